Source: an optimization exercise on an open RTL-to-GDS flow (aim: a short achievable clock period and few clock cycles). Production flows keep margins and buffers that such runs may drop. Only simulation tests tie the RTL to the original design; equivalence was not proved. The runs stand in the order in which they began. Some may have run side by side, so a run need not build on the results above it, and the first need not be the original design. The series may have gaps, and a smaller design here may also do less where the tests do not look. Power and IR drop assume default switching activity.

`design.v`:
```
package rv_pkg;
  typedef logic [32-1:0]    word_t;
  typedef logic [31:0]            inst_t;
  typedef logic [5-1:0] regno_t;
  typedef logic [6-1:0] pc_t;
  typedef enum logic [3:0] {
    ALU_NOP, ALU_ADD, ALU_SUB, ALU_AND, ALU_OR, ALU_XOR,
    ALU_SLT, ALU_SLTU, ALU_SLL, ALU_SRL, ALU_SRA, ALU_LUI
  } alu_op_e;
  typedef enum logic [1:0] {
    FMT_R, FMT_I, FMT_U, FMT_INVALID
  } inst_fmt_e;
  typedef enum logic {
    FETCH_IDLE, FETCH_RUN
  } fetch_state_e;
  parameter logic [7-1:0] OPC_OP     = 7'b0110011;
  parameter logic [7-1:0] OPC_OP_IMM = 7'b0010011;
  parameter logic [7-1:0] OPC_LUI    = 7'b0110111;
  parameter logic [3-1:0] F3_ADD_SUB = 3'b000;
  parameter logic [3-1:0] F3_SLL     = 3'b001;
  parameter logic [3-1:0] F3_SLT     = 3'b010;
  parameter logic [3-1:0] F3_SLTU    = 3'b011;
  parameter logic [3-1:0] F3_XOR     = 3'b100;
  parameter logic [3-1:0] F3_SRL_SRA = 3'b101;
  parameter logic [3-1:0] F3_OR      = 3'b110;
  parameter logic [3-1:0] F3_AND     = 3'b111;
  parameter logic [7-1:0] F7_BASE = 7'b0000000;
  parameter logic [7-1:0] F7_ALT  = 7'b0100000;
endpackage
`timescale 1ns/1ps
module fetch_stage (
  input  logic                 clk,
  input  logic                 reset,
  input  logic                 load_en,
  input  rv_pkg::pc_t          load_addr,
  input  rv_pkg::inst_t        load_data,
  input  logic                 start,
  input  logic [6:0] prog_len,
  input  logic                 stall,
  output logic                 fetch_valid,
  output rv_pkg::inst_t        fetch_inst,
  output rv_pkg::pc_t          fetch_pc,
  output logic                 fetch_active
);
  rv_pkg::inst_t imem [(1 << 6)];
  rv_pkg::fetch_state_e state;
  logic [6:0] issue_cnt;   
  logic [6:0] run_len;
  rv_pkg::pc_t          fetch_addr;
  logic                 launch;
  logic                 advance;
  logic                 all_issued;
  assign all_issued   = (issue_cnt == run_len);
  assign launch       = (state == rv_pkg::FETCH_IDLE) && start && (prog_len != '0);
  assign advance      = (state == rv_pkg::FETCH_RUN) && !stall && !all_issued;
  assign fetch_addr   = launch ? '0 : issue_cnt[6-1:0];
  assign fetch_active = (state == rv_pkg::FETCH_RUN);
  always_ff @(posedge clk) begin
    if (load_en)
      imem[load_addr] <= load_data;
  end
  always_ff @(posedge clk) begin
    if (reset) begin
      state       <= rv_pkg::FETCH_IDLE;
      fetch_valid <= 1'b0;
      issue_cnt   <= '0;
      run_len     <= '0;
    end else begin
      case (state)
        rv_pkg::FETCH_IDLE: begin
          if (launch) begin
            state       <= rv_pkg::FETCH_RUN;
            fetch_valid <= 1'b1;
            issue_cnt   <= 1;         
            run_len     <= prog_len;
          end
        end
        rv_pkg::FETCH_RUN: begin
          if (!stall) begin
            if (all_issued) begin   
              fetch_valid <= 1'b0;
              state       <= rv_pkg::FETCH_IDLE;
            end else begin
              issue_cnt <= issue_cnt + 1'b1;
            end
          end
        end
        default: state <= rv_pkg::FETCH_IDLE;
      endcase
    end
  end
  always_ff @(posedge clk) begin
    if (launch || advance) begin
      fetch_inst <= imem[fetch_addr];
      fetch_pc   <= fetch_addr;
    end
  end
endmodule
`timescale 1ns/1ps
module decode_stage (
  input  logic              clk,
  input  logic              reset,
  input  logic              fetch_valid,
  input  rv_pkg::inst_t     fetch_inst,
  input  logic              wb_valid,
  input  rv_pkg::regno_t    wb_regno,
  input  rv_pkg::word_t     wb_value,
  output logic              stall,
  output logic              dec_valid,
  output rv_pkg::alu_op_e   dec_op,
  output rv_pkg::regno_t    dec_rd,
  output logic              dec_wen,
  output rv_pkg::word_t     dec_opa,
  output rv_pkg::word_t     dec_opb
);
  rv_pkg::word_t regs [(1 << 5)];
  logic [(1 << 5)-1:0] busy;   
  logic [7-1:0] opcode;
  logic [3-1:0]  funct3;
  logic [7-1:0]  funct7;
  rv_pkg::regno_t       rs1;
  rv_pkg::regno_t       rs2;
  rv_pkg::regno_t       rd;
  rv_pkg::alu_op_e   op;
  rv_pkg::inst_fmt_e fmt;
  rv_pkg::word_t     imm_i;
  rv_pkg::word_t     imm_u;
  rv_pkg::word_t     rs1_val;
  rv_pkg::word_t     rs2_val;
  rv_pkg::word_t     opa;
  rv_pkg::word_t     opb;
  logic rs1_busy;
  logic rs2_busy;
  logic rd_busy;
  logic hazard;
  logic issue;
  logic writes_rd;
  assign opcode = fetch_inst[6:0];
  assign rd     = fetch_inst[11:7];
  assign funct3 = fetch_inst[14:12];
  assign rs1    = fetch_inst[19:15];
  assign rs2    = fetch_inst[24:20];
  assign funct7 = fetch_inst[31:25];
  assign imm_i = {{20{fetch_inst[31]}}, fetch_inst[31:20]};   
  assign imm_u = {fetch_inst[31:12], 12'b0};
  always_comb begin
    op  = rv_pkg::ALU_NOP;
    fmt = rv_pkg::FMT_INVALID;
    case (opcode)
      rv_pkg::OPC_OP: begin
        if (funct7 == rv_pkg::F7_BASE) begin
          case (funct3)
            rv_pkg::F3_ADD_SUB: op = rv_pkg::ALU_ADD;
            rv_pkg::F3_SLL:     op = rv_pkg::ALU_SLL;
            rv_pkg::F3_SLT:     op = rv_pkg::ALU_SLT;
            rv_pkg::F3_SLTU:    op = rv_pkg::ALU_SLTU;
            rv_pkg::F3_XOR:     op = rv_pkg::ALU_XOR;
            rv_pkg::F3_SRL_SRA: op = rv_pkg::ALU_SRL;
            rv_pkg::F3_OR:      op = rv_pkg::ALU_OR;
            rv_pkg::F3_AND:     op = rv_pkg::ALU_AND;
            default:            op = rv_pkg::ALU_NOP;
          endcase
        end else if (funct7 == rv_pkg::F7_ALT) begin
          if (funct3 == rv_pkg::F3_ADD_SUB)
            op = rv_pkg::ALU_SUB;
          else if (funct3 == rv_pkg::F3_SRL_SRA)
            op = rv_pkg::ALU_SRA;
        end
        if (op != rv_pkg::ALU_NOP)
          fmt = rv_pkg::FMT_R;
      end
      rv_pkg::OPC_OP_IMM: begin
        case (funct3)
          rv_pkg::F3_ADD_SUB: op = rv_pkg::ALU_ADD;
          rv_pkg::F3_SLT:     op = rv_pkg::ALU_SLT;
          rv_pkg::F3_SLTU:    op = rv_pkg::ALU_SLTU;
          rv_pkg::F3_XOR:     op = rv_pkg::ALU_XOR;
          rv_pkg::F3_OR:      op = rv_pkg::ALU_OR;
          rv_pkg::F3_AND:     op = rv_pkg::ALU_AND;
          rv_pkg::F3_SLL: begin
            if (funct7 == rv_pkg::F7_BASE)
              op = rv_pkg::ALU_SLL;
          end
          rv_pkg::F3_SRL_SRA: begin
            if (funct7 == rv_pkg::F7_BASE)
              op = rv_pkg::ALU_SRL;
            else if (funct7 == rv_pkg::F7_ALT)
              op = rv_pkg::ALU_SRA;
          end
          default: op = rv_pkg::ALU_NOP;
        endcase
        if (op != rv_pkg::ALU_NOP)
          fmt = rv_pkg::FMT_I;
      end
      rv_pkg::OPC_LUI: begin
        op  = rv_pkg::ALU_LUI;
        fmt = rv_pkg::FMT_U;
      end
      default: begin   
        op  = rv_pkg::ALU_NOP;
        fmt = rv_pkg::FMT_INVALID;
      end
    endcase
  end
  assign rs1_val = (rs1 == '0) ? '0 : regs[rs1];
  assign rs2_val = (rs2 == '0) ? '0 : regs[rs2];
  always_comb begin
    case (fmt)
      rv_pkg::FMT_R: begin
        opa = rs1_val;
        opb = rs2_val;
      end
      rv_pkg::FMT_I: begin
        opa = rs1_val;
        opb = imm_i;
      end
      rv_pkg::FMT_U: begin
        opa = '0;
        opb = imm_u;
      end
      default: begin
        opa = '0;
        opb = '0;
      end
    endcase
  end
  assign rs1_busy = (rs1 != '0) && busy[rs1];
  assign rs2_busy = (rs2 != '0) && busy[rs2];
  assign rd_busy  = (fmt != rv_pkg::FMT_INVALID) && (rd != '0) && busy[rd];
  always_comb begin
    case (fmt)
      rv_pkg::FMT_R: hazard = rs1_busy || rs2_busy || rd_busy;
      rv_pkg::FMT_I: hazard = rs1_busy || rd_busy;
      rv_pkg::FMT_U: hazard = rd_busy;
      default:       hazard = 1'b0;
    endcase
  end
  assign stall     = fetch_valid && hazard;
  assign issue     = fetch_valid && !hazard;
  assign writes_rd = (fmt != rv_pkg::FMT_INVALID);
  always_ff @(posedge clk) begin
    if (reset) begin
      busy <= '0;
    end else begin
      if (wb_valid)
        busy[wb_regno] <= 1'b0;
      if (issue && writes_rd && (rd != '0))
        busy[rd] <= 1'b1;
    end
  end
  always_ff @(posedge clk) begin
    if (reset) begin
      for (int i = 0; i < (1 << 5); i++)
        regs[i] <= '0;
    end else if (wb_valid && (wb_regno != '0)) begin
      regs[wb_regno] <= wb_value;
    end
  end
  always_ff @(posedge clk) begin
    if (reset) begin
      dec_valid <= 1'b0;
      dec_wen   <= 1'b0;
    end else begin
      dec_valid <= issue && writes_rd;
      dec_wen   <= issue && writes_rd;
    end
  end
  always_ff @(posedge clk) begin
    dec_op  <= op;
    dec_rd  <= rd;
    dec_opa <= opa;
    dec_opb <= opb;
  end
endmodule
`timescale 1ns/1ps
module execute_stage (
  input  logic              clk,
  input  logic              reset,
  input  logic              dec_valid,
  input  rv_pkg::alu_op_e   dec_op,
  input  rv_pkg::regno_t    dec_rd,
  input  logic              dec_wen,
  input  rv_pkg::word_t     dec_opa,
  input  rv_pkg::word_t     dec_opb,
  output logic              wb_valid,
  output rv_pkg::regno_t    wb_regno,
  output rv_pkg::word_t     wb_value
);
  rv_pkg::word_t result;
  logic [4:0]    shamt;
  logic          lt_signed;
  logic          lt_unsigned;
  assign shamt       = dec_opb[4:0];   
  assign lt_signed   = $signed(dec_opa) < $signed(dec_opb);
  assign lt_unsigned = dec_opa < dec_opb;
  always_comb begin
    case (dec_op)
      rv_pkg::ALU_ADD:  result = dec_opa + dec_opb;
      rv_pkg::ALU_SUB:  result = dec_opa - dec_opb;
      rv_pkg::ALU_AND:  result = dec_opa & dec_opb;
      rv_pkg::ALU_OR:   result = dec_opa | dec_opb;
      rv_pkg::ALU_XOR:  result = dec_opa ^ dec_opb;
      rv_pkg::ALU_SLT:  result = {{31{1'b0}}, lt_signed};
      rv_pkg::ALU_SLTU: result = {{31{1'b0}}, lt_unsigned};
      rv_pkg::ALU_SLL:  result = dec_opa << shamt;
      rv_pkg::ALU_SRL:  result = dec_opa >> shamt;
      rv_pkg::ALU_SRA:  result = rv_pkg::word_t'($signed(dec_opa) >>> shamt);
      rv_pkg::ALU_LUI:  result = dec_opb;   
      default:          result = '0;
    endcase
  end
  always_ff @(posedge clk) begin
    if (reset)
      wb_valid <= 1'b0;
    else
      wb_valid <= dec_valid && dec_wen && (dec_rd != '0);   
  end
  always_ff @(posedge clk) begin
    wb_regno <= dec_rd;
    wb_value <= result;
  end
endmodule
`timescale 1ns/1ps
module rv_core_top (
  input  logic                 clk,
  input  logic                 reset,
  input  logic                 load_en,
  input  rv_pkg::pc_t          load_addr,
  input  rv_pkg::inst_t        load_data,
  input  logic                 start,
  input  logic [6:0] prog_len,
  output logic                 wb_valid,
  output rv_pkg::regno_t       wb_regno,
  output rv_pkg::word_t        wb_value,
  output logic                 done
);
  logic            stall;
  logic            fetch_valid;
  rv_pkg::inst_t   fetch_inst;
  logic            fetch_active;
  logic            dec_valid;
  rv_pkg::alu_op_e dec_op;
  rv_pkg::regno_t  dec_rd;
  logic            dec_wen;
  rv_pkg::word_t   dec_opa;
  rv_pkg::word_t   dec_opb;
  logic            ran;   
  fetch_stage u_fetch (
    .clk          (clk),
    .reset        (reset),
    .load_en      (load_en),
    .load_addr    (load_addr),
    .load_data    (load_data),
    .start        (start),
    .prog_len     (prog_len),
    .stall        (stall),
    .fetch_valid  (fetch_valid),
    .fetch_inst   (fetch_inst),
    .fetch_pc     (),               
    .fetch_active (fetch_active)
  );
  decode_stage u_decode (
    .clk         (clk),
    .reset       (reset),
    .fetch_valid (fetch_valid),
    .fetch_inst  (fetch_inst),
    .wb_valid    (wb_valid),
    .wb_regno    (wb_regno),
    .wb_value    (wb_value),
    .stall       (stall),
    .dec_valid   (dec_valid),
    .dec_op      (dec_op),
    .dec_rd      (dec_rd),
    .dec_wen     (dec_wen),
    .dec_opa     (dec_opa),
    .dec_opb     (dec_opb)
  );
  execute_stage u_execute (
    .clk       (clk),
    .reset     (reset),
    .dec_valid (dec_valid),
    .dec_op    (dec_op),
    .dec_rd    (dec_rd),
    .dec_wen   (dec_wen),
    .dec_opa   (dec_opa),
    .dec_opb   (dec_opb),
    .wb_valid  (wb_valid),
    .wb_regno  (wb_regno),
    .wb_value  (wb_value)
  );
  assign done = ran && !fetch_active && !dec_valid && !wb_valid;
  always_ff @(posedge clk) begin
    if (reset)
      ran <= 1'b0;
    else if (fetch_active)
      ran <= 1'b1;
    else if (done)
      ran <= 1'b0;
  end
endmodule
```
`run.sh`:
```
#!/bin/bash
# synth_recipe.tcl (not shown) runs the flow's synth.tcl, then flattens the netlist and writes it again
# the make line also repeats each setting of config.mk as NAME=value (left out here)
make -C /OpenROAD-flow-scripts/flow DESIGN_CONFIG=/design/flow/config.mk WORK_HOME=/design/flow/orfs CLKGATE_MAP_FILE= SYNTH_SCRIPT=/design/flow/synth_recipe.tcl finish
```
`config.mk`:
```
export PLATFORM = sky130hd
export DESIGN_NAME = rv_core_top
export DESIGN_NICKNAME = rv_core_top
export VERILOG_FILES = /design/flow/design.v
export SDC_FILE = /design/flow/constraint.sdc
export NUM_CORES = 4
export LEC_CHECK = 0
export CAP_MARGIN = 20
export CORE_MARGIN = 2
export CORE_UTILIZATION = 30
export PLACE_DENSITY = 0.45
export SLEW_MARGIN = 20
```
`constraint.sdc`:
```
create_clock -name core_clock -period 5.0 [get_ports {clk}]
set_input_delay 1.0000 -clock core_clock [delete_from_list [all_inputs] [get_ports {clk}]]
set_output_delay 1.0000 -clock core_clock [all_outputs]
set_load 0.01 [all_outputs]
```
==> run summary, run 1 <==
Worst EP required ~5700 ps; vias per std cell between 5 and 6; worst hold start u_decode.dec_rd[0]; antenna violations before repair 61; class of the worst hold path flip-flop to flip-flop; chip height 712 µm; CP Launch Type primary input; core area 0.501 mm²; fin. max-slew vios 0; EDFF count, synth about 3100; largest area contributor in the netlist edfxtp_1; cell area power density about 370 mW/mm²; fin crit share 94.3%; worst skew pair latency around 1000 ps; row count between 200 and 300; worst slack, placed -711 ps; slowest CP cell a211oi_1; Sink Count about 3300; outcome no timing/DRC/antenna violations; Seq/Total Area, Yosys ~64%; drt first pass iters 5; Top FF cell, synth edfxtp_1; Fin. Hold Viols 0; CTS Buffer Depth 4; GR Util All Layers about 22%; Max-cap violations 0; largest net degree at the start of global routing 139; number of distinct library cells after synthesis 87; IO Pins 88; Final Net Count 11400; cell count after synthesis 10900; syn nets 11000; final hold slack about 350 ps; wire per inst roughly 30 µm; placed wire-length estimate 350000 µm; number of routed nets with antenna violations 0; vias in the first global route around 100000; reg2reg path depth 13; I/O Buffers 87; cts bufs inserted ~370; Slew Limit Headroom a little under a quarter; fin crit period 4710 ps; RR Startpoint u_fetch.fetch_inst[13]; RSZ-0062 raised after global routing false; Synth top area share between 60 and 70%; post-route cell area between 0.15 and 0.2 mm²; Total Die Area between 0.5 and 0.6 mm²; Highest Clock Rate between 200 and 250 MHz; CTS tree done; Crit path largest cell delay approximately 900 ps; CP startpoint prog_len[2]; area after detailed placement ~0.16 mm²; Leak roughly 0.059 µW; Crit Path Max Fanout 28; final setup vio count 0; most frequent cells in the layout 3104 x edfxtp_1, 1406 x nand2_1, 1045 x and2_1; first-pass GRT wire length between 700000 and 800000 µm; GPL Wtd Cong about 0.87; Crit. End Element flip-flop; Remaining DRCs 0; post-synth design cell area 0.150 mm²; Peak VDD IR ~0.30 mV; Initial Util around 30%; asr flop ratio synth 0%; syn avg cell area approximately 14 µm²; kind of critical path primary input to flip-flop; Clock Skew approximately 120 ps; final worst slack roughly 290 ps; sequential standard cell area around 0.096 mm²; share of cells above drive strength 1 just under 20%; CTS H-tree depth 5; most common cell after layout, fill and taps aside edfxtp_1; Total Routed Length approximately 560000 µm; Initial DRC Count 12100; power consumption around 66000 µW; area of the multi-input gates about 0.051 mm²; WP data arrival 5390 ps; Worst Tran Pin Value 1160 ps; most used cell, CP buf_4; synthesized flop and latch total roughly 3300; Area Growth Syn to Fin 17.2%; fillcell total about 48000; Clk pin slew, worst setup/hold paths around 60 ps; crit path cell chain clkdlybuf4s50_1 -> or4_4 -> o41ai_4 -> and2_4 -> buf_12 -> nand2_4 -> buf_4 -> buf_4 -> o221ai_1 -> a31oi_1 -> a211oi_1 -> a21oi_1; cts hold-fix bufs 0; yosys warns 4; CTS root buf clkbuf_16; Die Width around 710 µm; synth top area cells edfxtp_1 62%, mux4_2 10%, and2_1 4.4%, nand2_1 3.5%, dfxtp_1 2.1%; grt ovf 0; routed via count around 100000; Min-Delay Path Depth 0
[through the flow]
| stage | setup TNS (ps) | std cells | util, % |
|---|---|---|---|
| after CTS | 0 | 18200 | 35.2 |
| after global routing | 0 | 18300 | 35.2 |
| final | 0 | 18300 | 35.2 |
| after floorplan | 0 | 10900 | - |
| after global placement | -8670 | 17600 | 32.9 |
| after detailed placement | -7760 | 17600 | 32.9 |
[what timing repair did]
action                                  CTS  global route
endpoints found under the setup margin    0             3
hold endpoints to repair                  0             0
gates resized for setup                   0             1
setup buffers                             0             0
[state kept, by name, summed over array words and instances, names as in the netlist, 7 cells and up]
register and count:
u_fetch.imem 2048, u_decode.regs 1024, u_decode.busy 32, u_decode.dec_opa 32, u_decode.dec_opb 32, u_execute.wb_value 32
u_fetch.fetch_inst 32, u_fetch.issue_cnt 7, u_fetch.run_len 7
[layer usage]
metal	vias up	part of all wire [%]	global-route usage, %
li1	42400	-	-
met1	52500	43	29.9
met2	4157	47	35.1
met3	726	7.2	3.30
met4	6	3.1	6.15
met5	-	0.0071	0
[synthesized netlist by cell type, drive strengths merged, types with 124 or more instances]
cell type,number
o21ai,318
mux4,686
nand3,426
dfxtp,161
o221ai,140
and2,1051
a21oi,290
nand2,1414
mux2i,310
edfxtp,3104
nor2,556
clkbuf,705
a31oi,124
a211oi,150
buf,209
[critical path: cells and delay by family]
kind | cells | cell delay (ps)
buffers and inverters | 4 | 1120
AOI/OAI and AO/OA | 5 | 1910
and+or+nand+nor | 3 | 1320
[final timing paths]
path,to,slack [ps]
max,u_fetch.fetch_inst[2],290
min,u_execute.wb_regno[0],350
max reg2reg,u_fetch.issue_cnt[2],360
min reg2reg,u_execute.wb_regno[0],350
[kinds of logic after synthesis]
kind of cell | after synthesis | synth area share [%]
xor+xnor | 19 | 0.111
flops | 3265 | 64.1
mux | 1012 | 12.4
simple gates | 3836 | 12.3
buf+inv | 1022 | 2.65
compound gates | 1611 | 7.39
fa+ha+maj | 116 | 0.974
[final cells by class]
cell class	instances	area share [%]
diodes	19	0.0269
clock buffers	470	5.62
clock inverters	206	1.00
inverters	108	0.230
multi-input cells	6594	28.9
flip-flops and latches	3265	54.7
well taps	6681	4.74
repair buffers	921	4.86
[power by group]
part,internal [µW],switching (µW)
clock network,15000,11600
registers,30400,413
logic,3100,5050
total,48500,17100
Testbench counts, summed over its fixed seeds: cycles 16,021.
==> run 2: changes to the inputs <==
==> design.v (replaced) <==
package rv_pkg;
  typedef logic [32-1:0]    word_t;
  typedef logic [31:0]            inst_t;
  typedef logic [5-1:0] regno_t;
  typedef logic [6-1:0] pc_t;
  typedef struct packed {
    logic sub;    
    logic add;    
    logic slt;
    logic sltu;
    logic sll;
    logic srl;    
    logic sra;    
    logic lxor;
    logic lor;    
    logic land;
  } alu_ctl_t;
  parameter logic [7-1:0] OPC_OP     = 7'b0110011;
  parameter logic [7-1:0] OPC_OP_IMM = 7'b0010011;
  parameter logic [7-1:0] OPC_LUI    = 7'b0110111;
  parameter logic [3-1:0] F3_ADD_SUB = 3'b000;
  parameter logic [3-1:0] F3_SLL     = 3'b001;
  parameter logic [3-1:0] F3_SLT     = 3'b010;
  parameter logic [3-1:0] F3_SLTU    = 3'b011;
  parameter logic [3-1:0] F3_XOR     = 3'b100;
  parameter logic [3-1:0] F3_SRL_SRA = 3'b101;
  parameter logic [3-1:0] F3_OR      = 3'b110;
  parameter logic [3-1:0] F3_AND     = 3'b111;
  parameter logic [7-1:0] F7_BASE = 7'b0000000;
  parameter logic [7-1:0] F7_ALT  = 7'b0100000;
endpackage
`timescale 1ns/1ps
module fetch_stage (
  input  logic [63:0] vec,
  output logic [63:0] low,
  output logic        any
);
  logic [63:0] p;
  always_comb begin
    p = vec;
    p = p | (p << 1);
    p = p | (p << 2);
    p = p | (p << 4);
    p = p | (p << 8);
    p = p | (p << 16);
    p = p | (p << 32);
  end
  assign low = vec & ~(p << 1);
  assign any = p[63];
endmodule
`timescale 1ns/1ps
module decode_stage (
  input  rv_pkg::inst_t    inst,
  output logic             writes,
  output rv_pkg::alu_ctl_t ctl,
  output rv_pkg::regno_t   src1,     
  output rv_pkg::regno_t   src2,     
  output logic             b_reg,    
  output logic             a_zero,   
  output rv_pkg::word_t    imm
);
  logic [7-1:0] opcode;
  logic [3-1:0]  funct3;
  logic [7-1:0]  funct7;
  logic                 is_op, is_imm, is_lui;
  logic                 f7_base, f7_alt;
  logic                 valid;
  assign opcode  = inst[6:0];
  assign funct3  = inst[14:12];
  assign funct7  = inst[31:25];
  assign is_op   = (opcode == rv_pkg::OPC_OP);
  assign is_imm  = (opcode == rv_pkg::OPC_OP_IMM);
  assign is_lui  = (opcode == rv_pkg::OPC_LUI);
  assign f7_base = (funct7 == rv_pkg::F7_BASE);
  assign f7_alt  = (funct7 == rv_pkg::F7_ALT);
  always_comb begin
    ctl   = '0;
    valid = 1'b0;
    if (is_lui) begin
      valid   = 1'b1;
      ctl.lor = 1'b1;
    end else if (is_op || is_imm) begin
      case (funct3)
        rv_pkg::F3_ADD_SUB: begin
          if (is_imm || f7_base) begin
            valid = 1'b1; ctl.add = 1'b1;
          end else if (f7_alt) begin
            valid = 1'b1; ctl.add = 1'b1; ctl.sub = 1'b1;
          end
        end
        rv_pkg::F3_SLL: begin
          if (f7_base) begin
            valid = 1'b1; ctl.sll = 1'b1;
          end
        end
        rv_pkg::F3_SLT: begin
          if (is_imm || f7_base) begin
            valid = 1'b1; ctl.slt = 1'b1; ctl.sub = 1'b1;
          end
        end
        rv_pkg::F3_SLTU: begin
          if (is_imm || f7_base) begin
            valid = 1'b1; ctl.sltu = 1'b1; ctl.sub = 1'b1;
          end
        end
        rv_pkg::F3_XOR: begin
          if (is_imm || f7_base) begin
            valid = 1'b1; ctl.lxor = 1'b1;
          end
        end
        rv_pkg::F3_SRL_SRA: begin
          if (f7_base) begin
            valid = 1'b1; ctl.srl = 1'b1;
          end else if (f7_alt) begin
            valid = 1'b1; ctl.srl = 1'b1; ctl.sra = 1'b1;
          end
        end
        rv_pkg::F3_OR: begin
          if (is_imm || f7_base) begin
            valid = 1'b1; ctl.lor = 1'b1;
          end
        end
        default: begin   
          if (is_imm || f7_base) begin
            valid = 1'b1; ctl.land = 1'b1;
          end
        end
      endcase
    end
  end
  assign writes = valid && (inst[11:7] != '0);
  assign b_reg  = is_op;
  assign a_zero = is_lui;
  assign src1   = is_lui ? '0 : inst[19:15];
  assign src2   = is_op ? inst[24:20] : '0;
  assign imm    = is_lui ? {inst[31:12], 12'b0} : {{20{inst[31]}}, inst[31:20]};
endmodule
`timescale 1ns/1ps
module execute_stage (
  input  rv_pkg::alu_ctl_t ctl,
  input  rv_pkg::word_t    a,
  input  rv_pkg::word_t    bx,
  output rv_pkg::word_t    result
);
  logic [32:0]   gg, pp;      
  logic [32:0]   gn, pn;
  logic [31:0]   sum;
  logic          cout;
  logic [4:0]    shamt;
  logic          lt;
  rv_pkg::word_t shl, shr;
  always_comb begin
    gg = {a & bx, ctl.sub};
    pp = {a ^ bx, 1'b0};
    for (int d = 1; d < 33; d = d * 2) begin
      gn = gg;
      pn = pp;
      for (int i = d; i < 33; i++) begin
        gn[i] = gg[i] | (pp[i] & gg[i-d]);
        pn[i] = pp[i] & pp[i-d];
      end
      gg = gn;
      pp = pn;
    end
  end
  assign sum  = (a ^ bx) ^ gg[31:0];
  assign cout = gg[32];
  assign shamt = bx[4:0];
  assign lt    = ctl.slt ? ((a[31] ^ bx[31]) ? sum[31] : a[31]) : !cout;
  assign shl   = a << shamt;
  assign shr   = rv_pkg::word_t'($signed({ctl.sra & a[31], a}) >>> shamt);
  assign result = ({32{ctl.add}}             & sum)
                | ({32{ctl.slt | ctl.sltu}}  & {31'b0, lt})
                | ({32{ctl.sll}}             & shl)
                | ({32{ctl.srl}}             & shr)
                | ({32{ctl.lxor}}            & (a ^ bx))
                | ({32{ctl.lor}}             & (a | bx))
                | ({32{ctl.land}}            & (a & bx));
endmodule
`timescale 1ns/1ps
module rv_core_top (
  input  logic                 clk,
  input  logic                 reset,
  input  logic                 load_en,
  input  rv_pkg::pc_t          load_addr,
  input  rv_pkg::inst_t        load_data,
  input  logic                 start,
  input  logic [6:0] prog_len,
  output logic                 wb_valid,
  output rv_pkg::regno_t       wb_regno,
  output rv_pkg::word_t        wb_value,
  output logic                 done
);
  localparam int AW = 6;
  localparam int N  = (1 << 6);
  rv_pkg::inst_t  imem [N];
  logic [N-1:0]   wmask;    
  rv_pkg::word_t  regs [1:(1 << 5)-1];
  logic [N-1:0]   fp;       
  logic           fcur;     
  logic [N-1:0]   lenm;     
  logic           running;
  logic           f_v, f_cur;
  logic [AW-1:0]  f_addr;
  rv_pkg::inst_t  f_inst;
  logic             r_v, r_cur;
  logic [AW-1:0]    r_addr;
  rv_pkg::regno_t   r_rd, r_s1, r_s2;
  rv_pkg::alu_ctl_t r_ctl;
  rv_pkg::word_t    r_opa, r_opbx;   
  logic             r_fa, r_fbp, r_fbn;    
  logic           w_v, w_cur;
  logic [AW-1:0]  w_addr;
  rv_pkg::regno_t w_rd;
  rv_pkg::word_t  w_val;           
  rv_pkg::word_t  w_valn;          
  rv_pkg::word_t  rf_val;          
  logic           o_v, o_done;
  rv_pkg::regno_t o_rd;
  rv_pkg::word_t  o_val;
  assign wb_valid = o_v;
  assign wb_regno = o_rd;
  assign wb_value = o_val;
  assign done     = o_done;
  logic w_rep, w_free, r_move, r_free, f_move, f_free, fetch_go;
  assign w_rep    = w_v && w_cur;
  assign w_free   = !w_v || w_cur;
  assign r_move   = r_v && w_free;
  assign r_free   = !r_v || r_move;
  assign f_move   = f_v && r_free;
  assign f_free   = !f_v || f_move;
  assign fetch_go = (|fp) && f_free;
  rv_pkg::word_t a_eff, bx_eff, result;
  assign a_eff  = r_opa  | ({32{r_fa}} & w_val);
  assign bx_eff = r_opbx | ({32{r_fbp}} & w_val) | ({32{r_fbn}} & w_valn);
  execute_stage u_alu (
    .ctl    (r_ctl),
    .a      (a_eff),
    .bx     (bx_eff),
    .result (result)
  );
  logic             d_writes, d_breg, d_azero;
  rv_pkg::alu_ctl_t d_ctl;
  rv_pkg::regno_t   d_s1, d_s2;
  rv_pkg::word_t    d_imm, d_rv1, d_rv2, d_opa, d_opb;
  decode_stage u_dec (
    .inst   (f_inst),
    .writes (d_writes),
    .ctl    (d_ctl),
    .src1   (d_s1),
    .src2   (d_s2),
    .b_reg  (d_breg),
    .a_zero (d_azero),
    .imm    (d_imm)
  );
  always_comb begin
    d_rv1 = (d_s1 == '0) ? '0 : regs[d_s1];
    d_rv2 = (d_s2 == '0) ? '0 : regs[d_s2];
    if (w_v && w_rd == d_s1) d_rv1 = w_val;
    if (w_v && w_rd == d_s2) d_rv2 = w_val;
  end
  assign d_opa = d_azero ? '0 : d_rv1;
  assign d_opb = d_breg ? d_rv2 : d_imm;
  logic [N-1:0] plen_m, wm, above, ge_ld, first, nxt, fp1;
  logic         in_rng, rest, fcur1, ld_hit, ge_fp, ge_nxt;
  logic [5:1]   h, gk;
  logic [AW-1:0] fp_enc;
  rv_pkg::inst_t fp_word;
  for (genvar i = 0; i < N; i++) begin : g_therm
    assign plen_m[i] = (7'(i) < prog_len);
    assign ge_ld[i]  = (6'(i) >= load_addr);
  end
  assign wm = fcur ? (wmask & lenm) : wmask;
  always_comb begin
    above = fp << 1;
    above = above | (above << 1);
    above = above | (above << 2);
    above = above | (above << 4);
    above = above | (above << 8);
    above = above | (above << 16);
    above = above | (above << 32);
  end
  assign in_rng = |(fp & lenm);
  assign rest   = |(wm & above);
  for (genvar k = 1; k <= 5; k++) begin : g_win
    assign h[k]  = |(fp & (wm >> k));
    assign gk[k] = |(fp & (ge_ld >> k));
  end
  always_comb begin
    if (h[1])      begin nxt = fp << 1; ge_nxt = gk[1]; end
    else if (h[2]) begin nxt = fp << 2; ge_nxt = gk[2]; end
    else if (h[3]) begin nxt = fp << 3; ge_nxt = gk[3]; end
    else if (h[4]) begin nxt = fp << 4; ge_nxt = gk[4]; end
    else           begin nxt = fp << 5; ge_nxt = gk[5]; end
  end
  assign ge_fp = |(fp & ge_ld);
  fetch_stage u_first (.vec(wmask), .low(first), .any());
  always_comb begin
    if (fcur && !in_rng) begin
      fp1 = first; fcur1 = 1'b0;
    end else if (fetch_go) begin
      if (!rest) begin
        fp1 = (fcur || start) ? first : '0; fcur1 = 1'b0;
      end else begin
        fp1 = nxt; fcur1 = fcur || start;
      end
    end else if (start && !(|fp)) begin
      fp1 = first; fcur1 = 1'b0;
    end else begin
      fp1 = fp; fcur1 = fcur || start;
    end
  end
  assign ld_hit = load_en && (fetch_go ? (!rest || ge_nxt) : (!(|fp) || ge_fp));
  always_comb begin
    fp_enc  = '0;
    fp_word = '0;
    for (int i = 0; i < N; i++) begin
      fp_enc  = fp_enc  | ({AW{fp[i]}} & AW'(i));
      fp_word = fp_word | ({32{fp[i]}} & imem[i]);
    end
  end
  function automatic logic keep(input logic v, input logic cur, input logic [AW-1:0] addr,
                                input logic st, input logic [AW:0] plen,
                                input logic ld, input logic [AW-1:0] laddr);
    keep = v && (cur || !((st && {1'b0, addr} >= plen) || (ld && addr >= laddr)));
  endfunction
  logic           wn_v, wn_cur;
  logic [AW-1:0]  wn_addr;
  rv_pkg::regno_t wn_rd;
  rv_pkg::word_t  wn_val;
  logic           rn_v, rn_cur, rn_sub, fa_n, fb_n;
  logic [AW-1:0]  rn_addr;
  rv_pkg::regno_t rn_s1, rn_s2;
  logic           fn_v, fn_cur;
  logic [AW-1:0]  fn_addr;
  always_comb begin
    if (r_move) begin
      wn_v = 1'b1; wn_cur = r_cur; wn_addr = r_addr; wn_rd = r_rd; wn_val = result;
    end else begin
      wn_v = w_v && !w_rep; wn_cur = w_cur; wn_addr = w_addr; wn_rd = w_rd; wn_val = w_val;
    end
    if (f_move) begin
      rn_v = 1'b1; rn_cur = f_cur; rn_addr = f_addr; rn_s1 = d_s1; rn_s2 = d_s2; rn_sub = d_ctl.sub;
    end else begin
      rn_v = r_v && !r_move; rn_cur = r_cur; rn_addr = r_addr; rn_s1 = r_s1; rn_s2 = r_s2; rn_sub = r_ctl.sub;
    end
    if (fetch_go) begin
      fn_v = |(fp & wmask) && !(fcur && !in_rng); fn_cur = fcur; fn_addr = fp_enc;
    end else begin
      fn_v = f_v && !f_move; fn_cur = f_cur; fn_addr = f_addr;
    end
  end
  assign fa_n = wn_v && (wn_rd == rn_s1);
  assign fb_n = wn_v && (wn_rd == rn_s2);
  logic wk_v, rk_v, fk_v, wk_rep;
  logic running_n, done_n;
  assign wk_v = keep(wn_v, wn_cur, wn_addr, start, prog_len, load_en, load_addr);
  assign rk_v = keep(rn_v, rn_cur, rn_addr, start, prog_len, load_en, load_addr);
  assign fk_v = keep(fn_v, fn_cur, fn_addr, start, prog_len, load_en, load_addr);
  assign wk_rep = wk_v && (wn_cur || start);
  assign running_n = start || (running && !o_done);
  assign done_n    = running_n && !(rk_v && (rn_cur || start)) && !(fk_v && (fn_cur || start)) && !fcur1;
  logic d_ld_writes;
  decode_stage u_ld_dec (
    .inst   (load_data),
    .writes (d_ld_writes),
    .ctl    (),
    .src1   (),
    .src2   (),
    .b_reg  (),
    .a_zero (),
    .imm    ()
  );
  always_ff @(posedge clk) begin
    if (load_en) begin
      imem[load_addr] <= load_data;
    end
  end
  always_ff @(posedge clk) begin
    if (reset) begin
      wmask <= '0;
    end else if (load_en) begin
      wmask[load_addr] <= d_ld_writes;
    end
  end
  always_ff @(posedge clk) begin
    if (reset) begin
      fp      <= '0;
      fcur    <= 1'b0;
      running <= 1'b0;
      f_v     <= 1'b0;
      r_v     <= 1'b0;
      w_v     <= 1'b0;
      o_v     <= 1'b0;
      o_done  <= 1'b0;
    end else begin
      fp      <= ld_hit ? (N'(1) << load_addr) : fp1;
      fcur    <= fcur1;
      running <= running_n;
      f_v     <= fk_v;
      r_v     <= rk_v;
      w_v     <= wk_v;
      o_v     <= wk_rep;
      o_done  <= done_n;
    end
  end
  always_ff @(posedge clk) begin
    if (start) lenm <= plen_m;
    f_cur  <= fn_cur || start;
    r_cur  <= rn_cur || start;
    w_cur  <= wn_cur || start;
    f_addr <= fn_addr;
    r_addr <= rn_addr;
    w_addr <= wn_addr;
    r_s1   <= rn_s1;
    r_s2   <= rn_s2;
    w_rd   <= wn_rd;
    rf_val <= wn_val;
    r_fa   <= fa_n;
    r_fbp  <= fb_n && !rn_sub;
    r_fbn  <= fb_n && rn_sub;
    o_rd   <= wk_rep ? wn_rd : '0;
    o_val  <= wk_rep ? wn_val : '0;
    if (r_move) begin
      w_val  <= result;
      w_valn <= ~result;
    end
    if (fetch_go) f_inst <= fp_word;
    if (f_move) begin
      r_rd  <= f_inst[11:7];
      r_ctl <= d_ctl;
      r_opa  <= fa_n ? '0 : d_opa;
      r_opbx <= fb_n ? '0 : (d_ctl.sub ? ~d_opb : d_opb);
    end
  end
  always_ff @(posedge clk) begin
    if (reset) begin
      for (int i = 1; i < (1 << 5); i++)
        regs[i] <= '0;
    end else if (w_rep) begin
      regs[w_rd] <= rf_val;
    end
  end
endmodule
--- a/config.mk
+++ b/config.mk
@@ -6,7 +6,9 @@
 export NUM_CORES = 4
 export LEC_CHECK = 0
+export ABC_CLOCK_PERIOD_IN_PS = 2000
 export CAP_MARGIN = 20
 export CORE_MARGIN = 2
-export CORE_UTILIZATION = 30
-export PLACE_DENSITY = 0.45
+export CORE_UTILIZATION = 40
+export PLACE_DENSITY = 0.5
+export SETUP_SLACK_MARGIN = 2.5
 export SLEW_MARGIN = 20
==> run summary, run 2 <==
outcome no timing/DRC/antenna violations; Crit path largest cell delay 530 ps; core area 0.413 mm²; setup tns final 0 ps; post-route cell area between 0.2 and 0.25 mm²; Hold Path End imem[42][21]; CTS Buffer Depth 4; WP data arrival approximately 5000 ps; Worst EP required around 5700 ps; number of flip-flops in the largest register ~2000; final hold slack between 400 and 500 ps; Leak between 0.07 and 0.08 µW; Largest regs imem: 2048 flops, regs: 1024 flops; Worst Tran Pin Value between 1000 and 1500 ps; wire per inst approximately 48 µm; placed wire-length estimate 585000 µm; row count around 240; antenna violations before repair 96; sequential standard cell area about 0.10 mm²; routed via count ~150k; Slew Limit Headroom under 10%; final setup vio count 0; worst skew pair latency 1040 ps; largest area contributor in the netlist edfxtp_1; CTS root buf clkbuf_16; area after detailed placement approximately 0.18 mm²; Initial Util around two fifths; yosys warns 4; asr flop ratio synth 0%; worst hold start load_data[21]; flop2flop setup slack around 730 ps; class of the worst hold path primary input to flip-flop; Max-cap violations 0; Worst Path Buf+Inv 6; Total Die Area 0.421 mm²; Initial DRC Count 27500; Synth top area share between 50 and 60%; Clock Skew 114 ps; fin. max-slew vios 0; I/O Buffers 87; most common cell in the netlist edfxtp_1; most common cell after layout, fill and taps aside edfxtp_1; most frequent cells in the layout 3279 x edfxtp_1, 1479 x buf_4, 1267 x nand2_1; synthesized flop and latch total ~3500; Top FF cell, synth edfxtp_1; Crit Path Max Fanout 9; CP Launch Type flip-flop; fin crit period ~4300 ps; CTS H-tree depth 5; Crit. End Element flip-flop; Clk pin slew, worst setup/hold paths 70 ps; power consumption ~69000 µW; grt ovf 0; CP delay by family, top compound AO/OA/AOI/OAI gates; vias per std cell ~7; Total Routed Length ~1000000 µm; share of cells above drive strength 1 31.3%; cell count after synthesis around 13000; crit path cell chain buf_4 -> inv_1 -> and4_4 -> buf_12 -> buf_12 -> buf_4 -> and2_2 -> nand2_1 -> a32oi_2 -> o21ai_0 -> a32oi_2 -> a21oi_1 -> buf_4 -> mux2i_2; kind of critical path flip-flop to flip-flop; Sink Count between 3000 and 4000; Reg-to-Reg End r_opbx[7]; cts bufs inserted between 300 and 400; slowest CP cell a32oi_2; first-pass GRT wire length approximately 1200000 µm; RSZ-0062 raised after global routing true; post-synth design cell area approximately 0.17 mm²; syn avg cell area 12.4 µm²; Area Growth Syn to Fin 30.5%; Highest Clock Rate between 200 and 250 MHz; Seq/Total Area, Yosys 62.2%; fin crit share about 85%; Min-Delay Path Depth 1; area of the multi-input gates 0.0678 mm²; Peak VDD IR around 0.33 mV; Largest Register imem; cell area power density 319 mW/mm²; CTS tree done; drt first pass iters 8; chip height approximately 650 µm; GR Util All Layers roughly 44%; Die Width 648 µm; reg2reg path depth 14; fillcell total 34900; Post-synth top cells 3279 x edfxtp_1, 1350 x nand2_1, 1095 x and2_1; GPL Wtd Cong around 1.1; EDFF count, synth 3279; IO Pins 88; Final Net Count 15000; vias in the first global route ~130k; largest net degree at the start of global routing 86; number of routed nets with antenna violations 0; RR Startpoint f_inst[2]; syn nets between 10000 and 15000; most used cell, CP buf_4; Remaining DRCs 0; Fin. Hold Viols 0; number of distinct library cells after synthesis ~110; synth top area cells edfxtp_1 59%, and2_1 4.1%, a221oi_1 3.7%, nand2_1 3.1%, a22o_1 2.9%
run 2: cell count changes after synthesis, sizes merged, moves of 175 or more:
cell,delta
a221oi,+678
a22o,+553
clkbuf,+320
edfxtp,+175
mux4,-496
nand4,+179
o21ai,+207
run 2: final cells by class:
| class | count | area share, % |
|---|---|---|
| Antenna cell | 69 | 0.0796 |
| Clock buffer | 473 | 4.63 |
| Clock inverter | 207 | 0.976 |
| Inverter | 199 | 0.376 |
| Multi-Input combinational cell | 8452 | 31.3 |
| Sequential cell | 3522 | 47.8 |
| Tap cell | 5474 | 3.16 |
| Timing Repair Buffer | 2332 | 11.7 |
| Timing Repair inverter | 1 | 0.00231 |
run 2: worst max path at each step:
stage,from,end,slack [ps],depth (start not counted)
floorplan,load_addr[0],fp[40],890,12
global placement,fcur,fp[40],-1080,17
detailed placement,load_addr[0],fp[9],-640,17
CTS,f_inst[4],r_opa[7],970,13
global route,f_inst[2],r_opbx[7],810,16
finish,f_inst[2],r_opbx[7],730,14
run 2: per-stage QoR:
stage | utilization [%] | instances | setup WS, ps
after floorplan | - | 13400 | 893
after global placement | 44.5 | 19100 | -1080
after detailed placement | 44.5 | 19100 | -636
after CTS | 48.3 | 19900 | 966
after global routing | 52.4 | 20700 | 810
final | 52.5 | 20700 | 725
run 2: metal layers:
metal,wire (µm),GRT usage [%]
met1,353000,56.2
met2,427000,66.0
met3,132000,11.6
met4,83300,26.0
met5,412,0
run 2: logic make-up (layout without fill, tap and decap cells):
kind of cell	after synthesis	in the layout	synth area share, %
AND/OR/NAND/NOR	4295	4315	13.2
AO/OA/AOI/OAI	3500	3502	15.7
multiplexers	476	476	4.33
buffers and inverters	1488	3212	3.47
other	0	69	0
flip-flops	3522	3522	62.2
adder cells (fa/ha/maj)	112	112	0.848
XOR/XNOR	47	47	0.248
run 2: what timing repair did:
| item | in CTS | in global routing |
|---|---|---|
| resized for setup | 450 | 2124 |
| setup buffers | 117 | 633 |
| pin swaps | 96 | 564 |
| hold buffers | 0 | 0 |
| cloned | 14 | 109 |
| endpoints found under the setup margin | 4044 | 4331 |
run 2: report_power, final:
group	internal (µW)	leakage (µW)	total [µW]	switching, µW
registers	32600	0.0330	33000	392
logic	2620	0.0372	7750	5130
clock network	15900	0.00593	28300	12500
total	51100	0.0761	69100	18000
Testbench counts for the RTL of run 2, summed over its fixed seeds: cycles 9,905.
==> run 3: changes to the inputs <==
--- a/design.v
+++ b/design.v
@@ -16,4 +16,23 @@
     logic land;
   } alu_ctl_t;
+  typedef struct packed {
+    logic [31:0] p;        
+    logic [16:0] lgg;      
+    logic [16:0] lpp;      
+    logic [15:0] hgg;      
+    logic [15:0] hpp;      
+    logic [31:0] lres;     
+    logic [31:0] sl;       
+    logic [32:0] sr;       
+    logic [2:0]  sh;       
+    logic        a31;
+    logic        bx31;
+    logic        add;
+    logic        slt;
+    logic        sltu;
+    logic        sll;
+    logic        srl;
+    logic        lg;       
+  } alu_mid_t;
   parameter logic [7-1:0] OPC_OP     = 7'b0110011;
   parameter logic [7-1:0] OPC_OP_IMM = 7'b0010011;
@@ -141,40 +160,105 @@
   input  rv_pkg::word_t    a,
   input  rv_pkg::word_t    bx,
+  output rv_pkg::alu_mid_t mid
+);
+  logic [16:0] lg_, lp_, lgn, lpn;    
+  logic [15:0] hg, hp, hgn, hpn;      
+  logic [31:0] p;
+  assign p = a ^ bx;
+  always_comb begin
+    lg_ = {a[15:0] & bx[15:0], ctl.sub};
+    lp_ = {p[15:0], 1'b0};
+    for (int d = 1; d < 4; d = d * 2) begin
+      lgn = lg_;
+      lpn = lp_;
+      for (int i = d; i < 17; i++) begin
+        lgn[i] = lg_[i] | (lp_[i] & lg_[i-d]);
+        lpn[i] = lp_[i] & lp_[i-d];
+      end
+      lg_ = lgn;
+      lp_ = lpn;
+    end
+  end
+  always_comb begin
+    hg = a[31:16] & bx[31:16];
+    hp = p[31:16];
+    for (int d = 1; d < 4; d = d * 2) begin
+      hgn = hg;
+      hpn = hp;
+      for (int i = d; i < 16; i++) begin
+        hgn[i] = hg[i] | (hp[i] & hg[i-d]);
+        hpn[i] = hp[i] & hp[i-d];
+      end
+      hg = hgn;
+      hp = hpn;
+    end
+  end
+  assign mid.p    = p;
+  assign mid.lgg  = lg_;
+  assign mid.lpp  = lp_;
+  assign mid.hgg  = hg;
+  assign mid.hpp  = hp;
+  assign mid.lres = ({32{ctl.lxor}} & (a ^ bx))
+                  | ({32{ctl.lor}}  & (a | bx))
+                  | ({32{ctl.land}} & (a & bx));
+  assign mid.sl   = a << bx[1:0];
+  assign mid.sr   = 33'($signed({ctl.sra & a[31], a}) >>> bx[1:0]);
+  assign mid.sh   = bx[4:2];
+  assign mid.a31  = a[31];
+  assign mid.bx31 = bx[31];
+  assign mid.add  = ctl.add;
+  assign mid.slt  = ctl.slt;
+  assign mid.sltu = ctl.sltu;
+  assign mid.sll  = ctl.sll;
+  assign mid.srl  = ctl.srl;
+  assign mid.lg   = ctl.lxor | ctl.lor | ctl.land;
+endmodule
+module execute_final (
+  input  rv_pkg::alu_mid_t mid,
   output rv_pkg::word_t    result
 );
-  logic [32:0]   gg, pp;      
-  logic [32:0]   gn, pn;
+  logic [16:0]   lg_, lp_, lgn, lpn;
+  logic [15:0]   hg, hp, hgn, hpn;
+  logic [15:0]   hcin0, hcin1;
   logic [31:0]   sum;
-  logic          cout;
-  logic [4:0]    shamt;
-  logic          lt;
+  logic          c16, cout, lt;
   rv_pkg::word_t shl, shr;
   always_comb begin
-    gg = {a & bx, ctl.sub};
-    pp = {a ^ bx, 1'b0};
-    for (int d = 1; d < 33; d = d * 2) begin
-      gn = gg;
-      pn = pp;
-      for (int i = d; i < 33; i++) begin
-        gn[i] = gg[i] | (pp[i] & gg[i-d]);
-        pn[i] = pp[i] & pp[i-d];
+    lg_ = mid.lgg;
+    lp_ = mid.lpp;
+    hg  = mid.hgg;
+    hp  = mid.hpp;
+    for (int d = 4; d < 16; d = d * 2) begin
+      lgn = lg_;
+      lpn = lp_;
+      for (int i = d; i < 17; i++) begin
+        lgn[i] = lg_[i] | (lp_[i] & lg_[i-d]);
+        lpn[i] = lp_[i] & lp_[i-d];
       end
-      gg = gn;
-      pp = pn;
+      lg_ = lgn;
+      lp_ = lpn;
+      hgn = hg;
+      hpn = hp;
+      for (int i = d; i < 16; i++) begin
+        hgn[i] = hg[i] | (hp[i] & hg[i-d]);
+        hpn[i] = hp[i] & hp[i-d];
+      end
+      hg = hgn;
+      hp = hpn;
     end
   end
-  assign sum  = (a ^ bx) ^ gg[31:0];
-  assign cout = gg[32];
-  assign shamt = bx[4:0];
-  assign lt    = ctl.slt ? ((a[31] ^ bx[31]) ? sum[31] : a[31]) : !cout;
-  assign shl   = a << shamt;
-  assign shr   = rv_pkg::word_t'($signed({ctl.sra & a[31], a}) >>> shamt);
-  assign result = ({32{ctl.add}}             & sum)
-                | ({32{ctl.slt | ctl.sltu}}  & {31'b0, lt})
-                | ({32{ctl.sll}}             & shl)
-                | ({32{ctl.srl}}             & shr)
-                | ({32{ctl.lxor}}            & (a ^ bx))
-                | ({32{ctl.lor}}             & (a | bx))
-                | ({32{ctl.land}}            & (a & bx));
+  assign c16   = lg_[16] | (lp_[16] & lg_[0]);
+  assign hcin0 = {hg[14:0], 1'b0};
+  assign hcin1 = {hg[14:0] | hp[14:0], 1'b1};
+  assign sum  = mid.p ^ {c16 ? hcin1 : hcin0, lg_[15:0]};
+  assign cout = c16 ? (hg[15] | hp[15]) : hg[15];
+  assign lt   = mid.slt ? ((mid.a31 ^ mid.bx31) ? sum[31] : mid.a31) : !cout;
+  assign shl  = mid.sl << {mid.sh, 2'b00};
+  assign shr  = rv_pkg::word_t'($signed(mid.sr) >>> {mid.sh, 2'b00});
+  assign result = ({32{mid.add}}             & sum)
+                | ({32{mid.slt | mid.sltu}}  & {31'b0, lt})
+                | ({32{mid.sll}}             & shl)
+                | ({32{mid.srl}}             & shr)
+                | ({32{mid.lg}}              & mid.lres);
 endmodule
 `timescale 1ns/1ps
@@ -194,20 +278,63 @@
   localparam int AW = 6;
   localparam int N  = (1 << 6);
+  localparam int NR = (1 << 5);
+  logic          ld_v;
+  rv_pkg::pc_t   ld_a;
+  rv_pkg::inst_t ld_d;
+  logic [(1 << 6)-1:0] ld_oh;    
+  logic [(1 << 6)-1:0] ld_ge;    
+  logic          ld_w;                 
+  logic          in_writes;
+  decode_stage u_ld_dec (
+    .inst   (load_data),
+    .writes (in_writes),
+    .ctl    (),
+    .src1   (),
+    .src2   (),
+    .b_reg  (),
+    .a_zero (),
+    .imm    ()
+  );
+  always_ff @(posedge clk) begin
+    ld_v  <= load_en && !reset;
+    ld_a  <= load_addr;
+    ld_d  <= load_data;
+    ld_oh <= (1 << 6)'(1) << load_addr;
+    for (int i = 0; i < (1 << 6); i++)
+      ld_ge[i] <= !ltu7(7'(i), {1'b0, load_addr});
+    ld_w  <= in_writes;
+  end
   rv_pkg::inst_t  imem [N];
   logic [N-1:0]   wmask;    
-  rv_pkg::word_t  regs [1:(1 << 5)-1];
+  rv_pkg::word_t  regs [1:NR-1];
   logic [N-1:0]   fp;       
+  logic           fp_nz;    
+  logic           wany;     
   logic           fcur;     
   logic [N-1:0]   lenm;     
+  logic [N-1:0]   wml;      
+  logic [N-1:0]   bla;      
+  logic [N-1:0]   bll;      
+  logic [N-1:0]   first;    
+  logic [N-1:0]   wms;      
   logic           running;
   logic           f_v, f_cur;
   logic [AW-1:0]  f_addr;
   rv_pkg::inst_t  f_inst;
-  logic             r_v, r_cur;
+  logic [NR-1:0]  f_oh1, f_oh2;    
+  rv_pkg::regno_t f_s1, f_s2;      
+  logic           f_byp1, f_byp2;  
+  logic             r_v, r_cur, r_haz;
   logic [AW-1:0]    r_addr;
   rv_pkg::regno_t   r_rd, r_s1, r_s2;
   rv_pkg::alu_ctl_t r_ctl;
-  rv_pkg::word_t    r_opa, r_opbx;   
-  logic             r_fa, r_fbp, r_fbn;    
+  rv_pkg::word_t    r_opa, r_opbx;       
+  logic             r_fa, r_fbp, r_fbn;  
+  logic             r_ma, r_mbp, r_mbn;  
+  logic             m_v, m_cur;
+  logic [AW-1:0]    m_addr;
+  rv_pkg::regno_t   m_rd;
+  rv_pkg::alu_mid_t m_x;
+  rv_pkg::word_t    m_lresn;         
   logic           w_v, w_cur;
   logic [AW-1:0]  w_addr;
@@ -223,19 +350,27 @@
   assign wb_value = o_val;
   assign done     = o_done;
-  logic w_rep, w_free, r_move, r_free, f_move, f_free, fetch_go;
+  logic w_rep, w_free, m_move, m_free, r_move, r_free, f_move, f_free, fetch_go;
   assign w_rep    = w_v && w_cur;
   assign w_free   = !w_v || w_cur;
-  assign r_move   = r_v && w_free;
+  assign m_move   = m_v && w_free;
+  assign m_free   = !m_v || m_move;
+  assign r_move   = r_v && m_free && !r_haz;
   assign r_free   = !r_v || r_move;
   assign f_move   = f_v && r_free;
   assign f_free   = !f_v || f_move;
-  assign fetch_go = (|fp) && f_free;
-  rv_pkg::word_t a_eff, bx_eff, result;
-  assign a_eff  = r_opa  | ({32{r_fa}} & w_val);
-  assign bx_eff = r_opbx | ({32{r_fbp}} & w_val) | ({32{r_fbn}} & w_valn);
-  execute_stage u_alu (
-    .ctl    (r_ctl),
-    .a      (a_eff),
-    .bx     (bx_eff),
+  assign fetch_go = fp_nz && f_free;
+  rv_pkg::word_t    a_eff, bx_eff, result;
+  rv_pkg::alu_mid_t x_mid;
+  assign a_eff  = r_opa  | ({32{r_fa}} & w_val) | ({32{r_ma}} & m_x.lres);
+  assign bx_eff = r_opbx | ({32{r_fbp}} & w_val) | ({32{r_fbn}} & w_valn)
+                | ({32{r_mbp}} & m_x.lres) | ({32{r_mbn}} & m_lresn);
+  execute_stage u_alu1 (
+    .ctl (r_ctl),
+    .a   (a_eff),
+    .bx  (bx_eff),
+    .mid (x_mid)
+  );
+  execute_final u_alu2 (
+    .mid    (m_x),
     .result (result)
   );
@@ -255,61 +390,71 @@
   );
   always_comb begin
-    d_rv1 = (d_s1 == '0) ? '0 : regs[d_s1];
-    d_rv2 = (d_s2 == '0) ? '0 : regs[d_s2];
-    if (w_v && w_rd == d_s1) d_rv1 = w_val;
-    if (w_v && w_rd == d_s2) d_rv2 = w_val;
+    d_rv1 = '0;
+    d_rv2 = '0;
+    for (int i = 1; i < NR; i++) begin
+      d_rv1 = d_rv1 | ({32{f_oh1[i]}} & regs[i]);
+      d_rv2 = d_rv2 | ({32{f_oh2[i]}} & regs[i]);
+    end
+    if (f_byp1) d_rv1 = w_val;
+    if (f_byp2) d_rv2 = w_val;
   end
-  assign d_opa = d_azero ? '0 : d_rv1;
+  assign d_opa = d_rv1;                      
   assign d_opb = d_breg ? d_rv2 : d_imm;
-  logic [N-1:0] plen_m, wm, above, ge_ld, first, nxt, fp1;
-  logic         in_rng, rest, fcur1, ld_hit, ge_fp, ge_nxt;
-  logic [5:1]   h, gk;
+  logic [N-1:0] plen_m, nxt, fp1, fp_ld;
+  logic         in_rng, rest, fcur1, ge_fp;
   logic [AW-1:0] fp_enc;
   rv_pkg::inst_t fp_word;
+  function automatic logic ltu7(input logic [6:0] a, input logic [6:0] b);
+    logic r;
+    r = 1'b0;
+    for (int i = 0; i < 7; i++)
+      r = (!a[i] && b[i]) || (!(a[i] ^ b[i]) && r);
+    ltu7 = r;
+  endfunction
   for (genvar i = 0; i < N; i++) begin : g_therm
-    assign plen_m[i] = (7'(i) < prog_len);
-    assign ge_ld[i]  = (6'(i) >= load_addr);
-  end
-  assign wm = fcur ? (wmask & lenm) : wmask;
-  always_comb begin
-    above = fp << 1;
-    above = above | (above << 1);
-    above = above | (above << 2);
-    above = above | (above << 4);
-    above = above | (above << 8);
-    above = above | (above << 16);
-    above = above | (above << 32);
+    assign plen_m[i] = ltu7(7'(i), prog_len);
   end
   assign in_rng = |(fp & lenm);
-  assign rest   = |(wm & above);
-  for (genvar k = 1; k <= 5; k++) begin : g_win
-    assign h[k]  = |(fp & (wm >> k));
-    assign gk[k] = |(fp & (ge_ld >> k));
-  end
-  always_comb begin
-    if (h[1])      begin nxt = fp << 1; ge_nxt = gk[1]; end
-    else if (h[2]) begin nxt = fp << 2; ge_nxt = gk[2]; end
-    else if (h[3]) begin nxt = fp << 3; ge_nxt = gk[3]; end
-    else if (h[4]) begin nxt = fp << 4; ge_nxt = gk[4]; end
-    else           begin nxt = fp << 5; ge_nxt = gk[5]; end
+  assign rest   = fcur ? |(fp & bll) : |(fp & bla);
+  for (genvar i = 0; i < N; i++) begin : g_nxt
+    logic [5:1] t;
+    for (genvar k = 1; k <= 5; k++) begin : g_k
+      if (i - k < 0) begin : g_none
+        assign t[k] = 1'b0;
+      end else begin : g_term
+        logic clear;    
+        if (k == 1) begin : g_c1
+          assign clear = 1'b1;
+        end else begin : g_cn
+          assign clear = !(|wms[i-1:i-k+1]);
+        end
+        if (k == 5) begin : g_skip
+          assign t[k] = fp[i-k] && clear;
+        end else begin : g_hit
+          assign t[k] = fp[i-k] && clear && wms[i];
+        end
+      end
+    end
+    assign nxt[i] = |t;
   end
-  assign ge_fp = |(fp & ge_ld);
-  fetch_stage u_first (.vec(wmask), .low(first), .any());
+  assign ge_fp = |(fp & ld_ge);
+  logic nz1;
   always_comb begin
     if (fcur && !in_rng) begin
-      fp1 = first; fcur1 = 1'b0;
+      fp1 = first; nz1 = wany; fcur1 = 1'b0;
     end else if (fetch_go) begin
       if (!rest) begin
-        fp1 = (fcur || start) ? first : '0; fcur1 = 1'b0;
+        fp1 = (fcur || start) ? first : '0; nz1 = (fcur || start) && wany; fcur1 = 1'b0;
       end else begin
-        fp1 = nxt; fcur1 = fcur || start;
+        fp1 = nxt; nz1 = 1'b1; fcur1 = fcur || start;
       end
-    end else if (start && !(|fp)) begin
-      fp1 = first; fcur1 = 1'b0;
+    end else if (start && !fp_nz) begin
+      fp1 = first; nz1 = wany; fcur1 = 1'b0;
     end else begin
-      fp1 = fp; fcur1 = fcur || start;
+      fp1 = fp; nz1 = fp_nz; fcur1 = fcur || start;
     end
   end
-  assign ld_hit = load_en && (fetch_go ? (!rest || ge_nxt) : (!(|fp) || ge_fp));
+  assign fp_ld = (!fp_nz || ge_fp) ? ld_oh : (fetch_go ? (fp << 1) : fp);
+  logic fw_lui, fw_op;
   always_comb begin
     fp_enc  = '0;
@@ -320,14 +465,52 @@
     end
   end
-  function automatic logic keep(input logic v, input logic cur, input logic [AW-1:0] addr,
+  rv_pkg::regno_t fw_s1, fw_s2;
+  assign fw_lui = (fp_word[6:0] == rv_pkg::OPC_LUI);
+  assign fw_op  = (fp_word[6:0] == rv_pkg::OPC_OP);
+  assign fw_s1  = fw_lui ? '0 : fp_word[19:15];
+  assign fw_s2  = fw_op ? fp_word[24:20] : '0;
+  logic [N-1:0] wmask_n, lenm_n, wml_n, bla_n, bll_n, first_n;
+  always_comb begin
+    wmask_n = wmask;
+    if (ld_v) wmask_n = (wmask & ~ld_oh) | (ld_oh & {N{ld_w}});
+    if (reset)   wmask_n = '0;
+  end
+  logic fcur_n;
+  assign fcur_n = !reset && (ld_v ? start : fcur1);
+  assign lenm_n = start ? plen_m : lenm;
+  assign wml_n  = wmask_n & lenm_n;
+  function automatic logic [N-1:0] above_any(input logic [N-1:0] v);
+    logic [N-1:0] s;
+    s = v >> 1;
+    s = s | (s >> 1);
+    s = s | (s >> 2);
+    s = s | (s >> 4);
+    s = s | (s >> 8);
+    s = s | (s >> 16);
+    s = s | (s >> 32);
+    above_any = s;
+  endfunction
+  assign bla_n = above_any(wmask_n);
+  assign bll_n = above_any(wml_n);
+  fetch_stage u_first (.vec(wmask_n), .low(first_n), .any());
+  function automatic logic kill(input logic cur, input logic [AW-1:0] addr,
                                 input logic st, input logic [AW:0] plen,
                                 input logic ld, input logic [AW-1:0] laddr);
-    keep = v && (cur || !((st && {1'b0, addr} >= plen) || (ld && addr >= laddr)));
+    kill = !cur && ((st && !ltu7({1'b0, addr}, plen)) || (ld && !ltu7({1'b0, addr}, {1'b0, laddr})));
   endfunction
+  logic kF, kR, kM, kW, kP;
+  assign kF = kill(f_cur, f_addr, start, prog_len, ld_v, ld_a);
+  assign kR = kill(r_cur, r_addr, start, prog_len, ld_v, ld_a);
+  assign kM = kill(m_cur, m_addr, start, prog_len, ld_v, ld_a);
+  assign kW = kill(w_cur, w_addr, start, prog_len, ld_v, ld_a);
+  assign kP = !fcur && ((start && !(|(fp & plen_m))) || (ld_v && ge_fp));
   logic           wn_v, wn_cur;
   logic [AW-1:0]  wn_addr;
   rv_pkg::regno_t wn_rd;
   rv_pkg::word_t  wn_val;
-  logic           rn_v, rn_cur, rn_sub, fa_n, fb_n;
+  logic           mn_v, mn_cur;
+  logic [AW-1:0]  mn_addr;
+  rv_pkg::regno_t mn_rd;
+  logic           rn_v, rn_cur, rn_sub;
   logic [AW-1:0]  rn_addr;
   rv_pkg::regno_t rn_s1, rn_s2;
@@ -335,9 +518,14 @@
   logic [AW-1:0]  fn_addr;
   always_comb begin
-    if (r_move) begin
-      wn_v = 1'b1; wn_cur = r_cur; wn_addr = r_addr; wn_rd = r_rd; wn_val = result;
+    if (m_move) begin
+      wn_v = 1'b1; wn_cur = m_cur; wn_addr = m_addr; wn_rd = m_rd; wn_val = result;
     end else begin
       wn_v = w_v && !w_rep; wn_cur = w_cur; wn_addr = w_addr; wn_rd = w_rd; wn_val = w_val;
     end
+    if (r_move) begin
+      mn_v = 1'b1; mn_cur = r_cur; mn_addr = r_addr; mn_rd = r_rd;
+    end else begin
+      mn_v = m_v && !m_move; mn_cur = m_cur; mn_addr = m_addr; mn_rd = m_rd;
+    end
     if (f_move) begin
       rn_v = 1'b1; rn_cur = f_cur; rn_addr = f_addr; rn_s1 = d_s1; rn_s2 = d_s2; rn_sub = d_ctl.sub;
@@ -351,53 +539,69 @@
     end
   end
-  assign fa_n = wn_v && (wn_rd == rn_s1);
-  assign fb_n = wn_v && (wn_rd == rn_s2);
-  logic wk_v, rk_v, fk_v, wk_rep;
+  logic fa_n, fb_n, haz_n, fa0_n, fb0_n, ma_n, mb_n, mn_lg;
+  logic [3:0] ca, cb, ch1, ch2;    
+  assign ca  = {m_rd == d_s1, m_rd == r_s1, w_rd == d_s1, w_rd == r_s1};
+  assign cb  = {m_rd == d_s2, m_rd == r_s2, w_rd == d_s2, w_rd == r_s2};
+  assign ch1 = {r_rd == d_s1, r_rd == r_s1, m_rd == d_s1, m_rd == r_s1};
+  assign ch2 = {r_rd == d_s2, r_rd == r_s2, m_rd == d_s2, m_rd == r_s2};
+  assign mn_lg = r_move ? (r_ctl.lxor || r_ctl.lor || r_ctl.land) : m_x.lg;
+  assign ma_n  = mn_v && mn_lg && ch1[{r_move, f_move}];
+  assign mb_n  = mn_v && mn_lg && ch2[{r_move, f_move}];
+  assign fa0_n = wn_v && ca[{m_move, f_move}];
+  assign fb0_n = wn_v && cb[{m_move, f_move}];
+  assign fa_n  = fa0_n && !ma_n;    
+  assign fb_n  = fb0_n && !mb_n;
+  assign haz_n = mn_v && !mn_lg && (ch1[{r_move, f_move}] || ch2[{r_move, f_move}]);
+  logic [3:0] cf1, cf2;    
+  logic       fb1_n, fb2_n;
+  assign cf1 = {m_rd == fw_s1, m_rd == f_s1, w_rd == fw_s1, w_rd == f_s1};
+  assign cf2 = {m_rd == fw_s2, m_rd == f_s2, w_rd == fw_s2, w_rd == f_s2};
+  assign fb1_n = wn_v && cf1[{m_move, fetch_go}];
+  assign fb2_n = wn_v && cf2[{m_move, fetch_go}];
+  logic wk_v, mk_v, rk_v, fk_v, wk_rep;
   logic running_n, done_n;
-  assign wk_v = keep(wn_v, wn_cur, wn_addr, start, prog_len, load_en, load_addr);
-  assign rk_v = keep(rn_v, rn_cur, rn_addr, start, prog_len, load_en, load_addr);
-  assign fk_v = keep(fn_v, fn_cur, fn_addr, start, prog_len, load_en, load_addr);
+  assign wk_v = wn_v && !(m_move   ? kM : kW);
+  assign mk_v = mn_v && !(r_move   ? kR : kM);
+  assign rk_v = rn_v && !(f_move   ? kF : kR);
+  assign fk_v = fn_v && !(fetch_go ? kP : kF);
   assign wk_rep = wk_v && (wn_cur || start);
   assign running_n = start || (running && !o_done);
-  assign done_n    = running_n && !(rk_v && (rn_cur || start)) && !(fk_v && (fn_cur || start)) && !fcur1;
-  logic d_ld_writes;
-  decode_stage u_ld_dec (
-    .inst   (load_data),
-    .writes (d_ld_writes),
-    .ctl    (),
-    .src1   (),
-    .src2   (),
-    .b_reg  (),
-    .a_zero (),
-    .imm    ()
-  );
+  assign done_n    = running_n && !(mk_v && (mn_cur || start)) && !(rk_v && (rn_cur || start))
+                  && !(fk_v && (fn_cur || start)) && !fcur_n;
   always_ff @(posedge clk) begin
-    if (load_en) begin
-      imem[load_addr] <= load_data;
+    if (ld_v) begin
+      imem[ld_a] <= ld_d;
     end
   end
   always_ff @(posedge clk) begin
-    if (reset) begin
-      wmask <= '0;
-    end else if (load_en) begin
-      wmask[load_addr] <= d_ld_writes;
-    end
+    wmask <= wmask_n;
+    wml   <= wml_n;
+    bla   <= bla_n;
+    bll   <= bll_n;
+    first <= first_n;
+    wany  <= |wmask_n;
+    lenm  <= lenm_n;
+    wms   <= fcur_n ? wml_n : wmask_n;
   end
   always_ff @(posedge clk) begin
     if (reset) begin
       fp      <= '0;
+      fp_nz   <= 1'b0;
       fcur    <= 1'b0;
       running <= 1'b0;
       f_v     <= 1'b0;
       r_v     <= 1'b0;
+      m_v     <= 1'b0;
       w_v     <= 1'b0;
       o_v     <= 1'b0;
       o_done  <= 1'b0;
     end else begin
-      fp      <= ld_hit ? (N'(1) << load_addr) : fp1;
-      fcur    <= fcur1;
+      fp      <= ld_v ? fp_ld : fp1;
+      fp_nz   <= ld_v || nz1;
+      fcur    <= fcur_n;
       running <= running_n;
       f_v     <= fk_v;
       r_v     <= rk_v;
+      m_v     <= mk_v;
       w_v     <= wk_v;
       o_v     <= wk_rep;
@@ -406,13 +610,15 @@
   end
   always_ff @(posedge clk) begin
-    if (start) lenm <= plen_m;
     f_cur  <= fn_cur || start;
     r_cur  <= rn_cur || start;
+    m_cur  <= mn_cur || start;
     w_cur  <= wn_cur || start;
     f_addr <= fn_addr;
     r_addr <= rn_addr;
+    m_addr <= mn_addr;
     w_addr <= wn_addr;
     r_s1   <= rn_s1;
     r_s2   <= rn_s2;
+    m_rd   <= mn_rd;
     w_rd   <= wn_rd;
     rf_val <= wn_val;
@@ -420,21 +626,42 @@
     r_fbp  <= fb_n && !rn_sub;
     r_fbn  <= fb_n && rn_sub;
+    r_haz  <= haz_n;
+    r_ma   <= ma_n;
+    r_mbp  <= mb_n && !rn_sub;
+    r_mbn  <= mb_n && rn_sub;
+    f_byp1 <= fb1_n;
+    f_byp2 <= fb2_n;
     o_rd   <= wk_rep ? wn_rd : '0;
     o_val  <= wk_rep ? wn_val : '0;
-    if (r_move) begin
+    if (m_move) begin
       w_val  <= result;
       w_valn <= ~result;
     end
-    if (fetch_go) f_inst <= fp_word;
+    if (r_move) begin
+      m_x     <= x_mid;
+      m_lresn <= ~x_mid.lres;
+    end
+    if (fetch_go) begin
+      f_inst <= fp_word;
+      f_s1   <= fw_s1;
+      f_s2   <= fw_s2;
+      for (int i = 0; i < NR; i++) begin
+        f_oh1[i] <= !fw_lui && (fp_word[19:15] == 5'(i)) && (i != 0);
+        f_oh2[i] <= fw_op   && (fp_word[24:20] == 5'(i)) && (i != 0);
+      end
+    end
     if (f_move) begin
-      r_rd  <= f_inst[11:7];
-      r_ctl <= d_ctl;
-      r_opa  <= fa_n ? '0 : d_opa;
-      r_opbx <= fb_n ? '0 : (d_ctl.sub ? ~d_opb : d_opb);
+      r_rd   <= f_inst[11:7];
+      r_ctl  <= d_ctl;
+      r_opa  <= (fa_n || ma_n) ? '0 : d_opa;
+      r_opbx <= (fb_n || mb_n) ? '0 : (d_ctl.sub ? ~d_opb : d_opb);
+    end else begin
+      r_opa  <= (fa_n || ma_n) ? '0 : a_eff;
+      r_opbx <= (fb_n || mb_n) ? '0 : bx_eff;
     end
   end
   always_ff @(posedge clk) begin
     if (reset) begin
-      for (int i = 1; i < (1 << 5); i++)
+      for (int i = 1; i < NR; i++)
         regs[i] <= '0;
     end else if (w_rep) begin
--- a/config.mk
+++ b/config.mk
@@ -6,9 +6,10 @@
 export NUM_CORES = 4
 export LEC_CHECK = 0
-export ABC_CLOCK_PERIOD_IN_PS = 2000
+export ABC_CLOCK_PERIOD_IN_PS = 1500
 export CAP_MARGIN = 20
 export CORE_MARGIN = 2
-export CORE_UTILIZATION = 40
+export CORE_UTILIZATION = 33
 export PLACE_DENSITY = 0.5
-export SETUP_SLACK_MARGIN = 2.5
+export SETUP_SLACK_MARGIN = 2.4
 export SLEW_MARGIN = 20
+export TNS_END_PERCENT = 25
==> run summary, run 3 <==
cell count after synthesis around 13000; Post-synth top cells 3464 x edfxtp_1, 877 x a221oi_1, 827 x a22o_1; most common cell after layout, fill and taps aside edfxtp_1; CP Launch Type flip-flop; final setup vio count 0; Largest regs imem: 2048 flops, regs: 992 flops, m_x: 201 flops; fin crit period around 3500 ps; Largest Register imem; placed cell count 20100; drt first pass iters 14; EDFF count, synth ~3500; IO Pins slightly below 90; non-filler instance count after layout 22000; final hold slack between 300 and 400 ps; routed via count roughly 150k; CTS tree done; Clock Skew about 110 ps; power consumption ~86000 µW; Total Routed Length approximately 1000000 µm; Comb pwr share about an eighth; synthesized flop and latch total around 4200; vias in the first global route approximately 140k; Slew Limit Headroom around 17%; internal power between 60000 and 70000 µW; fin. max-slew vios 0; first-pass GRT wire length around 1300000 µm; Clk pin slew, worst setup/hold paths about 60 ps; Clock Power Share 40.3%; Psw roughly 24000 µW; I/O Buffers between 80 and 90; yosys warns 5; GR Util met2 51.3%; final worst slack 1470 ps; Area Growth Syn to Fin 26.6%; most frequent cells in the layout 3464 x edfxtp_1, 1077 x buf_4, 826 x a22o_1; post-route cell area 0.224 mm²; CP startpoint fp[57]; vias per std cell 6.82; syn nets roughly 14000; share of cells above drive strength 1 between 20% and 30%; Leak 0.0775 µW; Top FF cell, synth edfxtp_1; chip height roughly 740 µm; reg2reg path depth 14; WP data arrival between 4000 and 5000 ps; layer with the highest usage met2; Initial Util 33.2%; met1 Use GR a little over two fifths; Max-cap violations 0; Peak VDD IR 0.393 mV; Worst Tran Pin Value roughly 1200 ps; RSZ-0062 raised after global routing true; outcome no timing/DRC/antenna violations; RR Startpoint fp[57]; Remaining DRCs 0; Crit. End Element flip-flop; area after detailed placement approximately 0.19 mm²; cts bufs inserted between 400 and 500; number of routed nets with antenna violations 0; row count around 270; Reg-to-Reg End fp[50]; flop2flop setup slack 1470 ps; CTS H-tree depth 5; GR Util All Layers a little over a third; Seq pwr share between 40% and 50%; largest net degree at the start of global routing around 180; post-synth design cell area 0.177 mm²; CTS Buffer Depth 4; placed wire-length estimate 560000 µm; Crit Path Max Fanout 6; Sink Count approximately 4200; syn avg cell area approximately 13 µm²; Die Width about 740 µm; grt ovf 0; worst skew pair latency ~1200 ps; Min-Delay Path Depth 1; synth top area cells edfxtp_1 59%, dfxtp_1 8.7%, a221oi_1 4.3%, a22o_1 4.1%, nor3_1 2.2%; M3 GR Usage between 10 and 15%; fin crit share 70.6%; Total Die Area between 0.5 and 0.6 mm²; number of flip-flops in the largest register ~2000; crit path to fp[50]; Highest Clock Rate 283 MHz; Seq/Total Area, Yosys 67.5%; Fin. Hold Viols 0; antenna violations before repair ~110; worst slack, placed approximately 320 ps; wire per inst 45.8 µm; cts hold-fix bufs 0; class of the worst hold path primary input to flip-flop; Initial DRC Count 28700; largest area contributor in the netlist edfxtp_1; kind of critical path flip-flop to flip-flop; Sw Ratio 28.0%; asr flop ratio synth 0%; Worst EP required roughly 6000 ps; Final Net Count ~15000; cell area power density 382 mW/mm²; Synth top area share approximately 60%; core area between 0.5 and 0.6 mm²; most common cell in the netlist edfxtp_1; number of distinct library cells after synthesis 117; CTS root buf clkbuf_16; GPL Wtd Cong ~0.98
-- run 3: cell count changes in the layout (fill, tap and decap cells not counted), moves of 184 or more --
cell / change
a221oi_1: +203
a22o_1: +267
a22oi_1: +407
and2_1: -683
buf_4: -402
dfxtp_1: +523
edfxtp_1: +185
mux4_2: -184
nand2_1: -792
nand3_1: -218
nor3_1: +669
-- run 3: worst max-delay path, stage by stage, from the launching register on --
cell,delay [ps]
dfxtp_4,430
buf_12,180
a22oi_2,370
nand4_1,150
or4_4,580
or4_4,520
buf_6,150
o21ai_4,90
mux2i_2,130
and2_4,220
buf_6,130
buf_12,140
buf_12,160
nand2_4,60
a21oi_1,50
-- run 3: worst min-delay path by stage --
stage / startpoint / endpoint / slack, ps
after global routing: reset / fp[21] / 320
after global placement: r_ctl[4] / m_x[1] / 400
after CTS: load_data[22] / ld_d[22] / 300
after detailed placement: r_ctl[4] / m_x[1] / 410
final: load_data[22] / ld_d[22] / 310
after floorplan: r_ctl[4] / m_x[1] / 400
-- run 3: routing by layer --
metal	routed length (µm)	vias up
li1	-	55400
met1	351000	76000
met2	415000	14200
met3	149000	4037
met4	91400	72
met5	863	-
-- run 3: kinds of logic (layout without fill, tap and decap cells) --
logic type | count (synthesis) | in the layout | synth area share (%)
other | 0 | 65 | 0
AO/OA/AOI/OAI | 3722 | 3727 | 16.4
XOR/XNOR | 138 | 138 | 0.683
adder cells (fa/ha/maj) | 108 | 108 | 0.760
flip-flops | 4234 | 4234 | 67.5
buffers and inverters | 1506 | 3023 | 3.42
multiplexers | 203 | 203 | 1.21
AND/OR/NAND/NOR | 3447 | 3454 | 10.0
-- run 3: per-stage QoR --
step | setup TNS [ps] | util (%)
floorplan | -17100 | -
global placement | 0 | 35.7
detailed placement | 0 | 35.8
CTS | 0 | 41.4
global route | 0 | 42.0
finish | 0 | 42.0
-- run 3: repair_timing --
action | in CTS | in global routing
resized for setup | 1336 | 415
cloned | 75 | 7
endpoints found under the setup margin | 3913 | 2932
setup buffers | 773 | 114
pin swaps | 441 | 130
-- run 3: final cells by class --
cell class	instances	area, µm²
Fill cell	49000	309000
Sequential cell	4234	120000
Multi-Input combinational cell	7630	57800
Timing Repair Buffer	1825	21000
Clock buffer	574	12200
Tap cell	7020	8780
Clock inverter	261	2560
Inverter	361	1450
Antenna cell	65	163
Timing Repair inverter	2	13.8
-- run 3: power by group through the flow --
stage | Clock, µW | Sequential, µW | Combinational, µW
5_1_grt | 35700 | 40100 | 11000
3_5_place_dp | 0 | 41200 | 8290
2_1_floorplan | 0 | 40200 | 4710
3_3_place_gp | 0 | 41200 | 8270
4_1_cts | 34400 | 40100 | 10000
6_report | 34500 | 40100 | 11000
Testbench counts for the RTL of run 3, summed over its fixed seeds: cycles 10,299.

## static timing again, ports no longer ideal
The results above use ideal ports. As a check the final layouts listed here were re-extracted and re-timed, cells and wires unchanged.
Step 1 (the two cells are an assumption about what drives the block):
set clk [get_ports {clk}]
set_driving_cell -lib_cell sky130_fd_sc_hd__clkbuf_16 $clk
set_driving_cell -lib_cell sky130_fd_sc_hd__buf_2 [delete_from_list [all_inputs] $clk]
Step 2, shift: input delay + t, output delay - t, t = (earliest + latest rising clock arrival at the registers) / 2. This alone moves slack from input paths to output paths.
Three values: ideal ports, drivers, drivers and shift; two values: the first two.
run	t (ns)	setup slack, ns	worst register clock-pin slew, ns	pins driven straight from the clock port
run 1	1.083	0.286 / 0.359 / -0.706	0.07 / 0.07	1
run 2	1.126	0.725 / 0.725 / -0.028	0.07 / 0.07	1
run 3	1.236	1.468 / 1.468 / 0.781	0.07 / 0.07	1
With both steps, setup timing fails in run 1 and run 2, where it was met with ideal ports. For run 1, which loses most, drivers alone change the setup slack by +0.073 ns; drivers and shift together by -0.992 ns.
